Context: an optimization exercise on an open-source flow, tuned for small area, a short achievable clock period and few clock cycles. The choices shown serve that exercise and are no tape-out recipe.
RTL that was checked went through simulation tests only; none was proved equivalent to the original.
Order is by start time. A run may have started before the one above it ended, and the first run may already hold edits.
Not every run is shown, and edits may drop behaviour that the tests do not exercise.
Only the layout flow was run in run 2; the RTL was not checked for function there.

--- design/flow/constraint.sdc ---
create_clock -name core_clock -period 9.0 [get_ports {clock}]
set_input_delay 1.8000 -clock core_clock [delete_from_list [all_inputs] [get_ports {clock}]]
set_output_delay 1.8000 -clock core_clock [all_outputs]
set_load 0.01 [all_outputs]
--- design/flow/run.sh ---
#!/bin/bash
# synth_recipe.tcl (not shown) runs the flow's synth.tcl, then flattens the netlist and writes it again
# the make line also repeats each setting of config.mk as NAME=value (left out here)
make -C /OpenROAD-flow-scripts/flow DESIGN_CONFIG=/design/flow/config.mk WORK_HOME=/design/flow/orfs CLKGATE_MAP_FILE= SYNTH_SCRIPT=/design/flow/synth_recipe.tcl finish
--- design/flow/design.v ---
package gmdfs_pkg;
   localparam int ROWS_DEF        = 16;
   localparam int COLS_DEF        = 16;
   localparam int STACK_DEPTH_DEF = 256;
   localparam int COORD_W   = 4;
   localparam int CFG_W     = 5;
   localparam int LEN_W     = 9;
   localparam int CMD_W     = 2;
   localparam int MARK_W    = 2;
   localparam int REQ_W     = 32;
   localparam int RSP_W     = 16;
   localparam logic [LEN_W-1:0] LEN_MAX    = 9'd511;
   localparam logic [CFG_W-1:0] SIZE_RESET = 5'd10;
   localparam logic [CMD_W-1:0] CMD_WRITE = 2'd0;
   localparam logic [CMD_W-1:0] CMD_SOLVE = 2'd1;
   localparam logic [CMD_W-1:0] CMD_READ  = 2'd2;
   localparam logic [MARK_W-1:0] MARK_OPEN = 2'd0;
   localparam logic [MARK_W-1:0] MARK_WALL = 2'd1;
   localparam logic [MARK_W-1:0] MARK_PATH = 2'd2;
   localparam logic [MARK_W-1:0] MARK_DEAD = 2'd3;
   localparam logic [1:0] DIR_COL_INC = 2'd0;
   localparam logic [1:0] DIR_ROW_INC = 2'd1;
   localparam logic [1:0] DIR_COL_DEC = 2'd2;
   localparam logic [1:0] DIR_ROW_DEC = 2'd3;
   localparam logic [0:0] CSR_ROWS = 1'b0;
   localparam logic [0:0] CSR_COLS = 1'b1;
   typedef struct packed {
      logic clear;
      logic push;
      logic pop;
   } stk_ctl_type;
endpackage
module gmdfs_stack #(
   parameter int DEPTH = gmdfs_pkg::STACK_DEPTH_DEF,
   parameter int EW    = 10
) (
   input  logic                       clock,
   input  logic                       reset,
   input  gmdfs_pkg::stk_ctl_type     ctl,
   input  logic [EW-1:0]              push_entry,
   output logic [EW-1:0]              pop_entry,
   output logic [$clog2(DEPTH+1)-1:0] top
);
   localparam int TW = $clog2(DEPTH + 1);
   localparam int SW = $clog2(DEPTH);
   logic [EW-1:0] stk_mem [DEPTH];
   logic [TW-1:0] top_ff;
   logic [TW-1:0] top_in;
   logic [TW-1:0] top_dec;
   logic [EW-1:0] rd_ff;
   assign top_dec = top_ff - TW'(1);
   always_comb begin
      top_in = top_ff;
      if (ctl.clear) begin
         top_in = '0;
      end else if (ctl.push) begin
         top_in = top_ff + TW'(1);
      end else if (ctl.pop) begin
         top_in = top_dec;
      end
   end
   always_ff @(posedge clock) begin
      if (reset) begin
         top_ff <= '0;
      end else begin
         top_ff <= top_in;
      end
   end
   always_ff @(posedge clock) begin
      if (ctl.push) begin
         stk_mem[top_ff[SW-1:0]] <= push_entry;
      end
      if (ctl.pop) begin
         rd_ff <= stk_mem[top_dec[SW-1:0]];
      end
   end
   assign pop_entry = rd_ff;
   assign top       = top_ff;
endmodule
module grid_maze_dfs_path_search #(
   parameter int ROWS        = gmdfs_pkg::ROWS_DEF,
   parameter int COLS        = gmdfs_pkg::COLS_DEF,
   parameter int STACK_DEPTH = gmdfs_pkg::STACK_DEPTH_DEF
) (
   input  logic                            clock,
   input  logic                            reset,
   input  logic                            req_tvalid,
   output logic                            req_tready,
   input  logic [gmdfs_pkg::REQ_W-1:0]     req_tdata,
   output logic                            rsp_tvalid,
   input  logic                            rsp_tready,
   output logic [gmdfs_pkg::RSP_W-1:0]     rsp_tdata,
   input  logic                            csr_valid,
   output logic                            csr_ready,
   input  logic [0:0]                      csr_index,
   input  logic [gmdfs_pkg::CFG_W-1:0]     csr_wdata
);
   localparam int N     = ROWS * COLS;
   localparam int AW    = $clog2(N);
   localparam int RI    = $clog2(ROWS);
   localparam int CI    = $clog2(COLS);
   localparam int RSPAN = ROWS > 16 ? ROWS : 16;
   localparam int CSPAN = COLS > 16 ? COLS : 16;
   localparam int RB    = $clog2(RSPAN) + 1;
   localparam int CB    = $clog2(CSPAN) + 1;
   localparam int EW    = RI + CI + 2;
   localparam int TW    = $clog2(STACK_DEPTH + 1);
   localparam int LW    = TW > gmdfs_pkg::LEN_W ? TW : gmdfs_pkg::LEN_W;
   typedef enum logic [7:0] {
      ST_CLEAR      = 8'b0000_0001,
      ST_IDLE       = 8'b0000_0010,
      ST_RD_WAIT    = 8'b0000_0100,
      ST_CHECK      = 8'b0000_1000,
      ST_CHECK_WAIT = 8'b0001_0000,
      ST_POP        = 8'b0010_0000,
      ST_POP_WAIT   = 8'b0100_0000,
      ST_FINISH     = 8'b1000_0000
   } state_type;
   state_type state_ff, state_in;
   logic [AW-1:0]                   clr_ff, clr_in;
   logic [RB-1:0]                   cr_ff, cr_in;
   logic [CB-1:0]                   cc_ff, cc_in;
   logic [gmdfs_pkg::COORD_W-1:0]   er_ff, er_in, ec_ff, ec_in;
   logic                            res_found_ff, res_found_in;
   logic [gmdfs_pkg::LEN_W-1:0]     res_len_ff, res_len_in;
   logic [gmdfs_pkg::MARK_W-1:0]    res_mark_ff, res_mark_in;
   logic                            rd_inuse_ff, rd_inuse_in;
   logic [gmdfs_pkg::CFG_W-1:0]     rows_ff, cols_ff;
   logic                            rsp_valid_ff, rsp_valid_in;
   logic [gmdfs_pkg::RSP_W-1:0]     rsp_data_ff, rsp_data_in;
   logic [1:0]                      grid_mem [N];
   logic                            grid_we, grid_re;
   logic [AW-1:0]                   grid_waddr, grid_raddr;
   logic [1:0]                      grid_wdata;
   logic [1:0]                      grid_rdata_ff;
   gmdfs_pkg::stk_ctl_type          stk_ctl;
   logic [EW-1:0]                   stk_push_entry;
   logic [EW-1:0]                   stk_pop_entry;
   logic [TW-1:0]                   stk_top;
   logic [gmdfs_pkg::CMD_W-1:0]     f_cmd;
   logic [RB-1:0]                   f_cell_row, f_start_row;
   logic [CB-1:0]                   f_cell_col, f_start_col;
   logic                            f_wall;
   logic [1:0]                      e_dir, e_dir_next;
   logic [RB-1:0]                   e_row, nb_row;
   logic [CB-1:0]                   e_col, nb_col;
   logic [LW-1:0]                   len_raw;
   logic                            req_fire, finish_load;
   function automatic logic in_use_f(input logic [RB-1:0] r, input logic [CB-1:0] c,
                                     input logic [gmdfs_pkg::CFG_W-1:0] nr,
                                     input logic [gmdfs_pkg::CFG_W-1:0] nc);
      in_use_f = (r < RB'(ROWS)) && (r < RB'(nr)) && (c < CB'(COLS)) && (c < CB'(nc));
   endfunction
   function automatic logic [AW-1:0] addr_f(input logic [RB-1:0] r, input logic [CB-1:0] c);
      addr_f = AW'(r[RI-1:0]) * AW'(COLS) + AW'(c[CI-1:0]);
   endfunction
   assign f_cmd       = req_tdata[1:0];
   assign f_cell_row  = RB'(req_tdata[5:2]);
   assign f_cell_col  = CB'(req_tdata[9:6]);
   assign f_wall      = req_tdata[10];
   assign f_start_row = RB'(req_tdata[14:11]);
   assign f_start_col = CB'(req_tdata[18:15]);
   assign e_dir      = stk_pop_entry[1:0];
   assign e_col      = CB'(stk_pop_entry[CI+1:2]);
   assign e_row      = RB'(stk_pop_entry[EW-1:CI+2]);
   assign e_dir_next = e_dir + 2'd1;
   assign len_raw    = LW'(stk_top) + LW'(1);
   always_comb begin
      nb_row = e_row;
      nb_col = e_col;
      case (e_dir_next)
         gmdfs_pkg::DIR_COL_INC: nb_col = e_col + CB'(1);
         gmdfs_pkg::DIR_ROW_INC: nb_row = e_row + RB'(1);
         gmdfs_pkg::DIR_COL_DEC: nb_col = e_col - CB'(1);
         default:                nb_row = e_row - RB'(1);
      endcase
   end
   assign req_tready  = (state_ff == ST_IDLE);
   assign req_fire    = req_tvalid && req_tready;
   assign finish_load = (state_ff == ST_FINISH) && (!rsp_valid_ff || rsp_tready);
   always_comb begin
      state_in       = state_ff;
      clr_in         = clr_ff;
      cr_in          = cr_ff;
      cc_in          = cc_ff;
      er_in          = er_ff;
      ec_in          = ec_ff;
      res_found_in   = res_found_ff;
      res_len_in     = res_len_ff;
      res_mark_in    = res_mark_ff;
      rd_inuse_in    = rd_inuse_ff;
      grid_we        = 1'b0;
      grid_waddr     = addr_f(cr_ff, cc_ff);
      grid_wdata     = gmdfs_pkg::MARK_OPEN;
      grid_re        = 1'b0;
      grid_raddr     = addr_f(cr_ff, cc_ff);
      stk_ctl        = '0;
      stk_push_entry = {cr_ff[RI-1:0], cc_ff[CI-1:0], gmdfs_pkg::DIR_COL_INC};
      unique case (state_ff)
         ST_CLEAR: begin
            grid_we    = 1'b1;
            grid_waddr = clr_ff;
            clr_in     = clr_ff + AW'(1);
            if (clr_ff == AW'(N - 1)) begin
               state_in = ST_IDLE;
            end
         end
         ST_IDLE: begin
            if (req_fire) begin
               res_found_in = 1'b0;
               res_len_in   = '0;
               res_mark_in  = gmdfs_pkg::MARK_OPEN;
               case (f_cmd)
                  gmdfs_pkg::CMD_WRITE: begin
                     grid_we    = (f_cell_row < RB'(ROWS)) && (f_cell_col < CB'(COLS));
                     grid_waddr = addr_f(f_cell_row, f_cell_col);
                     grid_wdata = f_wall ? gmdfs_pkg::MARK_WALL : gmdfs_pkg::MARK_OPEN;
                     state_in   = ST_FINISH;
                  end
                  gmdfs_pkg::CMD_SOLVE: begin
                     cr_in         = f_start_row;
                     cc_in         = f_start_col;
                     er_in         = req_tdata[22:19];
                     ec_in         = req_tdata[26:23];
                     stk_ctl.clear = 1'b1;
                     state_in      = ST_CHECK;
                  end
                  gmdfs_pkg::CMD_READ: begin
                     grid_re     = 1'b1;
                     grid_raddr  = addr_f(f_cell_row, f_cell_col);
                     rd_inuse_in = in_use_f(f_cell_row, f_cell_col, rows_ff, cols_ff);
                     state_in    = ST_RD_WAIT;
                  end
                  default: begin
                     state_in = ST_FINISH;
                  end
               endcase
            end
         end
         ST_RD_WAIT: begin
            res_mark_in = rd_inuse_ff ? grid_rdata_ff : gmdfs_pkg::MARK_WALL;
            state_in    = ST_FINISH;
         end
         ST_CHECK: begin
            if (in_use_f(cr_ff, cc_ff, rows_ff, cols_ff)) begin
               grid_re  = 1'b1;
               state_in = ST_CHECK_WAIT;
            end else if (stk_top != '0) begin
               state_in = ST_POP;
            end else begin
               state_in = ST_FINISH;
            end
         end
         ST_CHECK_WAIT: begin
            if (grid_rdata_ff == gmdfs_pkg::MARK_OPEN) begin
               grid_we    = 1'b1;
               grid_wdata = gmdfs_pkg::MARK_PATH;
               if (stk_top >= TW'(STACK_DEPTH)) begin
                  state_in = ST_FINISH;
               end else begin
                  stk_ctl.push = 1'b1;
                  if ((cr_ff == RB'(er_ff)) && (cc_ff == CB'(ec_ff))) begin
                     res_found_in = 1'b1;
                     res_len_in   = (len_raw > LW'(gmdfs_pkg::LEN_MAX)) ?
                                    gmdfs_pkg::LEN_MAX : len_raw[gmdfs_pkg::LEN_W-1:0];
                     state_in     = ST_FINISH;
                  end else begin
                     cc_in    = cc_ff + CB'(1);
                     state_in = ST_CHECK;
                  end
               end
            end else if (stk_top != '0) begin
               state_in = ST_POP;
            end else begin
               state_in = ST_FINISH;
            end
         end
         ST_POP: begin
            stk_ctl.pop = 1'b1;
            state_in    = ST_POP_WAIT;
         end
         ST_POP_WAIT: begin
            if ((e_dir == gmdfs_pkg::DIR_ROW_DEC) && (stk_top != '0)) begin
               grid_we     = 1'b1;
               grid_waddr  = addr_f(e_row, e_col);
               grid_wdata  = gmdfs_pkg::MARK_DEAD;
               stk_ctl.pop = 1'b1;
            end else if (e_dir != gmdfs_pkg::DIR_ROW_DEC) begin
               stk_ctl.push   = 1'b1;
               stk_push_entry = {stk_pop_entry[EW-1:2], e_dir_next};
               cr_in          = nb_row;
               cc_in          = nb_col;
               state_in       = ST_CHECK;
            end else begin
               state_in = ST_FINISH;
            end
         end
         ST_FINISH: begin
            if (finish_load) begin
               state_in = ST_IDLE;
            end
         end
         default: begin
            state_in = ST_IDLE;
         end
      endcase
   end
   always_comb begin
      rsp_valid_in = rsp_valid_ff;
      rsp_data_in  = rsp_data_ff;
      if (finish_load) begin
         rsp_valid_in = 1'b1;
         rsp_data_in  = {4'd0, res_mark_ff, res_len_ff, res_found_ff};
      end else if (rsp_tready) begin
         rsp_valid_in = 1'b0;
      end
   end
   always_ff @(posedge clock) begin
      if (reset) begin
         state_ff     <= ST_CLEAR;
         clr_ff       <= '0;
         rsp_valid_ff <= 1'b0;
         rows_ff      <= gmdfs_pkg::SIZE_RESET;
         cols_ff      <= gmdfs_pkg::SIZE_RESET;
      end else begin
         state_ff     <= state_in;
         clr_ff       <= clr_in;
         rsp_valid_ff <= rsp_valid_in;
         if (csr_valid && csr_ready) begin
            unique case (csr_index)
               gmdfs_pkg::CSR_ROWS: rows_ff <= csr_wdata;
               gmdfs_pkg::CSR_COLS: cols_ff <= csr_wdata;
               default:             rows_ff <= rows_ff;
            endcase
         end
      end
   end
   always_ff @(posedge clock) begin
      cr_ff        <= cr_in;
      cc_ff        <= cc_in;
      er_ff        <= er_in;
      ec_ff        <= ec_in;
      res_found_ff <= res_found_in;
      res_len_ff   <= res_len_in;
      res_mark_ff  <= res_mark_in;
      rd_inuse_ff  <= rd_inuse_in;
      rsp_data_ff  <= rsp_data_in;
   end
   always_ff @(posedge clock) begin
      if (grid_we) begin
         grid_mem[grid_waddr] <= grid_wdata;
      end
      if (grid_re) begin
         grid_rdata_ff <= grid_mem[grid_raddr];
      end
   end
   gmdfs_stack #(
      .DEPTH (STACK_DEPTH),
      .EW    (EW)
   ) u_stack (
      .clock      (clock),
      .reset      (reset),
      .ctl        (stk_ctl),
      .push_entry (stk_push_entry),
      .pop_entry  (stk_pop_entry),
      .top        (stk_top)
   );
   assign csr_ready  = 1'b1;
   assign rsp_tvalid = rsp_valid_ff;
   assign rsp_tdata  = rsp_data_ff;
endmodule
--- design/flow/config.mk ---
export PLATFORM = sky130hd
export DESIGN_NAME = grid_maze_dfs_path_search
export DESIGN_NICKNAME = grid_maze_dfs_path_search
export VERILOG_FILES = /design/flow/design.v
export SDC_FILE = /design/flow/constraint.sdc
export NUM_CORES = 4
export LEC_CHECK = 0
export CAP_MARGIN = 20
export CORE_MARGIN = 2
export CORE_UTILIZATION = 40
export SLEW_MARGIN = 20
==> impl_metrics.env, run 1 <==
export IMPL_outcome="finished clean"
export IMPL_required_ns=9.63
export IMPL_fin_crit_sh_pct=73.01
export IMPL_numPortBuffers=51
export IMPL_worst_path_max_fanout=37
export IMPL_core_rowCount=205
export IMPL_cts_resized_gates=0
export IMPL_grt_max_degree=257
export IMPL_rr_startpoint="state_ff[5]$_SDFFE_PP0P_"
export IMPL_postCtsSetupBuffers=0
export IMPL_firstDrtPassIters=6
export IMPL_grt_pass1_wl_mm=448.9
export IMPL_hold_viol=0
export IMPL_worstHoldPathType="reg2reg"
export IMPL_final_util_pct=45.46
export IMPL_htree_levels=5
export IMPL_numCtsBuffers=335
export IMPL_start_util_pct=40.23
export IMPL_synth_seq_area_share_pct=75.41
export IMPL_reg2reg_slack_ns=3.62
export IMPL_synthCells=6252
export IMPL_routabilityCongestion=0.8461
export IMPL_nets=6491
export IMPL_fill_cells=26260
export IMPL_grt_total_usage_pct=19.45
export IMPL_syn_avg_cell_area_um2=20.07
export IMPL_worstRegToRegCells=7
export IMPL_drive_gt1_share_pct=23.41
export IMPL_synth_most_common_cell="edfxtp_1"
export IMPL_holdWs_ns=0.4174
export IMPL_yosysTopAreaCellShare_pct=74.83
export IMPL_netlist_top_cells_count="3127 x edfxtp_1, 850 x mux4_2, 573 x nor2_1, 406 x nand2_1, 243 x clkbuf_1"
export IMPL_maxCapViolations=0
export IMPL_insertion_delay_ns=0.89
export IMPL_pin_count=62
export IMPL_hp_start="res_len_ff[1]$_SDFFCE_PN0P_"
export IMPL_critPathLaunchType="primary input"
export IMPL_period_needed_ns=6.571
export IMPL_grt_pass1_vias=62620
export IMPL_final_setup_viol_count=0
export IMPL_coreArea_um2=311900
export IMPL_fmax_mhz=152.2
export IMPL_drt_vias_per_instance=5.746
export IMPL_synth_flop_cell="edfxtp_1"
export IMPL_die_width_um=564.1
export IMPL_antenna_found_initial=10
export IMPL_clock_skew_ns=0.07064
export IMPL_drt_iter0_drc=7078
export IMPL_drt_total_wl_mm=312.8
export IMPL_area_growth_pct=13.01
export IMPL_whs_path_depth=0
export IMPL_cp_data_arrival_time_ns=7.20
export IMPL_relSlewSlack_pct=21.55
export IMPL_synth_largest_area_cell="edfxtp_1"
export IMPL_synth_seq_cells=3163
export IMPL_vias=62140
export IMPL_yosysWarnings=2
export IMPL_finalMaxSlewViolations=0
export IMPL_rr_endpoint="u_stack.stk_mem[177][4]$_DFFE_PP_"
export IMPL_synth_async_reset_ratio_pct=0
export IMPL_tightest_slew_ns=1.177
export IMPL_cts_root_buffer="clkbuf_16"
export IMPL_critical_path_class="in2reg"
export IMPL_clock_path_buffers=4
export IMPL_drc=0
export IMPL_end_kind="flop"
export IMPL_fin_tns_setup_ns=0
export IMPL_post_dp_cell_area_um2=131200
export IMPL_hold_buffers=0
export IMPL_design_area_um2=141800
export IMPL_synth_edf_count=3127
export IMPL_hold_path_end="rsp_data_ff[2]$_DFFE_PP_"
export IMPL_cts_sinks=3163
export IMPL_synth_area_top_cells="edfxtp_1 75%, mux4_2 15%, nor2_1 1.7%"
export IMPL_die_h_um=564.1
export IMPL_drtAntennaViolNets=0
export IMPL_die_area_um2=318200
export IMPL_syn_area_um2=125500
export IMPL_grt_overflow=0
export IMPL_clk_pin_slew_ns=0.06
export IMPL_tritoncts="built"
export IMPL_rsz0062_at_grt="false"
export IMPL_synth_cell_types=100
export IMPL_detail_route_wl_per_cell_um=28.93
export IMPL_place_hpwl_mm=184.8
-- final cells by class --
cell class | instances | area (um2) | share of cell area (%)
inverters | 38 | 142.6 | 0.1006
well taps | 4140 | 5180 | 3.653
diodes | 5 | 12.51 | 0.008824
flip-flops and latches | 3163 | 94620 | 66.73
repair buffers | 214 | 1997 | 1.408
clock buffers | 411 | 8773 | 6.187
multi-input cells | 2661 | 29460 | 20.77
clock inverters | 182 | 1615 | 1.139
-- how the worst max path moves through the flow --
stage,from,to,slack (ns),cells after the start
CTS,req_tdata[0],grid_rdata_ff[1]$_DFFE_PP_,2.56,13
detailed placement,req_tdata[1],grid_rdata_ff[1]$_DFFE_PP_,1.63,12
floorplan,u_stack.rd_ff[0]$_DFFE_PP_,u_stack.stk_mem[0][6]$_DFFE_PP_,0.06,5
finish,req_tdata[1],grid_rdata_ff[1]$_DFFE_PP_,2.43,12
global placement,req_tdata[0],grid_rdata_ff[1]$_DFFE_PP_,1.75,13
global route,req_tdata[0],grid_rdata_ff[1]$_DFFE_PP_,2.38,13
-- placed cells by master, fill, tap and decap left out, types with 39 or more instances in the layout --
cell type        synthesis  final
edfxtp_1              3127   3127
mux4_2                 850    850
nor2_1                 573    552
nand2_1                406    400
clkbuf_16                0    339
buf_4                   19    141
nand3_1                129    113
clkinv_1                 1     77
clkbuf_1               243     70
mux2i_1                 60     60
clkinv_2                 0     57
and3_1                  54     54
clkdlybuf4s50_1          0     51
a31oi_1                 49     48
a21oi_1                 47     47
a211oi_1                40     39
-- critical path, stage by stage --
cell	delay, ns
clkdlybuf4s50_1	0.79
ha_1	0.50
nand2_1	0.55
o31a_1	0.64
nor2_4	0.74
buf_4	0.53
o211ai_1	0.14
a41oi_1	0.28
o41ai_1	0.22
a2111oi_2	0.53
a22oi_1	0.24
o311a_1	0.15
-- state kept, by name, indices dropped and copies added, names as in the netlist, 8 cells and up --
| signal | count |
|---|---|
| u_stack.top_ff | 9 |
| state_ff | 8 |
| rsp_data_ff | 12 |
| u_stack.stk_mem | 2560 |
| u_stack.rd_ff | 10 |
| clr_ff | 8 |
| grid_mem | 512 |
| res_len_ff | 9 |
-- metrics by stage --
step / worst slack, ns / std cells
after global placement: 1.748 / 10200
final: 2.429 / 10810
after detailed placement: 1.629 / 10210
after floorplan: 0.06360 / 6255
after CTS: 2.558 / 10800
after global routing: 2.379 / 10810
-- routing by layer --
layer | GRT usage [%] | vias up | routed length [um]
met1 | 26.39 | 33190 | 126100
met5 | 0 | - | 0
met4 | 6.525 | 0 | 10600
li1 | - | 25960 | -
met2 | 31.98 | 2480 | 153400
met3 | 3.250 | 512 | 22670
-- cell families after synthesis --
group                      count (synthesis)  share of synthesized area, %
and+or+nand+nor                         1316                         4.557
muxes                                    917                         15.80
other                                      2                      0.005985
AOI/OAI and AO/OA                        349                         2.143
xor gates and xnor gates                  39                        0.2722
adders and majority gates                 35                        0.3610
buffers and inverters                    431                         1.458
DFF                                     3163                         75.41
Testbench counts, summed over its fixed seeds: cycles 121,041.
Power of run 1 is not shown: the default activity estimate is doubtful for this run.
==> run 2, diff against run 1 <==
==> design/flow/design.v (replaced) <==
package gmdfs_pkg;
   localparam int COORD_W = 4;
   localparam int CFG_W   = 5;
   localparam int LEN_W   = 9;
   localparam int CMD_W   = 2;
   localparam int REQ_W   = 32;
   localparam int RSP_W   = 16;
   localparam logic [CFG_W-1:0] SIZE_RESET = 5'd10;
   localparam logic [CMD_W-1:0] CMD_WRITE = 2'd0;
   localparam logic [CMD_W-1:0] CMD_SOLVE = 2'd1;
   localparam logic [CMD_W-1:0] CMD_READ  = 2'd2;
   localparam logic [2:0] CODE_OPEN = 3'b000;
   localparam logic [2:0] CODE_WALL = 3'b001;
   localparam logic [2:0] CODE_DEAD = 3'b011;
endpackage
module grid_maze_dfs_path_search (
   input  logic                            clock,
   input  logic                            reset,
   input  logic                            req_tvalid,
   output logic                            req_tready,
   input  logic [gmdfs_pkg::REQ_W-1:0]     req_tdata,
   output logic                            rsp_tvalid,
   input  logic                            rsp_tready,
   output logic [gmdfs_pkg::RSP_W-1:0]     rsp_tdata,
   input  logic                            csr_valid,
   output logic                            csr_ready,
   input  logic [0:0]                      csr_index,
   input  logic [gmdfs_pkg::CFG_W-1:0]     csr_wdata
);
   logic [15:0][15:0][2:0] g_ff;           
   logic [4:0]             rows_ff, cols_ff;
   logic                   rdy_ff;
   logic                   ex_v_ff;        
   logic [1:0]             ex_cmd_ff;
   logic                   ex_wall_ff;
   logic                   run_ff;         
   logic [3:0]             xr_ff, xc_ff;   
   logic [3:0]             er_ff, ec_ff;   
   logic [2:0]             d_ff;           
   logic [8:0]             dep_ff;         
   logic                   o_v_ff, s_v_ff;
   logic [11:0]            o_d_ff, s_d_ff;
   logic [15:0]            rsel, csel;
   logic [15:0][2:0]       row_v;          
   logic [15:0]            row_open;
   logic [15:0]            col_open;       
   logic [2:0]             x_v;            
   logic                   x_in;           
   always_comb begin
      for (int i = 0; i < 16; i++) begin
         rsel[i] = (xr_ff == 4'(i));
         csel[i] = (xc_ff == 4'(i));
      end
      row_v = '0;
      for (int i = 0; i < 16; i++) begin
         if (rsel[i]) row_v = row_v | g_ff[i];
      end
      for (int j = 0; j < 16; j++) begin
         row_open[j] = (row_v[j] == gmdfs_pkg::CODE_OPEN);
      end
      col_open = '0;
      for (int i = 0; i < 16; i++) begin
         for (int j = 0; j < 16; j++) begin
            if (csel[j] && g_ff[i][j] == gmdfs_pkg::CODE_OPEN) col_open[i] = 1'b1;
         end
      end
      x_v = '0;
      for (int j = 0; j < 16; j++) begin
         if (csel[j]) x_v = x_v | row_v[j];
      end
      x_in = ({1'b0, xr_ff} < rows_ff) && ({1'b0, xc_ff} < cols_ff);
   end
   logic [3:0] nb_open, cand;
   logic       has_cand;
   logic [1:0] k;            
   logic [1:0] mv;           
   logic [3:0] mr, mc;       
   logic       at_end;
   always_comb begin
      nb_open[0] = (xc_ff != 4'd15) && ({1'b0, xc_ff} + 5'd1 < cols_ff) &&
                   row_open[xc_ff + 4'd1];
      nb_open[1] = (xr_ff != 4'd15) && ({1'b0, xr_ff} + 5'd1 < rows_ff) &&
                   col_open[xr_ff + 4'd1];
      nb_open[2] = (xc_ff != 4'd0) && row_open[xc_ff - 4'd1];
      nb_open[3] = (xr_ff != 4'd0) && col_open[xr_ff - 4'd1];
      for (int i = 0; i < 4; i++) cand[i] = nb_open[i] && (3'(i) >= d_ff);
      has_cand = |cand;
      k = cand[0] ? 2'd0 : cand[1] ? 2'd1 : cand[2] ? 2'd2 : 2'd3;
      mv = has_cand ? k : (x_v[1:0] + 2'd2);
      mr = xr_ff;
      mc = xc_ff;
      case (mv)
         2'd0: mc = xc_ff + 4'd1;
         2'd1: mr = xr_ff + 4'd1;
         2'd2: mc = xc_ff - 4'd1;
         default: mr = xr_ff - 4'd1;
      endcase
      at_end = (mr == er_ff) && (mc == ec_ff);
   end
   logic        ex_en, ex_done, fire;
   logic        g_we;
   logic [3:0]  w_r, w_c;
   logic [2:0]  w_d;
   logic        s_done, s_found;
   logic [8:0]  s_len;
   logic [11:0] res;
   logic        start_ok, start_hit;
   assign fire      = req_tvalid && rdy_ff;
   assign ex_en     = ex_v_ff && !(o_v_ff && s_v_ff);
   assign start_ok  = x_in && (x_v == gmdfs_pkg::CODE_OPEN);
   assign start_hit = (xr_ff == er_ff) && (xc_ff == ec_ff);
   always_comb begin
      g_we    = 1'b0;
      w_r     = xr_ff;
      w_c     = xc_ff;
      w_d     = {2'b00, ex_wall_ff};
      s_done  = 1'b0;
      s_found = 1'b0;
      s_len   = dep_ff + 9'd1;
      if (ex_en) begin
         case (ex_cmd_ff)
            gmdfs_pkg::CMD_WRITE: begin
               g_we = 1'b1;
            end
            gmdfs_pkg::CMD_SOLVE: begin
               if (!run_ff) begin
                  g_we    = start_ok;
                  w_d     = 3'b100;
                  s_done  = !start_ok || start_hit;
                  s_found = start_ok && start_hit;
                  s_len   = 9'd1;
               end else if (has_cand) begin
                  g_we    = 1'b1;
                  w_r     = mr;
                  w_c     = mc;
                  w_d     = {1'b1, k};
                  s_done  = at_end;
                  s_found = at_end;
               end else begin
                  g_we   = (dep_ff != 9'd1);
                  w_d    = gmdfs_pkg::CODE_DEAD;
                  s_done = (dep_ff == 9'd1);
               end
            end
            default: ;
         endcase
      end
      ex_done = ex_en && ((ex_cmd_ff != gmdfs_pkg::CMD_SOLVE) || s_done);
      res = '0;
      if (ex_cmd_ff == gmdfs_pkg::CMD_READ) begin
         res[11:10] = x_in ? {x_v[2] | x_v[1], !x_v[2] && x_v[0]} : 2'd1;
      end else if (ex_cmd_ff == gmdfs_pkg::CMD_SOLVE) begin
         res[0]   = s_found;
         res[9:1] = s_found ? s_len : 9'd0;
      end
   end
   for (genvar r = 0; r < 16; r++) begin : g_row
      for (genvar c = 0; c < 16; c++) begin : g_col
         always_ff @(posedge clock) begin
            if (reset || (g_we && w_r == 4'(r) && w_c == 4'(c))) begin
               g_ff[r][c] <= reset ? gmdfs_pkg::CODE_OPEN : w_d;
            end
         end
      end
   end
   logic        take;
   logic        o_v_in, s_v_in;
   logic [11:0] o_d_in, s_d_in;
   logic        ex_v_in;
   logic [1:0]  ex_cmd_in;
   always_comb begin
      take   = o_v_ff && rsp_tready;
      o_v_in = o_v_ff;
      o_d_in = o_d_ff;
      s_v_in = s_v_ff;
      s_d_in = s_d_ff;
      if (!o_v_ff || take) begin
         o_v_in = s_v_ff || ex_done;
         o_d_in = s_v_ff ? s_d_ff : res;
         s_v_in = s_v_ff && ex_done;
         s_d_in = res;
      end else if (ex_done) begin
         s_v_in = 1'b1;
         s_d_in = res;
      end
      ex_v_in   = fire || (ex_v_ff && !ex_done);
      ex_cmd_in = fire ? req_tdata[1:0] : ex_cmd_ff;
   end
   always_ff @(posedge clock) begin
      if (reset) begin
         rdy_ff  <= 1'b1;
         ex_v_ff <= 1'b0;
         run_ff  <= 1'b0;
         o_v_ff  <= 1'b0;
         s_v_ff  <= 1'b0;
         rows_ff <= gmdfs_pkg::SIZE_RESET;
         cols_ff <= gmdfs_pkg::SIZE_RESET;
      end else begin
         rdy_ff  <= !ex_v_in ||
                    ((ex_cmd_in != gmdfs_pkg::CMD_SOLVE) && !(o_v_in && s_v_in));
         ex_v_ff <= ex_v_in;
         o_v_ff  <= o_v_in;
         s_v_ff  <= s_v_in;
         if (fire) begin
            run_ff <= 1'b0;
         end else if (ex_en && ex_cmd_ff == gmdfs_pkg::CMD_SOLVE) begin
            run_ff <= !s_done;
         end
         if (csr_valid) begin
            if (csr_index == 1'b0) rows_ff <= csr_wdata;
            else                   cols_ff <= csr_wdata;
         end
      end
   end
   always_ff @(posedge clock) begin
      o_d_ff    <= o_d_in;
      s_d_ff    <= s_d_in;
      ex_cmd_ff <= ex_cmd_in;
      if (fire) begin
         ex_wall_ff <= req_tdata[10];
         er_ff      <= req_tdata[22:19];
         ec_ff      <= req_tdata[26:23];
         if (req_tdata[1:0] == gmdfs_pkg::CMD_SOLVE) begin
            xr_ff <= req_tdata[14:11];
            xc_ff <= req_tdata[18:15];
         end else begin
            xr_ff <= req_tdata[5:2];
            xc_ff <= req_tdata[9:6];
         end
      end else if (ex_en && ex_cmd_ff == gmdfs_pkg::CMD_SOLVE && run_ff && !s_done) begin
         xr_ff <= mr;
         xc_ff <= mc;
      end
      if (ex_en && ex_cmd_ff == gmdfs_pkg::CMD_SOLVE) begin
         if (!run_ff) begin
            d_ff   <= 3'd0;
            dep_ff <= 9'd1;
         end else if (has_cand) begin
            d_ff   <= 3'd0;
            dep_ff <= dep_ff + 9'd1;
         end else begin
            d_ff   <= {1'b0, x_v[1:0]} + 3'd1;
            dep_ff <= dep_ff - 9'd1;
         end
      end
   end
   assign req_tready = rdy_ff;
   assign csr_ready  = 1'b1;
   assign rsp_tvalid = o_v_ff;
   assign rsp_tdata  = {4'd0, o_d_ff};
endmodule
==> run 2 against run 1 <==
Still clean on timing, DRC and antenna. Wire length down 42%. Register-to-register slack worse by 2.8 ns. Global-route usage up 15 points. Count of clock-buffer cells in the layout down 303. Cell area down 68%. Cell count down 59%. Core utilization up 0.57 points. Highest routed layer is now met5.
==> impl_metrics.env, run 2 <==
export IMPL_syn_avg_cell_area_um2=13.35
export IMPL_coreArea_um2=99860
export IMPL_clock_path_buffers=3
export IMPL_firstDrtPassIters=8
export IMPL_crit_buf_inv=3
export IMPL_fin_tns_setup_ns=0
export IMPL_nets=3169
export IMPL_fmax_mhz=121.7
export IMPL_cts_resized_gates=0
export IMPL_grt_pass1_wl_mm=246.2
export IMPL_synth_area_top_cells="edfxtp_1 61%, a21o_1 4.9%, nor4_1 3.5%"
export IMPL_synth_edf_count=821
export IMPL_synthCells=3013
export IMPL_htree_levels=3
export IMPL_critPathLaunchType="flop"
export IMPL_crit_chain="inv_1, ha_4, buf_4, nand2b_1, o22ai_1, a2111oi_0, o211ai_1, nor3_1, mux2i_1, a31oi_1, a31oi_1, nand2_1, a221oi_1, a21oi_1, mux2i_1, nand2_1, nor3_4, buf_4, a21o_1"
export IMPL_cts_root_buffer="clkbuf_16"
export IMPL_cpPeakStageDelay_ns=0.78
export IMPL_postCtsSetupBuffers=0
export IMPL_fin_cells=4474
export IMPL_largest_reg_flops=768
export IMPL_syn_area_um2=40230
export IMPL_synthMuxAreaShare_pct=3.741
export IMPL_grt_pass1_vias=30400
export IMPL_drt_total_wl_mm=180.2
export IMPL_synth_compound_area_share_pct=17.10
export IMPL_clock_skew_ns=0.03388
export IMPL_final_setup_viol_count=0
export IMPL_fill_cells=8890
export IMPL_yosysTopAreaCellShare_pct=61.27
export IMPL_die_h_um=321.2
export IMPL_final_common_cell="edfxtp_1"
export IMPL_crit_family="compound AO/OA/AOI/OAI gates"
export IMPL_drc=0
export IMPL_place_hpwl_mm=123.7
export IMPL_clk_pin_slew_ns=0.06
export IMPL_pin_count=62
export IMPL_drt_vias_per_instance=7.063
export IMPL_final_cell_mix="821 x edfxtp_1, 260 x a21o_1, 216 x nor4_1"
export IMPL_cp_data_arrival_time_ns=8.59
export IMPL_grt_total_usage_pct=34.39
export IMPL_finalMaxSlewViolations=0
export IMPL_fin_crit_sh_pct=91.28
export IMPL_hold_buffers=0
export IMPL_tightest_slew_ns=1.314
export IMPL_synth_xor_xnor_area_share_pct=1.057
export IMPL_rsz0062_at_grt="false"
export IMPL_worst_path_max_fanout=43
export IMPL_drt_iter0_drc=5357
export IMPL_synth_cell_types=109
export IMPL_start_util_pct=40.29
export IMPL_routabilityCongestion=1.040
export IMPL_area_growth_pct=14.25
export IMPL_synthAdderAreaFrac_pct=0.8707
export IMPL_drive_gt1_share_pct=14.53
export IMPL_synth_comb_area_leader="compound AO/OA/AOI/OAI gates"
export IMPL_slowest_stage="a31oi_1"
export IMPL_cts_sinks=838
export IMPL_synth_most_common_cell="edfxtp_1"
export IMPL_dpl_cell_count=4302
export IMPL_relSlewSlack_pct=11.62
export IMPL_tritoncts="built"
export IMPL_synth_async_reset_ratio_pct=0
export IMPL_end_kind="flop"
export IMPL_outcome="finished clean"
export IMPL_netlist_top_cells_count="821 x edfxtp_1, 260 x a21o_1, 227 x nor4_1, 133 x a22oi_1, 111 x nand2_1"
export IMPL_vias=31600
export IMPL_synth_flop_cell="edfxtp_1"
export IMPL_yosysWarnings=1
export IMPL_hold_viol=0
export IMPL_die_area_um2=103100
export IMPL_critical_path_class="reg2reg"
export IMPL_grt_max_degree=149
export IMPL_insertion_delay_ns=0.70
export IMPL_grt_overflow=0
export IMPL_die_width_um=321.2
export IMPL_synth_largest_area_cell="edfxtp_1"
export IMPL_synth_seq_cells=838
export IMPL_required_ns=9.38
export IMPL_core_rowCount=116
export IMPL_maxCapViolations=0
export IMPL_worstHoldPathType="reg2reg"
export IMPL_detail_route_wl_per_cell_um=40.27
export IMPL_numPortBuffers=51
export IMPL_period_needed_ns=8.215
export IMPL_antenna_found_initial=19
export IMPL_drtAntennaViolNets=0
export IMPL_synth_seq_area_share_pct=62.12
export IMPL_synth_simple_area_share_pct=11.73
export IMPL_reg2reg_slack_ns=0.78
export IMPL_numCtsBuffers=92
## run 2: tightest hold or removal path, stage by stage, from the launching register on
cell	delay, ns
dfxtp_1	0.31
nand2_1	0.05
a21oi_1	0.05
## run 2: final timing paths
kind	start	to	cells past startpoint
hold / removal	cols_ff[2]$_SDFFE_PP0P_	cols_ff[2]$_SDFFE_PP0P_	2
setup reg to reg	xr_ff[1]$_DFFE_PP_	g_ff[7]$_DFFE_PP_	19
hold reg to reg	cols_ff[2]$_SDFFE_PP0P_	cols_ff[2]$_SDFFE_PP0P_	2
setup / recovery	xr_ff[1]$_DFFE_PP_	g_ff[7]$_DFFE_PP_	19
## run 2: cell families (layout without fill, tap and decap cells)
group                      after synthesis  count (layout)
buffers and inverters                  281             437
DFF                                    838             838
AOI/OAI and AO/OA                      898             898
adders and majority gates               28              28
and+or+nand+nor                        789             789
muxes                                  137             137
other                                    2               9
xor gates and xnor gates                40              40
## run 2: final cells by class
cell class                      instances  area, um2  area share [%]
Antenna cell                            4      10.01         0.02178
Timing Repair Buffer                  226       2054           4.469
Tap cell                             1298       1624           3.533
Multi-Input combinational cell       1897      14130           30.74
Inverter                               43      161.4          0.3511
Clock inverter                         60      566.8           1.233
Sequential cell                       838      24990           54.37
Clock buffer                          108       2426           5.278
## run 2: per-layer routing
layer | track usage, % | wire (um) | vias to the layer above
met2 | 50.43 | 76150 | 2569
met5 | 0 | 188 | -
li1 | - | - | 12540
met4 | 21.80 | 13880 | 26
met3 | 9.778 | 22780 | 586
met1 | 44.79 | 67180 | 15880
## run 2: through the flow
stage / cell area [um2] / util, % / setup slack [ns] / hold slack (ns)
floorplan: 40270 / - / 0.7945 / 0.4363
global placement: 42910 / 42.97 / 1.148 / 0.4592
detailed placement: 42940 / 43.00 / 1.192 / 0.4592
CTS: 45930 / 46.00 / 1.190 / 0.4685
global route: 45960 / 46.02 / 0.7110 / 0.4948
finish: 45970 / 46.03 / 0.7846 / 0.4615
Power of run 2 is not shown: the default activity estimate is doubtful for this run.
==> run 3, diff against run 2 <==
==> design/flow/design.v (replaced) <==
package gmdfs_pkg;
   localparam int COORD_W = 4;
   localparam int CFG_W   = 5;
   localparam int LEN_W   = 9;
   localparam int CMD_W   = 2;
   localparam int REQ_W   = 32;
   localparam int RSP_W   = 16;
   localparam logic [CFG_W-1:0] SIZE_RESET = 5'd10;
   localparam logic [CMD_W-1:0] CMD_WRITE = 2'd0;
   localparam logic [CMD_W-1:0] CMD_SOLVE = 2'd1;
   localparam logic [CMD_W-1:0] CMD_READ  = 2'd2;
   localparam logic [2:0] CODE_OPEN = 3'b000;
   localparam logic [2:0] CODE_WALL = 3'b010;
   localparam logic [2:0] CODE_DEAD = 3'b011;
endpackage
module grid_maze_dfs_path_search (
   input  logic                            clock,
   input  logic                            reset,
   input  logic                            req_tvalid,
   output logic                            req_tready,
   input  logic [gmdfs_pkg::REQ_W-1:0]     req_tdata,
   output logic                            rsp_tvalid,
   input  logic                            rsp_tready,
   output logic [gmdfs_pkg::RSP_W-1:0]     rsp_tdata,
   input  logic                            csr_valid,
   output logic                            csr_ready,
   input  logic [0:0]                      csr_index,
   input  logic [gmdfs_pkg::CFG_W-1:0]     csr_wdata
);
   logic [15:0][15:0][2:0] g_ff;           
   logic [4:0]             rows_ff, cols_ff;
   logic                   rdy_ff;
   logic                   ex_v_ff;        
   logic [1:0]             ex_cmd_ff;
   logic                   ex_wall_ff;
   logic                   ini_ff;         
   logic                   run_ff;         
   logic                   fin_ff;         
   logic                   sok_ff;         
   logic                   found_ff;
   logic [15:0]            xr_ff, xc_ff;   
   logic [3:0]             er_ff, ec_ff;   
   logic [3:0]             cand_ff;        
   logic [1:0]             arr_ff;         
   logic [8:0]             dep_ff;         
   logic                   bot_ff;         
   logic                   pw_ff;          
   logic [3:0]             pr_ff, pc_ff;   
   logic [2:0]             pd_ff;
   logic                   r_v_ff;         
   logic [11:0]            r_d_ff;
   logic                   o_v_ff, s_v_ff;
   logic [11:0]            o_d_ff, s_d_ff;
   logic [15:0] rin, cin;                  
   always_comb begin
      for (int i = 0; i < 16; i++) begin
         rin[i] = (5'(i) < rows_ff);
         cin[i] = (5'(i) < cols_ff);
      end
   end
   logic [15:0] pr_oh, pc_oh;
   always_comb begin
      for (int i = 0; i < 16; i++) begin
         pr_oh[i] = (pr_ff == 4'(i));
         pc_oh[i] = (pc_ff == 4'(i));
      end
   end
   logic [15:0][15:0]      op;             
   logic [15:0][2:0]       row_v;          
   logic [15:0][2:0]       col_v;          
   logic [15:0]            ra, rb, rc;     
   logic [15:0]            cc;             
   logic                   rc_in;          
   logic [2:0]             x_g, x_v;       
   logic                   x_in;           
   logic                   p_hit;
   function automatic logic at_f(input logic [15:0] sel, input logic [15:0] v, input int off);
      logic o;
      o = 1'b0;
      for (int i = 0; i < 16; i++) begin
         if (i + off >= 0 && i + off < 16) o = o | (sel[i] & v[i + off]);
      end
      at_f = o;
   endfunction
   function automatic logic [1:0] at2_f(input logic [15:0] sel, input logic [15:0][2:0] v,
                                        input int off);
      logic [1:0] o;
      o = 2'b00;
      for (int i = 0; i < 16; i++) begin
         if (i + off >= 0 && i + off < 16) o = o | ({2{sel[i]}} & v[i + off][1:0]);
      end
      at2_f = o;
   endfunction
   always_comb begin
      for (int i = 0; i < 16; i++) begin
         for (int j = 0; j < 16; j++) begin
            op[i][j] = (g_ff[i][j][2:1] == 2'b00);
         end
      end
      row_v = '0;
      ra    = '0;
      rc    = '0;
      for (int i = 0; i < 16; i++) begin
         if (xr_ff[i]) row_v = row_v | g_ff[i];
         if (i < 15 && xr_ff[i + 1]) ra = ra | op[i];
         if (i > 0 && xr_ff[i - 1]) rc = rc | op[i];
      end
      col_v = '0;
      for (int i = 0; i < 16; i++) begin
         for (int j = 0; j < 16; j++) begin
            if (xc_ff[j]) col_v[i] = col_v[i] | g_ff[i][j];
         end
      end
      rc_in = |(xr_ff[14:0] & rin[15:1]);
      for (int j = 0; j < 16; j++) begin
         rb[j] = (row_v[j][2:1] == 2'b00) && cin[j];
         ra[j] = ra[j] && cin[j];
         rc[j] = rc[j] && cin[j] && rc_in;
      end
      for (int i = 0; i < 16; i++) begin
         cc[i] = (col_v[i][2:1] == 2'b00) && rin[i];
      end
      x_g = '0;
      for (int j = 0; j < 16; j++) begin
         if (xc_ff[j]) x_g = x_g | row_v[j];
      end
      p_hit = pw_ff && |(pr_oh & xr_ff) && |(pc_oh & xc_ff);
      x_v   = p_hit ? pd_ff : x_g;
      x_in  = |(xr_ff & rin) && |(xc_ff & cin);
   end
   logic [15:0] er_oh, ec_oh;
   logic [3:0]  n1;           
   logic [3:0]  nb0, nb1, nb2, nb3;   
   logic [1:0]  na0, na1, na2, na3;   
   logic [3:0]  nb_end;
   logic        has_cand;
   logic [1:0]  k;            
   logic [1:0]  mv;           
   logic [15:0] mr, mc;       
   logic [3:0]  cand_in;
   logic [1:0]  arr_in;
   logic        at_end;
   logic        r_end, c_end;
   always_comb begin
      for (int i = 0; i < 16; i++) begin
         er_oh[i] = (er_ff == 4'(i));
         ec_oh[i] = (ec_ff == 4'(i));
      end
      n1[0] = at_f(xc_ff, rb, 1);
      n1[1] = at_f(xr_ff, cc, 1);
      n1[2] = at_f(xc_ff, rb, -1);
      n1[3] = at_f(xr_ff, cc, -1);
      nb0   = {at_f(xc_ff, ra, 1), 1'b0, at_f(xc_ff, rc, 1), at_f(xc_ff, rb, 2)};
      nb1   = {1'b0, at_f(xc_ff, rc, -1), at_f(xr_ff, cc, 2), at_f(xc_ff, rc, 1)};
      nb2   = {at_f(xc_ff, ra, -1), at_f(xc_ff, rb, -2), at_f(xc_ff, rc, -1), 1'b0};
      nb3   = {at_f(xr_ff, cc, -2), at_f(xc_ff, ra, -1), 1'b0, at_f(xc_ff, ra, 1)};
      na0   = at2_f(xc_ff, row_v, 1);
      na1   = at2_f(xr_ff, col_v, 1);
      na2   = at2_f(xc_ff, row_v, -1);
      na3   = at2_f(xr_ff, col_v, -1);
      r_end      = |(xr_ff & er_oh);
      c_end      = |(xc_ff & ec_oh);
      nb_end[0]  = r_end && |(xc_ff[14:0] & ec_oh[15:1]);
      nb_end[1]  = c_end && |(xr_ff[14:0] & er_oh[15:1]);
      nb_end[2]  = r_end && |(xc_ff[15:1] & ec_oh[14:0]);
      nb_end[3]  = c_end && |(xr_ff[15:1] & er_oh[14:0]);
      has_cand   = |cand_ff;
      k          = cand_ff[0] ? 2'd0 : cand_ff[1] ? 2'd1 : cand_ff[2] ? 2'd2 : 2'd3;
      at_end     = nb_end[k];
      mv = has_cand ? k : (arr_ff + 2'd2);
      mr = xr_ff;
      mc = xc_ff;
      case (mv)
         2'd0:    mc = {xc_ff[14:0], 1'b0};
         2'd1:    mr = {xr_ff[14:0], 1'b0};
         2'd2:    mc = {1'b0, xc_ff[15:1]};
         default: mr = {1'b0, xr_ff[15:1]};
      endcase
      case (mv)
         2'd0:    begin cand_in = nb0; arr_in = na0; end
         2'd1:    begin cand_in = nb1; arr_in = na1; end
         2'd2:    begin cand_in = nb2; arr_in = na2; end
         default: begin cand_in = nb3; arr_in = na3; end
      endcase
      if (has_cand) begin
         arr_in = k;
      end else begin
         case (arr_ff)
            2'd0:    cand_in = cand_in & 4'b1110;
            2'd1:    cand_in = cand_in & 4'b1100;
            2'd2:    cand_in = cand_in & 4'b1000;
            default: cand_in = 4'b0000;
         endcase
      end
   end
   logic        ex_en, ex_done, fire, step, s_done;
   logic        g_we, w_mv;
   logic [2:0]  w_d;
   logic [11:0] res;
   logic        start_hit;
   logic        is_solve;
   assign fire      = req_tvalid && rdy_ff;
   assign ex_en     = ex_v_ff && !(r_v_ff && o_v_ff && s_v_ff);
   assign start_hit = r_end && c_end;
   assign is_solve  = (ex_cmd_ff == gmdfs_pkg::CMD_SOLVE);
   assign step      = ex_en && is_solve && run_ff;
   always_comb begin
      g_we   = 1'b0;
      w_mv   = 1'b0;
      w_d    = {1'b0, ex_wall_ff, 1'b0};
      s_done = 1'b0;
      if (ex_en) begin
         case (ex_cmd_ff)
            gmdfs_pkg::CMD_WRITE: begin
               g_we = 1'b1;
            end
            gmdfs_pkg::CMD_SOLVE: begin
               if (fin_ff) begin
               end else if (ini_ff) begin
                  g_we   = sok_ff;
                  w_d    = 3'b100;
                  s_done = !sok_ff || start_hit;
               end else if (!run_ff) begin
               end else if (has_cand) begin
                  g_we   = 1'b1;
                  w_mv   = 1'b1;
                  w_d    = {1'b1, k};
                  s_done = at_end;
               end else begin
                  g_we   = !bot_ff;
                  w_d    = gmdfs_pkg::CODE_DEAD;
                  s_done = bot_ff;
               end
            end
            default: ;
         endcase
      end
      ex_done = ex_en && (!is_solve || fin_ff);
      res = '0;
      if (ex_cmd_ff == gmdfs_pkg::CMD_READ) begin
         res[11:10] = x_in ? {x_v[2] | (x_v[1] & x_v[0]), !x_v[2] && x_v[1]} : 2'd1;
      end else if (is_solve) begin
         res[0]   = found_ff;
         res[9:1] = found_ff ? dep_ff : 9'd0;
      end
   end
   logic [3:0] wr_b, wc_b;
   always_comb begin
      wr_b = '0;
      wc_b = '0;
      for (int i = 0; i < 16; i++) begin
         if (w_mv ? mr[i] : xr_ff[i]) wr_b = wr_b | 4'(i);
         if (w_mv ? mc[i] : xc_ff[i]) wc_b = wc_b | 4'(i);
      end
   end
   always_ff @(posedge clock) begin
      if (reset) begin
         pw_ff <= 1'b0;
      end else begin
         pw_ff <= g_we;
      end
      pr_ff <= wr_b;
      pc_ff <= wc_b;
      pd_ff <= w_d;
   end
   logic [15:0] wr_n, wc_n;
   always_comb begin
      for (int i = 0; i < 16; i++) begin
         wr_n[i] = !(reset || (pw_ff && pr_oh[i]));
         wc_n[i] = !(reset || (pw_ff && pc_oh[i]));
      end
   end
   for (genvar r = 0; r < 16; r++) begin : g_row
      for (genvar c = 0; c < 16; c++) begin : g_col
         always_ff @(posedge clock) begin
            if (!(wr_n[r] || wc_n[c])) begin
               g_ff[r][c] <= reset ? gmdfs_pkg::CODE_OPEN : pd_ff;
            end
         end
      end
   end
   logic        take, r_go;
   logic        r_v_in, o_v_in, s_v_in;
   logic [11:0] o_d_in, s_d_in;
   logic        ex_v_in;
   logic [1:0]  ex_cmd_in;
   logic        fin_in;
   always_comb begin
      take   = o_v_ff && rsp_tready;
      r_go   = r_v_ff && !(o_v_ff && s_v_ff && !take);
      r_v_in = ex_done || (r_v_ff && !r_go);
      o_v_in = o_v_ff;
      o_d_in = o_d_ff;
      s_v_in = s_v_ff;
      s_d_in = s_d_ff;
      if (!o_v_ff || take) begin
         o_v_in = s_v_ff || r_go;
         o_d_in = s_v_ff ? s_d_ff : r_d_ff;
         s_v_in = s_v_ff && r_go;
         s_d_in = r_d_ff;
      end else if (r_go) begin
         s_v_in = 1'b1;
         s_d_in = r_d_ff;
      end
      ex_v_in   = fire || (ex_v_ff && !ex_done);
      ex_cmd_in = rdy_ff ? req_tdata[1:0] : ex_cmd_ff;
      fin_in    = !rdy_ff && (fin_ff ? !ex_done : s_done);
   end
   always_ff @(posedge clock) begin
      if (reset) begin
         rdy_ff  <= 1'b1;
         ex_v_ff <= 1'b0;
         ini_ff  <= 1'b0;
         run_ff  <= 1'b0;
         fin_ff  <= 1'b0;
         r_v_ff  <= 1'b0;
         o_v_ff  <= 1'b0;
         s_v_ff  <= 1'b0;
         rows_ff <= gmdfs_pkg::SIZE_RESET;
         cols_ff <= gmdfs_pkg::SIZE_RESET;
      end else begin
         rdy_ff  <= !ex_v_in || (((ex_cmd_in != gmdfs_pkg::CMD_SOLVE) || fin_in) &&
                                 !(r_v_in && o_v_in && s_v_in));
         ex_v_ff <= ex_v_in;
         r_v_ff  <= r_v_in;
         o_v_ff  <= o_v_in;
         s_v_ff  <= s_v_in;
         fin_ff  <= fin_in;
         if (rdy_ff) begin
            ini_ff <= 1'b0;
            run_ff <= 1'b0;
         end else if (ex_en && is_solve && !fin_ff) begin
            ini_ff <= !ini_ff && !run_ff;
            run_ff <= run_ff || (ini_ff && !s_done);
         end
         if (csr_valid) begin
            if (csr_index == 1'b0) rows_ff <= csr_wdata;
            else                   cols_ff <= csr_wdata;
         end
      end
   end
   logic [3:0] f_r, f_c;
   assign f_r = (req_tdata[1:0] == gmdfs_pkg::CMD_SOLVE) ? req_tdata[14:11] : req_tdata[5:2];
   assign f_c = (req_tdata[1:0] == gmdfs_pkg::CMD_SOLVE) ? req_tdata[18:15] : req_tdata[9:6];
   always_ff @(posedge clock) begin
      o_d_ff    <= o_d_in;
      s_d_ff    <= s_d_in;
      ex_cmd_ff <= ex_cmd_in;
      if (ex_done) begin
         r_d_ff <= res;
      end
      if (rdy_ff) begin
         ex_wall_ff <= req_tdata[10];
         er_ff      <= req_tdata[22:19];
         ec_ff      <= req_tdata[26:23];
         for (int i = 0; i < 16; i++) begin
            xr_ff[i] <= (f_r == 4'(i));
            xc_ff[i] <= (f_c == 4'(i));
         end
      end else if (step && !fin_ff) begin
         xr_ff <= mr;
         xc_ff <= mc;
      end
      if (ex_en && is_solve && !fin_ff) begin
         if (ini_ff) begin
            cand_ff  <= n1;
            dep_ff   <= 9'd1;
            bot_ff   <= 1'b1;
            found_ff <= sok_ff && start_hit;
         end else if (!run_ff) begin
            sok_ff   <= x_in && (x_v[2:1] == 2'b00);
         end else if (has_cand) begin
            cand_ff  <= cand_in;
            arr_ff   <= arr_in;
            dep_ff   <= dep_ff + 9'd1;
            bot_ff   <= 1'b0;
            found_ff <= at_end;
         end else begin
            cand_ff  <= cand_in;
            arr_ff   <= arr_in;
            dep_ff   <= dep_ff - 9'd1;
            bot_ff   <= (dep_ff == 9'd2);
            found_ff <= 1'b0;
         end
      end
   end
   assign req_tready = rdy_ff;
   assign csr_ready  = 1'b1;
   assign rsp_tvalid = o_v_ff;
   assign rsp_tdata  = {4'd0, o_d_ff};
endmodule
==> design/flow/flow/run.sh (new file) <==
#!/bin/bash
set -euo pipefail
bash standard.sh SETUP_SLACK_MARGIN=6 finish > standard.log 2>&1
==> design/flow/standard.sh (new file) <==
#!/bin/bash
# synth_recipe.tcl (not shown) runs the flow's synth.tcl, then flattens the netlist and writes it again
# the make line also repeats each setting of config.mk as NAME=value (left out here)
make -C /OpenROAD-flow-scripts/flow DESIGN_CONFIG=/design/flow/config.mk WORK_HOME=/design/flow/orfs CLKGATE_MAP_FILE= SYNTH_SCRIPT=/design/flow/synth_recipe.tcl "${@:-finish}"
--- a/design/flow/config.mk
+++ b/design/flow/config.mk
@@ -8,4 +8,4 @@
 export CAP_MARGIN = 20
 export CORE_MARGIN = 2
-export CORE_UTILIZATION = 40
+export CORE_UTILIZATION = 60
 export SLEW_MARGIN = 20
removed: design/flow/run.sh
==> run 3 against run 2 <==
The flow now stops in global routing (5_1_grt). Area after synthesis grew 18%. Synthesized cell count up 42%.
==> impl_metrics.env, run 3 <==
export IMPL_syn_avg_cell_area_um2=11.09
export IMPL_synthCells=4268
export IMPL_numCtsBuffers=93
export IMPL_synth_async_reset_ratio_pct=0
export IMPL_syn_area_um2=47320
export IMPL_routabilityCongestion=1.561
export IMPL_stop_error="[ERROR GRT-0116] Global routing finished with congestion. Check the congestion regions in the DRC Viewer."
export IMPL_synth_largest_area_cell="edfxtp_1"
export IMPL_grt_pass1_wl_mm=440.9
export IMPL_synth_seq_cells=895
export IMPL_place_hpwl_mm=185.0
export IMPL_core_rowCount=102
export IMPL_numPortBuffers=51
export IMPL_synth_flop_cell="edfxtp_1"
export IMPL_outcome="did not finish"
export IMPL_pin_count=62
export IMPL_grt_overflow=199
export IMPL_cts_root_buffer="clkbuf_16"
export IMPL_grt_pass1_vias=50730
export IMPL_grt_max_degree=127
export IMPL_die_width_um=284.8
export IMPL_synth_comb_area_leader="compound AO/OA/AOI/OAI gates"
export IMPL_synth_simple_area_share_pct=13.29
export IMPL_clock_path_buffers=3
export IMPL_die_h_um=284.8
export IMPL_start_util_pct=60.89
export IMPL_hold_buffers=0
export IMPL_synth_edf_count=863
export IMPL_synth_xor_xnor_area_share_pct=0.1110
export IMPL_grt_total_usage_pct=78.71
export IMPL_synthMuxAreaShare_pct=0.8963
export IMPL_synth_cell_types=84
export IMPL_synthAdderAreaFrac_pct=0.2485
export IMPL_synth_area_top_cells="edfxtp_1 55%, a22oi_1 6.8%, a221oi_1 5.5%"
export IMPL_cts_sinks=895
export IMPL_yosysTopAreaCellShare_pct=54.76
export IMPL_netlist_top_cells_count="863 x edfxtp_1, 643 x nor2_1, 426 x a22oi_1, 297 x a221oi_1, 294 x a22o_1"
export IMPL_synth_most_common_cell="edfxtp_1"
export IMPL_yosysWarnings=3
export IMPL_htree_levels=3
export IMPL_synth_seq_area_share_pct=56.12
export IMPL_synth_compound_area_share_pct=25.02
export IMPL_stop_stage="global routing (5_1_grt)"
==> run 3: cell count changes after synthesis, moves of 54 or more <==
cell,before,now
nor2_1,92,643
a22oi_1,133,426
a22o_1,40,294
a21o_1,260,10
a221oi_1,51,297
nor4_1,227,28
buf_2,81,163
mux2i_1,93,12
nand2_1,111,183
nand4_1,17,88
nand3_1,59,120
o21ai_0,30,91
and4_1,1,57
nor3_1,96,42
==> run 3: how the worst max path moves through the flow <==
stage                                 to  slack, ns  depth (start not counted)
detailed placement   g_ff[289]$_DFFE_PN_       4.20                          5
global placement      g_ff[92]$_DFFE_PN_       4.30                          5
CTS                 cand_ff[1]$_DFFE_PP_       5.77                         10
floorplan              g_ff[0]$_DFFE_PN_       4.08                          4
==> run 3: repair_timing <==
item | CTS
resized for setup | 484
endpoints found under the hold margin | 0
cloned | 32
setup buffers | 84
pin swaps | 73
endpoints found under the setup margin | 1561
==> run 3: routing by layer <==
layer / overflow / track usage (%)
met5: 0 / 48.60
met4: 81 / 70.03
met3: 7 / 70.59
met2: 97 / 88.55
met1: 14 / 81.85
==> run 3: stage by stage <==
step                instance area (um2)  std cells  utilization (%)  hold slack, ns  setup slack, ns
floorplan                         47430       4271                -          0.4222            4.075
global placement                  48390       5077            62.26          0.4293            4.296
CTS                               55000       5366            70.76          0.4534            5.768
detailed placement                48400       5077            62.27          0.4448            4.199
==> run 3: logic make-up after synthesis <==
group,after synthesis
compound gates,1549
mux,36
xor+xnor,6
fa+ha+maj,9
buf+inv,448
simple gates,1323
other cells,2
flops,895
Testbench counts for the RTL of run 3, summed over its fixed seeds: cycles 32,240.
==> run 4, diff against run 3 <==
--- a/design/flow/design.v
+++ b/design/flow/design.v
@@ -43,5 +43,8 @@
    logic [3:0]             cand_ff;        
    logic [1:0]             arr_ff;         
+   logic                   ark_ff;         
+   logic [3:0][2:0]        vc_ff;          
    logic [8:0]             dep_ff;         
+   logic                   up_ff, dn_ff;   
    logic                   bot_ff;         
    logic                   pw_ff;          
@@ -49,7 +52,10 @@
    logic [2:0]             pd_ff;
    logic                   r_v_ff;         
-   logic [11:0]            r_d_ff;
+   logic [5:0]             r_d_ff;
    logic                   o_v_ff, s_v_ff;
-   logic [11:0]            o_d_ff, s_d_ff;
+   logic [11:0]            o_d_ff;
+   logic [2:0]             s_d_ff;
+   logic [8:0] dep;
+   assign dep = up_ff ? dep_ff + 9'd1 : dn_ff ? dep_ff - 9'd1 : dep_ff;
    logic [15:0] rin, cin;                  
    always_comb begin
@@ -68,11 +74,18 @@
    logic [15:0][15:0]      op;             
    logic [15:0][2:0]       row_v;          
-   logic [15:0][2:0]       col_v;          
    logic [15:0]            ra, rb, rc;     
    logic [15:0]            cc;             
+   logic [15:0]            rcm;            
    logic                   rc_in;          
-   logic [2:0]             x_g, x_v;       
+   logic [2:0]             x_v;            
    logic                   x_in;           
-   logic                   p_hit;
+   function automatic logic [15:0] selm_f(input logic [15:0] sel, input logic [15:0] mask,
+                                          input int off);
+      logic [15:0] o;
+      for (int i = 0; i < 16; i++) begin
+         o[i] = (i + off >= 0 && i + off < 16) ? (sel[i] & mask[i + off]) : 1'b0;
+      end
+      selm_f = o;
+   endfunction
    function automatic logic at_f(input logic [15:0] sel, input logic [15:0] v, input int off);
       logic o;
@@ -106,25 +119,19 @@
          if (i > 0 && xr_ff[i - 1]) rc = rc | op[i];
       end
-      col_v = '0;
+      cc = '0;
       for (int i = 0; i < 16; i++) begin
          for (int j = 0; j < 16; j++) begin
-            if (xc_ff[j]) col_v[i] = col_v[i] | g_ff[i][j];
+            if (xc_ff[j] && op[i][j]) cc[i] = 1'b1;
          end
       end
       rc_in = |(xr_ff[14:0] & rin[15:1]);
+      rcm   = cin & {16{rc_in}};
       for (int j = 0; j < 16; j++) begin
-         rb[j] = (row_v[j][2:1] == 2'b00) && cin[j];
-         ra[j] = ra[j] && cin[j];
-         rc[j] = rc[j] && cin[j] && rc_in;
-      end
-      for (int i = 0; i < 16; i++) begin
-         cc[i] = (col_v[i][2:1] == 2'b00) && rin[i];
+         rb[j] = (row_v[j][2:1] == 2'b00);
       end
-      x_g = '0;
+      x_v = '0;
       for (int j = 0; j < 16; j++) begin
-         if (xc_ff[j]) x_g = x_g | row_v[j];
+         if (xc_ff[j]) x_v = x_v | row_v[j];
       end
-      p_hit = pw_ff && |(pr_oh & xr_ff) && |(pc_oh & xc_ff);
-      x_v   = p_hit ? pd_ff : x_g;
       x_in  = |(xr_ff & rin) && |(xc_ff & cin);
    end
@@ -132,5 +139,5 @@
    logic [3:0]  n1;           
    logic [3:0]  nb0, nb1, nb2, nb3;   
-   logic [1:0]  na0, na1, na2, na3;   
+   logic [1:0]  na0, na2;     
    logic [3:0]  nb_end;
    logic        has_cand;
@@ -147,16 +154,18 @@
          ec_oh[i] = (ec_ff == 4'(i));
       end
-      n1[0] = at_f(xc_ff, rb, 1);
-      n1[1] = at_f(xr_ff, cc, 1);
-      n1[2] = at_f(xc_ff, rb, -1);
-      n1[3] = at_f(xr_ff, cc, -1);
-      nb0   = {at_f(xc_ff, ra, 1), 1'b0, at_f(xc_ff, rc, 1), at_f(xc_ff, rb, 2)};
-      nb1   = {1'b0, at_f(xc_ff, rc, -1), at_f(xr_ff, cc, 2), at_f(xc_ff, rc, 1)};
-      nb2   = {at_f(xc_ff, ra, -1), at_f(xc_ff, rb, -2), at_f(xc_ff, rc, -1), 1'b0};
-      nb3   = {at_f(xr_ff, cc, -2), at_f(xc_ff, ra, -1), 1'b0, at_f(xc_ff, ra, 1)};
+      n1[0] = at_f(selm_f(xc_ff, cin, 1), rb, 1);
+      n1[1] = at_f(selm_f(xr_ff, rin, 1), cc, 1);
+      n1[2] = at_f(selm_f(xc_ff, cin, -1), rb, -1);
+      n1[3] = at_f(selm_f(xr_ff, rin, -1), cc, -1);
+      nb0   = {at_f(selm_f(xc_ff, cin, 1), ra, 1), 1'b0,
+               at_f(selm_f(xc_ff, rcm, 1), rc, 1), at_f(selm_f(xc_ff, cin, 2), rb, 2)};
+      nb1   = {1'b0, at_f(selm_f(xc_ff, rcm, -1), rc, -1),
+               at_f(selm_f(xr_ff, rin, 2), cc, 2), at_f(selm_f(xc_ff, rcm, 1), rc, 1)};
+      nb2   = {at_f(selm_f(xc_ff, cin, -1), ra, -1), at_f(selm_f(xc_ff, cin, -2), rb, -2),
+               at_f(selm_f(xc_ff, rcm, -1), rc, -1), 1'b0};
+      nb3   = {at_f(selm_f(xr_ff, rin, -2), cc, -2), at_f(selm_f(xc_ff, cin, -1), ra, -1),
+               1'b0, at_f(selm_f(xc_ff, cin, 1), ra, 1)};
       na0   = at2_f(xc_ff, row_v, 1);
-      na1   = at2_f(xr_ff, col_v, 1);
       na2   = at2_f(xc_ff, row_v, -1);
-      na3   = at2_f(xr_ff, col_v, -1);
       r_end      = |(xr_ff & er_oh);
       c_end      = |(xc_ff & ec_oh);
@@ -178,9 +187,10 @@
       endcase
       case (mv)
-         2'd0:    begin cand_in = nb0; arr_in = na0; end
-         2'd1:    begin cand_in = nb1; arr_in = na1; end
-         2'd2:    begin cand_in = nb2; arr_in = na2; end
-         default: begin cand_in = nb3; arr_in = na3; end
+         2'd0:    cand_in = nb0;
+         2'd1:    cand_in = nb1;
+         2'd2:    cand_in = nb2;
+         default: cand_in = nb3;
       endcase
+      arr_in = mv[1] ? na2 : na0;
       if (has_cand) begin
          arr_in = k;
@@ -195,31 +205,33 @@
    end
    logic        ex_en, ex_done, fire, step, s_done;
-   logic        g_we, w_mv;
+   logic        g_we, w_mv, wq;
    logic [2:0]  w_d;
-   logic [11:0] res;
+   logic [5:0]  res;
+   logic        sol_held, s0_wait;
    logic        start_hit;
    logic        is_solve;
+   logic        a_wait;       
    assign fire      = req_tvalid && rdy_ff;
-   assign ex_en     = ex_v_ff && !(r_v_ff && o_v_ff && s_v_ff);
+   assign sol_held  = (r_v_ff && r_d_ff[5]) || (s_v_ff && s_d_ff[2]);
+   assign s0_wait   = is_solve && !ini_ff && !run_ff && !fin_ff && sol_held;
+   assign ex_en     = ex_v_ff && !(r_v_ff && o_v_ff && s_v_ff) && !s0_wait;
    assign start_hit = r_end && c_end;
    assign is_solve  = (ex_cmd_ff == gmdfs_pkg::CMD_SOLVE);
-   assign step      = ex_en && is_solve && run_ff;
+   assign a_wait    = run_ff && !has_cand && !bot_ff && !ark_ff;
+   assign step      = ex_en && is_solve && run_ff && !a_wait;
+   assign wq        = ex_en && (ex_cmd_ff == gmdfs_pkg::CMD_WRITE);
    always_comb begin
       g_we   = 1'b0;
       w_mv   = 1'b0;
-      w_d    = {1'b0, ex_wall_ff, 1'b0};
+      w_d    = 3'b100;
       s_done = 1'b0;
       if (ex_en) begin
          case (ex_cmd_ff)
-            gmdfs_pkg::CMD_WRITE: begin
-               g_we = 1'b1;
-            end
             gmdfs_pkg::CMD_SOLVE: begin
                if (fin_ff) begin
                end else if (ini_ff) begin
                   g_we   = sok_ff;
-                  w_d    = 3'b100;
                   s_done = !sok_ff || start_hit;
-               end else if (!run_ff) begin
+               end else if (!run_ff || a_wait) begin
                end else if (has_cand) begin
                   g_we   = 1'b1;
@@ -239,8 +251,7 @@
       res = '0;
       if (ex_cmd_ff == gmdfs_pkg::CMD_READ) begin
-         res[11:10] = x_in ? {x_v[2] | (x_v[1] & x_v[0]), !x_v[2] && x_v[1]} : 2'd1;
+         res[4:0] = {x_in, !x_in, x_v};
       end else if (is_solve) begin
-         res[0]   = found_ff;
-         res[9:1] = found_ff ? dep_ff : 9'd0;
+         res[5] = 1'b1;
       end
    end
@@ -265,9 +276,11 @@
    end
    logic [15:0] wr_n, wc_n;
+   logic [2:0]  g_d;
    always_comb begin
       for (int i = 0; i < 16; i++) begin
-         wr_n[i] = !(reset || (pw_ff && pr_oh[i]));
-         wc_n[i] = !(reset || (pw_ff && pc_oh[i]));
+         wr_n[i] = !(reset || (pw_ff && pr_oh[i]) || (wq && xr_ff[i]));
+         wc_n[i] = !(reset || (pw_ff && pc_oh[i]) || (wq && xc_ff[i]));
       end
+      g_d = reset ? gmdfs_pkg::CODE_OPEN : pw_ff ? pd_ff : {1'b0, ex_wall_ff, 1'b0};
    end
    for (genvar r = 0; r < 16; r++) begin : g_row
@@ -275,5 +288,5 @@
          always_ff @(posedge clock) begin
             if (!(wr_n[r] || wc_n[c])) begin
-               g_ff[r][c] <= reset ? gmdfs_pkg::CODE_OPEN : pd_ff;
+               g_ff[r][c] <= g_d;
             end
          end
@@ -282,5 +295,6 @@
    logic        take, r_go;
    logic        r_v_in, o_v_in, s_v_in;
-   logic [11:0] o_d_in, s_d_in;
+   logic [11:0] o_d_in;
+   logic [2:0]  s_d_in, o_e, r_e;
    logic        ex_v_in;
    logic [1:0]  ex_cmd_in;
@@ -288,18 +302,22 @@
    always_comb begin
       take   = o_v_ff && rsp_tready;
+      r_e    = {r_d_ff[5], r_d_ff[4] ? {r_d_ff[2] | (r_d_ff[1] & r_d_ff[0]),
+                                        !r_d_ff[2] && r_d_ff[1]} : {1'b0, r_d_ff[3]}};
       r_go   = r_v_ff && !(o_v_ff && s_v_ff && !take);
       r_v_in = ex_done || (r_v_ff && !r_go);
       o_v_in = o_v_ff;
       o_d_in = o_d_ff;
+      o_e    = '0;
       s_v_in = s_v_ff;
       s_d_in = s_d_ff;
       if (!o_v_ff || take) begin
+         o_e    = s_v_ff ? s_d_ff : r_e;
          o_v_in = s_v_ff || r_go;
-         o_d_in = s_v_ff ? s_d_ff : r_d_ff;
+         o_d_in = {o_e[1:0], o_e[2] && found_ff ? dep : 9'd0, o_e[2] && found_ff};
          s_v_in = s_v_ff && r_go;
-         s_d_in = r_d_ff;
+         s_d_in = r_e;
       end else if (r_go) begin
          s_v_in = 1'b1;
-         s_d_in = r_d_ff;
+         s_d_in = r_e;
       end
       ex_v_in   = fire || (ex_v_ff && !ex_done);
@@ -366,19 +384,41 @@
             cand_ff  <= n1;
             dep_ff   <= 9'd1;
+            up_ff    <= 1'b0;
+            dn_ff    <= 1'b0;
             bot_ff   <= 1'b1;
             found_ff <= sok_ff && start_hit;
+            ark_ff   <= 1'b1;
+            vc_ff    <= '0;
          end else if (!run_ff) begin
             sok_ff   <= x_in && (x_v[2:1] == 2'b00);
+         end else if (a_wait) begin
+            arr_ff   <= x_v[1:0];
+            ark_ff   <= 1'b1;
          end else if (has_cand) begin
             cand_ff  <= cand_in;
             arr_ff   <= arr_in;
-            dep_ff   <= dep_ff + 9'd1;
+            ark_ff   <= 1'b1;
+            if (k[0]) begin
+               vc_ff <= {vc_ff[2:0], {ark_ff, arr_ff}};
+            end
+            dep_ff   <= dep;
+            up_ff    <= 1'b1;
+            dn_ff    <= 1'b0;
             bot_ff   <= 1'b0;
             found_ff <= at_end;
          end else begin
             cand_ff  <= cand_in;
-            arr_ff   <= arr_in;
-            dep_ff   <= dep_ff - 9'd1;
-            bot_ff   <= (dep_ff == 9'd2);
+            if (mv[0]) begin
+               arr_ff <= vc_ff[0][1:0];
+               ark_ff <= vc_ff[0][2];
+               vc_ff  <= {3'b000, vc_ff[3:1]};
+            end else begin
+               arr_ff <= arr_in;
+               ark_ff <= 1'b1;
+            end
+            dep_ff   <= dep;
+            up_ff    <= 1'b0;
+            dn_ff    <= 1'b1;
+            bot_ff   <= (dep == 9'd2);
             found_ff <= 1'b0;
          end
--- a/design/flow/config.mk
+++ b/design/flow/config.mk
@@ -7,5 +7,9 @@
 export LEC_CHECK = 0
 export CAP_MARGIN = 20
+export CELL_PAD_IN_SITES_DETAIL_PLACEMENT = 1
+export CELL_PAD_IN_SITES_GLOBAL_PLACEMENT = 1
 export CORE_MARGIN = 2
-export CORE_UTILIZATION = 60
+export CORE_UTILIZATION = 38
+export CTS_CLUSTER_DIAMETER = 100
+export CTS_CLUSTER_SIZE = 20
 export SLEW_MARGIN = 20
==> run 4 against run 3 <==
The run now finishes clean. Area after synthesis shrank 6.8%. Synthesized cell count fell by 10%.
==> impl_metrics.env, run 4 <==
export IMPL_cp_data_arrival_time_ns=3.86
export IMPL_hold_buffers=0
export IMPL_reg2reg_slack_ns=5.59
export IMPL_syn_avg_cell_area_um2=11.49
export IMPL_cts_sinks=895
export IMPL_period_needed_ns=3.409
export IMPL_finalWorstSetupSlack_ns=5.591
export IMPL_critical_path_class="reg2reg"
export IMPL_yosysTopAreaCellShare_pct=58.79
export IMPL_routabilityCongestion=1.014
export IMPL_critPathLaunchType="flop"
export IMPL_grt_total_usage_pct=42.65
export IMPL_rsz0062_at_grt="true"
export IMPL_fin_tns_setup_ns=0
export IMPL_drtAntennaViolNets=0
export IMPL_slowest_stage="or4_4"
export IMPL_area_growth_pct=21.54
export IMPL_synth_seq_cells=895
export IMPL_met1_length_mm=94.00
export IMPL_synth_flop_cell="edfxtp_1"
export IMPL_worstHoldPathType="reg2reg"
export IMPL_synth_largest_area_cell="edfxtp_1"
export IMPL_drive_gt1_share_pct=19.91
export IMPL_endpoint="arr_ff[1]$_DFFE_PP_"
export IMPL_cpPeakStageDelay_ns=0.57
export IMPL_firstDrtPassIters=7
export IMPL_place_hpwl_mm=144.2
export IMPL_synth_most_common_cell="edfxtp_1"
export IMPL_start_util_pct=38.45
export IMPL_synth_area_top_cells="edfxtp_1 59%, a22oi_1 6.4%, nor2_1 5.5%"
export IMPL_hold_viol=0
export IMPL_synth_seq_area_share_pct=60.24
export IMPL_relSlewSlack_pct=9.883
export IMPL_die_area_um2=118700
export IMPL_required_ns=9.45
export IMPL_fill_cells=11780
export IMPL_pin_count=62
export IMPL_outcome="finished clean"
export IMPL_vias=41840
export IMPL_path_depth=10
export IMPL_grt_max_degree=151
export IMPL_largest_reg_flops=768
export IMPL_crit_buf_inv=1
export IMPL_rr_startpoint="xr_ff[9]$_DFFE_PP_"
export IMPL_numPortBuffers=51
export IMPL_rr_endpoint="arr_ff[1]$_DFFE_PP_"
export IMPL_worstRegToRegCells=10
export IMPL_worst_path_max_fanout=40
export IMPL_synth_cell_types=83
export IMPL_dp_slack_ns=4.056
export IMPL_antenna_found_initial=45
export IMPL_insertion_delay_ns=0.74
export IMPL_netlist_top_cells_count="863 x edfxtp_1, 651 x nor2_1, 375 x a22oi_1, 189 x a221oi_1, 179 x nand2_1"
export IMPL_end_kind="flop"
export IMPL_fmax_mhz=293.4
export IMPL_finalMaxSlewViolations=0
export IMPL_critPathLaunch="xr_ff[9]$_DFFE_PP_"
export IMPL_synth_edf_count=863
export IMPL_detail_route_wl_per_cell_um=47.71
export IMPL_numCtsBuffers=55
export IMPL_die_width_um=344.6
export IMPL_yosysWarnings=3
export IMPL_crit_chain="buf_8, a22o_1, a221oi_1, and4_4, o22ai_2, or4_4, nor4_4, a21o_1, o211ai_1, a22o_1"
export IMPL_drt_total_wl_mm=264.3
export IMPL_drt_iter0_drc=7491
export IMPL_clk_pin_slew_ns=0.09
export IMPL_coreArea_um2=114700
export IMPL_top_layer="met5"
export IMPL_grt_pass1_wl_mm=344.1
export IMPL_maxCapViolations=0
export IMPL_tritoncts="built"
export IMPL_wl_met3_mm=38.55
export IMPL_htree_levels=2
export IMPL_clock_path_buffers=3
export IMPL_synthCells=3837
export IMPL_final_cell_mix="863 x edfxtp_1, 608 x nor2_1, 363 x a22oi_1"
export IMPL_core_rowCount=124
export IMPL_drc=0
export IMPL_tightest_slew_ns=1.347
export IMPL_crit_family="simple AND/OR/NAND/NOR gates"
export IMPL_cts_root_buffer="clkbuf_16"
export IMPL_syn_area_um2=44080
export IMPL_synth_async_reset_ratio_pct=0
export IMPL_final_setup_viol_count=0
export IMPL_cp_common_cell="a22o_1"
export IMPL_nets=4016
export IMPL_fin_crit_sh_pct=37.88
export IMPL_grt_overflow=0
export IMPL_dr_wl_met2_mm=105.9
export IMPL_drt_vias_per_instance=7.553
export IMPL_die_h_um=344.6
export IMPL_final_common_cell="edfxtp_1"
export IMPL_clock_skew_ns=0.08441
export IMPL_grt_pass1_vias=38930
## run 4: final cells by class
cell class | instances | area, um2 | share of cell area (%)
Tap cell | 1512 | 1892 | 3.531
Sequential cell | 895 | 26560 | 49.57
Clock buffer | 69 | 1429 | 2.667
Antenna cell | 30 | 75.07 | 0.1401
Timing Repair Buffer | 391 | 5115 | 9.547
Inverter | 48 | 206.4 | 0.3853
Clock inverter | 14 | 167.7 | 0.3129
Multi-Input combinational cell | 2580 | 18130 | 33.84
## run 4: worst min path at each step
stage                       startpoint             endpoint  slack (ns)  cells past startpoint
6_report       r_d_ff[5]$_SDFFCE_PN0P_  s_d_ff[2]$_DFFE_PP_        0.53                      0
5_1_grt        r_d_ff[5]$_SDFFCE_PN0P_  s_d_ff[2]$_DFFE_PP_        0.53                      0
4_1_cts        r_d_ff[5]$_SDFFCE_PN0P_  s_d_ff[2]$_DFFE_PP_        0.52                      0
3_5_place_dp   r_d_ff[5]$_SDFFCE_PN0P_  s_d_ff[2]$_DFFE_PP_        0.49                      0
3_3_place_gp   r_d_ff[5]$_SDFFCE_PN0P_  s_d_ff[2]$_DFFE_PP_        0.47                      0
2_1_floorplan  r_d_ff[5]$_SDFFCE_PN0P_  s_d_ff[2]$_DFFE_PP_        0.45                      0
## run 4: stage by stage
stage | std cells | hold WS [ns] | util [%] | area [um2]
after global placement | 5178 | 0.4707 | 40.43 | 46360
after floorplan | 3840 | 0.4468 | - | 44130
after global routing | 5514 | 0.5336 | 46.67 | 53510
final | 5539 | 0.5252 | 46.73 | 53580
after CTS | 5432 | 0.5164 | 45.17 | 51790
after detailed placement | 5179 | 0.4932 | 40.44 | 46370
## run 4: worst reg2reg max path, cell delays in order (launching register included)
cell      delay, ns
edfxtp_1       0.53
buf_8          0.25
a22o_1         0.35
a221oi_1       0.29
and4_4         0.43
o22ai_2        0.12
or4_4          0.57
nor4_4         0.16
a21o_1         0.17
o211ai_1       0.10
a22o_1         0.20
## run 4: cells by family (layout without fill, tap and decap cells)
kind of cell	after synthesis	in the layout	synth area share (%)
buffers and inverters	370	522	3.829
adders and majority gates	3	3	0.07947
DFF	895	895	60.24
other	2	35	0.01704
AOI/OAI and AO/OA	1237	1238	21.14
and+or+nand+nor	1297	1301	13.85
xor gates and xnor gates	8	8	0.1590
muxes	25	25	0.6812
## run 4: per-layer routing
| metal | track usage, % | up-vias |
|---|---|---|
| li1 | - | 15650 |
| met5 | 1.563 | - |
| met1 | 52.19 | 21280 |
| met4 | 32.35 | 30 |
| met2 | 58.83 | 3644 |
| met3 | 18.60 | 1231 |
## run 4: repair_timing
action	4_1_cts	5_1_grt
setup buffers	126	64
pin swaps	107	105
gates resized for setup	420	213
cloned	44	13
endpoints found under the setup margin	1401	673
Testbench counts for the RTL of run 4, summed over its fixed seeds: cycles 32,591.
Power of run 4 is not shown: the default activity estimate is doubtful for this run.
==> run 5, diff against run 4 <==
==> design/flow/run.sh (new file) <==
#!/bin/bash
# synth_recipe.tcl (not shown) runs the flow's synth.tcl, then flattens the netlist and writes it again
# the make line also repeats each setting of config.mk as NAME=value (left out here)
make -C /OpenROAD-flow-scripts/flow DESIGN_CONFIG=/design/flow/config.mk WORK_HOME=/design/flow/orfs CLKGATE_MAP_FILE= SYNTH_SCRIPT=/design/flow/synth_recipe.tcl finish
--- a/design/flow/config.mk
+++ b/design/flow/config.mk
@@ -7,9 +7,8 @@
 export LEC_CHECK = 0
 export CAP_MARGIN = 20
-export CELL_PAD_IN_SITES_DETAIL_PLACEMENT = 1
-export CELL_PAD_IN_SITES_GLOBAL_PLACEMENT = 1
 export CORE_MARGIN = 2
 export CORE_UTILIZATION = 38
 export CTS_CLUSTER_DIAMETER = 100
 export CTS_CLUSTER_SIZE = 20
+export SETUP_SLACK_MARGIN = 5
 export SLEW_MARGIN = 20
removed: design/flow/flow/run.sh
removed: design/flow/standard.sh
==> run 5 against run 4 <==
Non-clock buffer count is 222 lower. Core utilization shrank 4.9 points. Critical endpoint is now arr_ff[0]$_DFFE_PP_. Maximum frequency is 17% lower. Area after synthesis is the same. Setup slack lost 0.69 ns. Count of clock-buffer cells in the layout rose by 2. Die area unchanged. Cell area down 10%. Global-route usage down 9.5 points. Cell count down 4.6%. Still clean. Via count fell by 11%. Critical path type unchanged.
==> impl_metrics.env, run 5 <==
export IMPL_fin_tns_setup_ns=0
export IMPL_dpl_cell_count=5193
export IMPL_final_cell_mix="863 x edfxtp_1, 647 x nor2_1, 375 x a22oi_1"
export IMPL_die_width_um=344.6
export IMPL_tritoncts="built"
export IMPL_final_util_pct=41.84
export IMPL_synth_area_top_cells="edfxtp_1 59%, a22oi_1 6.4%, nor2_1 5.5%"
export IMPL_yosysTopAreaCellShare_pct=58.79
export IMPL_nets=3787
export IMPL_place_hpwl_mm=133.4
export IMPL_drc=0
export IMPL_drive_gt1_share_pct=6.824
export IMPL_grt_pass1_vias=34820
export IMPL_critical_path_class="reg2reg"
export IMPL_start_util_pct=38.45
export IMPL_rr_startpoint="xr_ff[4]$_DFFE_PP_"
export IMPL_hold_path_end="s_d_ff[2]$_DFFE_PP_"
export IMPL_routabilityCongestion=1.041
export IMPL_worstRegToRegCells=11
export IMPL_die_h_um=344.6
export IMPL_reg2reg_slack_ns=4.90
export IMPL_hold_viol=0
export IMPL_rsz0062_at_grt="true"
export IMPL_synth_seq_cells=895
export IMPL_yosysWarnings=3
export IMPL_synth_edf_count=863
export IMPL_tightest_slew_ns=1.230
export IMPL_area_growth_pct=8.819
export IMPL_synth_largest_area_cell="edfxtp_1"
export IMPL_maxCapViolations=0
export IMPL_synthCells=3837
export IMPL_insertion_delay_ns=0.71
export IMPL_grt_pass1_wl_mm=278.2
export IMPL_grt_max_degree=97
export IMPL_drt_total_wl_mm=201.4
export IMPL_hp_start="r_d_ff[5]$_SDFFCE_PN0P_"
export IMPL_htree_levels=2
export IMPL_syn_area_um2=44080
export IMPL_period_needed_ns=4.100
export IMPL_grt_total_usage_pct=33.18
export IMPL_syn_avg_cell_area_um2=11.49
export IMPL_clk_pin_slew_ns=0.10
export IMPL_dp_slack_ns=4.164
export IMPL_rr_endpoint="arr_ff[0]$_DFFE_PP_"
export IMPL_antenna_found_initial=11
export IMPL_synth_seq_area_share_pct=60.24
export IMPL_whs_path_depth=0
export IMPL_final_common_cell="edfxtp_1"
export IMPL_finalWorstSetupSlack_ns=4.900
export IMPL_final_setup_viol_count=0
export IMPL_fin_crit_sh_pct=45.55
export IMPL_cts_root_buffer="clkbuf_16"
export IMPL_pin_count=62
export IMPL_vias=37150
export IMPL_required_ns=9.44
export IMPL_detail_route_wl_per_cell_um=38.12
export IMPL_core_rowCount=124
export IMPL_cp_data_arrival_time_ns=4.54
export IMPL_numCtsBuffers=53
export IMPL_drt_vias_per_instance=7.030
export IMPL_worstHoldPathType="reg2reg"
export IMPL_clock_path_buffers=3
export IMPL_netlist_top_cells_count="863 x edfxtp_1, 651 x nor2_1, 375 x a22oi_1, 189 x a221oi_1, 179 x nand2_1"
export IMPL_grt_overflow=0
export IMPL_clock_skew_ns=0.03708
export IMPL_fmax_mhz=243.9
export IMPL_largest_reg_flops=768
export IMPL_outcome="finished clean"
export IMPL_end_kind="flop"
export IMPL_drt_iter0_drc=6373
export IMPL_synth_async_reset_ratio_pct=0
export IMPL_fin_cells=5284
export IMPL_synth_most_common_cell="edfxtp_1"
export IMPL_numPortBuffers=51
export IMPL_cts_sinks=895
export IMPL_critPathLaunchType="flop"
export IMPL_die_area_um2=118700
export IMPL_drtAntennaViolNets=0
export IMPL_fill_cells=10820
export IMPL_synth_flop_cell="edfxtp_1"
export IMPL_finalMaxSlewViolations=0
export IMPL_coreArea_um2=114700
export IMPL_worst_path_max_fanout=37
export IMPL_relSlewSlack_pct=17.15
export IMPL_synth_cell_types=83
export IMPL_firstDrtPassIters=9
[run 5: cell counts after synthesis]
No cell type changed its count.
[run 5: worst max path at each step]
stage                         from                  end  slack, ns  cells past startpoint
2_1_floorplan                reset  g_ff[100]$_DFFE_PN_       4.13                      4
3_3_place_gp                 reset  g_ff[486]$_DFFE_PN_       4.23                      5
3_5_place_dp                 reset  g_ff[366]$_DFFE_PN_       4.16                      5
4_1_cts        xr_ff[14]$_DFFE_PP_  arr_ff[0]$_DFFE_PP_       4.96                     10
5_1_grt         xr_ff[4]$_DFFE_PP_  arr_ff[0]$_DFFE_PP_       4.88                     11
6_report        xr_ff[4]$_DFFE_PP_  arr_ff[0]$_DFFE_PP_       4.90                     11
[run 5: logic make-up after synthesis]
| group | synth area share [%] |
|---|---|
| AO/OA/AOI/OAI | 21.14 |
| XOR/XNOR | 0.1590 |
| adder cells (fa/ha/maj) | 0.07947 |
| buffers and inverters | 3.829 |
| flip-flops | 60.24 |
| multiplexers | 0.6812 |
| other | 0.01704 |
| AND/OR/NAND/NOR | 13.85 |
[run 5: worst max-delay path, cell delays in order (launching register included)]
cell	delay (ns)
edfxtp_1	0.39
buf_4	0.32
buf_4	0.45
a22o_1	0.29
a221oi_1	0.20
nand3_1	0.13
nor2_2	0.54
o22ai_1	0.14
or4_1	0.51
or4_1	0.48
a21oi_1	0.19
o31ai_1	0.09
[run 5: cell type report]
type	instances	area, um2	area share [%]
Clock buffer	71	1436	2.994
Timing Repair Buffer	169	1533	3.195
Tap cell	1512	1892	3.944
Inverter	48	180.2	0.3756
Antenna cell	6	15.01	0.03130
Clock inverter	8	90.09	0.1878
Multi-Input combinational cell	2575	16270	33.91
Sequential cell	895	26560	55.36
[run 5: layer usage]
| metal | share of wire [%] | vias up | GRT usage [%] |
|---|---|---|---|
| met5 | 0.024 | - | 0 |
| met4 | 7.3 | 8 | 20.79 |
| met3 | 12 | 602 | 8.438 |
| met2 | 43 | 2885 | 49.18 |
| met1 | 38 | 18530 | 43.48 |
| li1 | - | 15120 | - |
[run 5: through the flow]
| stage | cell area [um2] | hold slack, ns |
|---|---|---|
| 6_report | 47970 | 0.4861 |
| 5_1_grt | 47960 | 0.5167 |
| 4_1_cts | 47880 | 0.4887 |
| 3_5_place_dp | 46320 | 0.4653 |
| 3_3_place_gp | 46320 | 0.4588 |
| 2_1_floorplan | 44130 | 0.4468 |
[run 5: what timing repair did]
item	in CTS	in global routing
setup endpoints to repair	166	194
setup buffers	1	5
hold buffers	0	0
resized for setup	6	8
pin swaps	0	1
Power of run 5 is not shown: the default activity estimate is doubtful for this run.
==> run 6, diff against run 5 <==
==> design/flow/flow/run.sh (new file) <==
#!/bin/bash
set -euo pipefail
bash standard.sh SETUP_SLACK_MARGIN=6 finish > standard.log 2>&1
==> design/flow/standard.sh (new file) <==
#!/bin/bash
# synth_recipe.tcl (not shown) runs the flow's synth.tcl, then flattens the netlist and writes it again
# the make line also repeats each setting of config.mk as NAME=value (left out here)
make -C /OpenROAD-flow-scripts/flow DESIGN_CONFIG=/design/flow/config.mk WORK_HOME=/design/flow/orfs CLKGATE_MAP_FILE= SYNTH_SCRIPT=/design/flow/synth_recipe.tcl "${@:-finish}"
--- a/design/flow/config.mk
+++ b/design/flow/config.mk
@@ -11,4 +11,3 @@
 export CTS_CLUSTER_DIAMETER = 100
 export CTS_CLUSTER_SIZE = 20
-export SETUP_SLACK_MARGIN = 5
 export SLEW_MARGIN = 20
removed: design/flow/run.sh
==> run 6 against run 5 <==
Cell count increased by 3.0%. Clock skew down 0.0029 ns. Count of clock-buffer cells in the layout is the same. Register-to-register slack better by 0.76 ns. Area after synthesis unchanged. Setup slack better by 0.76 ns. Sequential share of layout area decreased by 4.0 points. First-iteration DRC count grew 26%. Highest routed layer unchanged.
==> impl_metrics.env, run 6 <==
export IMPL_hold_path_end="s_d_ff[2]$_DFFE_PP_"
export IMPL_die_width_um=344.6
export IMPL_rsz0062_at_grt="true"
export IMPL_grt_pass1_vias=36770
export IMPL_htree_levels=2
export IMPL_synth_edf_count=863
export IMPL_start_util_pct=38.45
export IMPL_drt_total_wl_mm=232.5
export IMPL_grt_pass1_wl_mm=306.8
export IMPL_cts_root_buffer="clkbuf_16"
export IMPL_synth_async_reset_ratio_pct=0
export IMPL_nets=3943
export IMPL_area_growth_pct=17.33
export IMPL_synth_cell_types=83
export IMPL_final_common_cell="edfxtp_1"
export IMPL_clk_pin_slew_ns=0.09
export IMPL_hold_viol=0
export IMPL_insertion_delay_ns=0.71
export IMPL_critical_path_class="reg2reg"
export IMPL_grt_total_usage_pct=37.41
export IMPL_drtAntennaViolNets=0
export IMPL_clock_path_buffers=3
export IMPL_end_kind="flop"
export IMPL_required_ns=9.46
export IMPL_drt_vias_per_instance=7.351
export IMPL_synth_largest_area_cell="edfxtp_1"
export IMPL_synth_seq_cells=895
export IMPL_numPortBuffers=51
export IMPL_netlist_top_cells_count="863 x edfxtp_1, 651 x nor2_1, 375 x a22oi_1, 189 x a221oi_1, 179 x nand2_1"
export IMPL_detail_route_wl_per_cell_um=42.73
export IMPL_outcome="finished clean"
export IMPL_relSlewSlack_pct=19.66
export IMPL_period_needed_ns=3.342
export IMPL_yosysWarnings=3
export IMPL_worstRegToRegCells=11
export IMPL_syn_area_um2=44080
export IMPL_synth_area_top_cells="edfxtp_1 59%, a22oi_1 6.4%, nor2_1 5.5%"
export IMPL_final_cell_mix="863 x edfxtp_1, 636 x nor2_1, 369 x a22oi_1"
export IMPL_yosysTopAreaCellShare_pct=58.79
export IMPL_fmax_mhz=299.3
export IMPL_fin_crit_sh_pct=37.13
export IMPL_syn_avg_cell_area_um2=11.49
export IMPL_whs_path_depth=0
export IMPL_die_h_um=344.6
export IMPL_cts_sinks=895
export IMPL_synthCells=3837
export IMPL_worstHoldPathType="reg2reg"
export IMPL_final_setup_viol_count=0
export IMPL_pin_count=62
export IMPL_worst_path_max_fanout=44
export IMPL_place_hpwl_mm=133.4
export IMPL_drt_iter0_drc=8059
export IMPL_hp_start="r_d_ff[5]$_SDFFCE_PN0P_"
export IMPL_fin_tns_setup_ns=0
export IMPL_firstDrtPassIters=7
export IMPL_tightest_slew_ns=1.205
export IMPL_routabilityCongestion=1.041
export IMPL_tritoncts="built"
export IMPL_core_rowCount=124
export IMPL_drc=0
export IMPL_synth_flop_cell="edfxtp_1"
export IMPL_critPathLaunchType="flop"
export IMPL_finalMaxSlewViolations=0
export IMPL_maxCapViolations=0
export IMPL_cp_data_arrival_time_ns=3.80
export IMPL_rr_endpoint="arr_ff[1]$_DFFE_PP_"
export IMPL_vias=40000
export IMPL_synth_seq_area_share_pct=60.24
export IMPL_numCtsBuffers=53
export IMPL_largest_reg_flops=768
export IMPL_synth_most_common_cell="edfxtp_1"
export IMPL_coreArea_um2=114700
export IMPL_antenna_found_initial=15
export IMPL_grt_max_degree=97
export IMPL_rr_startpoint="xr_ff[14]$_DFFE_PP_"
export IMPL_grt_overflow=0
export IMPL_reg2reg_slack_ns=5.66
export IMPL_drive_gt1_share_pct=15.53
export IMPL_die_area_um2=118700
export IMPL_clock_skew_ns=0.03418
## run 6: cell counts after synthesis
Identical to the previous run, type by type.
## run 6: logic make-up after synthesis
family	count (synthesis)	share of synthesized area (%)
AOI/OAI and AO/OA	1237	21.14
xor gates and xnor gates	8	0.1590
adders and majority gates	3	0.07947
buffers and inverters	370	3.829
DFF	895	60.24
muxes	25	0.6812
other	2	0.01704
and+or+nand+nor	1297	13.85
## run 6: per-stage QoR
stage          std cells  setup WS, ns  util [%]  cell area [um2]  hold WS (ns)
6_report            5441         5.659     45.11            51720        0.4856
5_1_grt             5434         5.649     45.09            51700        0.5167
4_1_cts             5374         5.779     43.96            50400        0.4887
3_5_place_dp        5193         4.164     40.40            46320        0.4653
3_3_place_gp        5193         4.232     40.40            46320        0.4588
2_1_floorplan       3840         4.131         -            44130        0.4468
## run 6: final cells by class
class                   instances  area (um2)
diodes                          7       17.52
clock buffers                  71        1436
clock inverters                 8       90.09
fillers                     10500       62940
inverters                      48       203.9
multi-input cells            2578       17340
flip-flops and latches        895       26560
well taps                    1512        1892
repair buffers                322        4177
## run 6: worst max-delay path by stage
stage / startpoint / end / cells past startpoint
after floorplan: reset / g_ff[100]$_DFFE_PN_ / 4
after global placement: reset / g_ff[486]$_DFFE_PN_ / 5
after detailed placement: reset / g_ff[366]$_DFFE_PN_ / 5
after CTS: xr_ff[2]$_DFFE_PP_ / arr_ff[1]$_DFFE_PP_ / 10
after global routing: xr_ff[1]$_DFFE_PP_ / arr_ff[1]$_DFFE_PP_ / 12
final: xr_ff[14]$_DFFE_PP_ / arr_ff[1]$_DFFE_PP_ / 11
## run 6: timing repair
action	in CTS	in global routing
pin swaps	39	68
gates resized for setup	312	165
hold buffers	0	0
cloned	34	9
setup endpoints to repair	1278	369
setup buffers	68	51
## run 6: worst max-delay path, cell delays in order, from the launching register on
cell and delay [ns]:
edfxtp_1 0.41, buf_4 0.19, buf_12 0.18, a22o_1 0.27, a221oi_2 0.21, and4_4 0.35, o22ai_2 0.09, or4_4 0.54
nor4_2 0.22, a21o_1 0.21, o211ai_1 0.12, a22o_1 0.22
## run 6: layer usage
metal  vias up  GRT usage, %  routed length [um]
met1     19690         47.10               81000
met4        14         27.07               21780
met3      1031         13.65               36240
met5         -             0                 118
met2      3790         52.86               93360
li1      15470             -                   -
Power of run 6 is not shown: the default activity estimate is doubtful for this run.
==> run 7, diff against run 6 <==
--- a/design/flow/config.mk
+++ b/design/flow/config.mk
@@ -12,2 +12,3 @@
 export CTS_CLUSTER_SIZE = 20
 export SLEW_MARGIN = 20
+export TNS_END_PERCENT = 10
==> run 7 against run 6 <==
Wire length increased by 0.71%. Largest cell class unchanged. Setup slack got worse by 0.18 ns. Die area unchanged. Global-route usage is 0.44 points higher. Sequential share of layout area up 0.63 points.
==> impl_metrics.env, run 7 <==
export IMPL_outcome="finished clean"
export IMPL_grt_total_usage_pct=37.85
export IMPL_cts_root_buffer="clkbuf_16"
export IMPL_cts_sinks=895
export IMPL_synth_edf_count=863
export IMPL_clk_pin_slew_ns=0.09
export IMPL_insertion_delay_ns=0.72
export IMPL_synth_most_common_cell="edfxtp_1"
export IMPL_die_h_um=344.6
export IMPL_required_ns=9.56
export IMPL_period_needed_ns=3.526
export IMPL_syn_area_um2=44080
export IMPL_final_common_cell="edfxtp_1"
export IMPL_fin_cells=5424
export IMPL_synth_seq_cells=895
export IMPL_firstDrtPassIters=9
export IMPL_clock_path_buffers=3
export IMPL_synth_flop_cell="edfxtp_1"
export IMPL_slowest_stage="nor3b_1"
export IMPL_fin_crit_sh_pct=39.18
export IMPL_start_util_pct=38.45
export IMPL_fin_tns_setup_ns=0
export IMPL_cpPeakStageDelay_ns=1.17
export IMPL_grt_overflow=0
export IMPL_core_rowCount=124
export IMPL_critical_path_class="reg2reg"
export IMPL_die_area_um2=118700
export IMPL_relSlewSlack_pct=4.798
export IMPL_dpl_cell_count=5185
export IMPL_worstHoldPathType="reg2reg"
export IMPL_worst_path_max_fanout=12
export IMPL_htree_levels=2
export IMPL_area_growth_pct=15.88
export IMPL_synth_area_top_cells="edfxtp_1 59%, a22oi_1 6.4%, nor2_1 5.5%"
export IMPL_hold_buffers=0
export IMPL_drtAntennaViolNets=0
export IMPL_nets=3914
export IMPL_grt_max_degree=106
export IMPL_grt_pass1_wl_mm=309.8
export IMPL_crit_chain="buf_4, nor3b_1, a2111oi_2, nand3_1, o21a_1, a32oi_1, and4_1, a31oi_1, a21oi_1, o21ai_1"
export IMPL_tightest_slew_ns=1.425
export IMPL_maxCapViolations=0
export IMPL_clock_skew_ns=0.04618
export IMPL_vias=40690
export IMPL_pin_count=62
export IMPL_synthCells=3837
export IMPL_largest_reg_flops=768
export IMPL_detail_route_wl_per_cell_um=43.17
export IMPL_syn_avg_cell_area_um2=11.49
export IMPL_hold_viol=0
export IMPL_final_cell_mix="863 x edfxtp_1, 635 x nor2_1, 371 x a22oi_1"
export IMPL_place_hpwl_mm=130.0
export IMPL_synth_seq_area_share_pct=60.24
export IMPL_end_kind="flop"
export IMPL_coreArea_um2=114700
export IMPL_critPathLaunchType="flop"
export IMPL_drive_gt1_share_pct=13.24
export IMPL_cp_data_arrival_time_ns=4.09
export IMPL_synth_cell_types=83
export IMPL_numPortBuffers=51
export IMPL_final_setup_viol_count=0
export IMPL_routabilityCongestion=1.081
export IMPL_synth_async_reset_ratio_pct=0
export IMPL_die_width_um=344.6
export IMPL_drc=0
export IMPL_drt_vias_per_instance=7.502
export IMPL_grt_pass1_vias=37020
export IMPL_rsz0062_at_grt="true"
export IMPL_yosysWarnings=3
export IMPL_fmax_mhz=283.6
export IMPL_numCtsBuffers=53
export IMPL_finalMaxSlewViolations=0
export IMPL_netlist_top_cells_count="863 x edfxtp_1, 651 x nor2_1, 375 x a22oi_1, 189 x a221oi_1, 179 x nand2_1"
export IMPL_synth_largest_area_cell="edfxtp_1"
export IMPL_antenna_found_initial=22
export IMPL_tritoncts="built"
export IMPL_drt_total_wl_mm=234.1
export IMPL_drt_iter0_drc=8098
export IMPL_yosysTopAreaCellShare_pct=58.79
-- run 7: path summary, 6_finish.rpt --
check,depth (start not counted),startpoint,slack [ns],endpoint
worst min-delay path,0,r_d_ff[5]$_SDFFCE_PN0P_,0.51,s_d_ff[2]$_DFFE_PP_
worst max-delay path,10,xc_ff[7]$_DFFE_PP_,5.47,cand_ff[1]$_DFFE_PP_
worst max register to register,10,xc_ff[7]$_DFFE_PP_,5.47,cand_ff[1]$_DFFE_PP_
worst min register to register,0,r_d_ff[5]$_SDFFCE_PN0P_,0.51,s_d_ff[2]$_DFFE_PP_
-- run 7: through the flow --
| stage | worst slack [ns] | util, % | cell area (um2) | hold WS [ns] |
|---|---|---|---|---|
| global placement | 4.393 | 40.42 | 46340 | 0.4628 |
| detailed placement | 4.428 | 40.43 | 46350 | 0.4715 |
| CTS | 5.707 | 43.90 | 50330 | 0.5057 |
| global route | 5.627 | 44.51 | 51040 | 0.5309 |
| floorplan | 4.131 | - | 44130 | 0.4468 |
| finish | 5.474 | 44.55 | 51080 | 0.5051 |
-- run 7: metal layers --
| layer | routed length [um] | global-route usage, % | vias up |
|---|---|---|---|
| met3 | 40530 | 18.30 | 1177 |
| met1 | 79970 | 46.76 | 19930 |
| li1 | - | - | 15430 |
| met5 | 426 | 0.8814 | - |
| met2 | 91320 | 51.28 | 4134 |
| met4 | 21900 | 26.86 | 20 |
-- run 7: cell families (layout without fill, tap and decap cells) --
logic type               Yosys count  in the layout  synth area share (%)
multiplexers                      25             25                0.6812
XOR/XNOR                           8              8                0.1590
adder cells (fa/ha/maj)            3              3               0.07947
flip-flops                       895            895                 60.24
AND/OR/NAND/NOR                 1297           1301                 13.85
other                              2             28               0.01704
buffers and inverters            370            415                 3.829
AO/OA/AOI/OAI                   1237           1237                 21.14
-- run 7: timing repair --
item	in CTS	in global routing
pin swaps	49	39
setup buffers	79	19
gates resized for setup	195	113
setup endpoints to repair	1469	1352
cloned	35	7
-- run 7: final cells by class --
cell class,count,area [um2]
Clock inverter,8,117.6
Fill cell,10600,63570
Timing Repair Buffer,292,3822
Inverter,48,195.2
Antenna cell,23,57.56
Clock buffer,67,1379
Sequential cell,895,26560
Tap cell,1512,1892
Multi-Input combinational cell,2579,17060
-- run 7: worst max-delay path, delay by kind of cell, from the launching register on --
family	cells	cell delay, ns
and+or+nand+nor	3	1.71
AOI/OAI and AO/OA	6	0.94
DFF	1	0.34
buffers and inverters	1	0.34
Power of run 7 is not shown: the default activity estimate is doubtful for this run.
==> run 8, diff against run 7 <==
--- a/design/flow/config.mk
+++ b/design/flow/config.mk
@@ -8,7 +8,6 @@
 export CAP_MARGIN = 20
 export CORE_MARGIN = 2
-export CORE_UTILIZATION = 38
-export CTS_CLUSTER_DIAMETER = 100
-export CTS_CLUSTER_SIZE = 20
+export CORE_UTILIZATION = 42
+export CTS_CLUSTER_DIAMETER = 110
+export CTS_CLUSTER_SIZE = 22
 export SLEW_MARGIN = 20
-export TNS_END_PERCENT = 10
==> run 8 against run 7 <==
Still clean on timing, DRC and antenna. Sequential share of layout area is 0.17 points higher. Wire length is 5.6% lower. First-iteration DRC count is 12% lower. Maximum frequency is 5.4% higher. Register-to-register slack better by 0.18 ns. Non-clock buffer count is 6 higher. Die area is 9.4% lower. Critical path depth stayed put. Count of clock-buffer cells in the layout is 2 higher.
==> impl_metrics.env, run 8 <==
export IMPL_outcome="finished clean"
export IMPL_core_rowCount=118
export IMPL_synth_flop_cell="edfxtp_1"
export IMPL_worstRegToRegCells=10
export IMPL_cpPeakStageDelay_ns=0.49
export IMPL_final_common_cell="edfxtp_1"
export IMPL_fill_cells=9288
export IMPL_grt_pass1_wl_mm=293.1
export IMPL_grt_overflow=0
export IMPL_tritoncts="built"
export IMPL_drive_gt1_share_pct=14.92
export IMPL_critPathLaunchType="flop"
export IMPL_final_cell_mix="863 x edfxtp_1, 628 x nor2_1, 362 x a22oi_1"
export IMPL_crit_chain="buf_6, a22o_1, a221oi_1, nand3_1, nor2_4, o22ai_1, or4_1, or4_1, a21oi_2, o31ai_1"
export IMPL_syn_area_um2=44080
export IMPL_drtAntennaViolNets=0
export IMPL_routabilityCongestion=1.057
export IMPL_finalMaxSlewViolations=0
export IMPL_critPathLaunch="xr_ff[14]$_DFFE_PP_"
export IMPL_coreArea_um2=103800
export IMPL_yosysWarnings=3
export IMPL_grt_max_degree=177
export IMPL_synth_async_reset_ratio_pct=0
export IMPL_hold_viol=0
export IMPL_reg2reg_slack_ns=5.65
export IMPL_start_util_pct=42.47
export IMPL_tightest_slew_ns=1.074
export IMPL_firstDrtPassIters=8
export IMPL_dpl_cell_count=5053
export IMPL_drt_vias_per_instance=7.447
export IMPL_post_dp_cell_area_um2=46190
export IMPL_grt_pass1_vias=35990
export IMPL_htree_levels=2
export IMPL_worstHoldPathType="reg2reg"
export IMPL_synth_seq_cells=895
export IMPL_die_area_um2=107600
export IMPL_clock_skew_ns=0.05751
export IMPL_synth_seq_area_share_pct=60.24
export IMPL_synth_largest_area_cell="edfxtp_1"
export IMPL_fin_crit_sh_pct=37.18
export IMPL_cts_root_buffer="clkbuf_16"
export IMPL_slowest_stage="or4_1"
export IMPL_numCtsBuffers=49
export IMPL_die_width_um=328.0
export IMPL_drc=0
export IMPL_vias=39340
export IMPL_worst_path_max_fanout=35
export IMPL_syn_avg_cell_area_um2=11.49
export IMPL_relSlewSlack_pct=28.16
export IMPL_numPortBuffers=51
export IMPL_synth_most_common_cell="edfxtp_1"
export IMPL_dp_slack_ns=4.507
export IMPL_pin_count=62
export IMPL_clk_pin_slew_ns=0.10
export IMPL_fin_tns_setup_ns=0
export IMPL_final_setup_viol_count=0
export IMPL_place_hpwl_mm=134.6
export IMPL_drt_iter0_drc=7100
export IMPL_cp_data_arrival_time_ns=3.80
export IMPL_yosysTopAreaCellShare_pct=58.79
export IMPL_cts_sinks=895
export IMPL_area_growth_pct=15.51
export IMPL_fin_cells=5283
export IMPL_end_kind="flop"
export IMPL_antenna_found_initial=10
export IMPL_synth_cell_types=83
export IMPL_design_area_um2=50920
export IMPL_detail_route_wl_per_cell_um=41.85
export IMPL_nets=3916
export IMPL_synthCells=3837
export IMPL_grt_total_usage_pct=38.97
export IMPL_finalWorstSetupSlack_ns=5.654
export IMPL_rr_startpoint="xr_ff[14]$_DFFE_PP_"
export IMPL_fmax_mhz=298.9
export IMPL_die_h_um=328.0
export IMPL_critical_path_class="reg2reg"
export IMPL_endpoint="arr_ff[0]$_DFFE_PP_"
export IMPL_rsz0062_at_grt="true"
export IMPL_largest_reg_flops=768
export IMPL_required_ns=9.46
export IMPL_cp_common_cell="or4_1"
export IMPL_rr_endpoint="arr_ff[0]$_DFFE_PP_"
export IMPL_maxCapViolations=0
export IMPL_clock_path_buffers=3
export IMPL_insertion_delay_ns=0.69
export IMPL_netlist_top_cells_count="863 x edfxtp_1, 651 x nor2_1, 375 x a22oi_1, 189 x a221oi_1, 179 x nand2_1"
export IMPL_period_needed_ns=3.346
export IMPL_synth_edf_count=863
export IMPL_synth_area_top_cells="edfxtp_1 59%, a22oi_1 6.4%, nor2_1 5.5%"
export IMPL_hold_buffers=0
export IMPL_drt_total_wl_mm=221.1
run 8: cells by family (layout without fill, tap and decap cells):
kind of cell / Yosys count / after routing / share of synthesized area [%]
compound gates: 1237 / 1238 / 21.14
xor+xnor: 8 / 8 / 0.1590
fa+ha+maj: 3 / 3 / 0.07947
buf+inv: 370 / 421 / 3.829
flops: 895 / 895 / 60.24
mux: 25 / 25 / 0.6812
other cells: 2 / 13 / 0.01704
simple gates: 1297 / 1300 / 13.85
run 8: worst max-delay path, delay by kind of cell, from the launching register on:
family	cells	cell delay, ns
buf+inv	1	0.26
flops	1	0.47
simple gates	4	1.46
compound gates	5	0.83
run 8: layer usage:
metal	vias up	GRT usage [%]	share of wire [%]
li1	15390	-	-
met2	3608	55.68	41
met3	948	12.29	15
met1	19390	50.55	35
met4	6	26.51	8.9
met5	-	0	0.016
run 8: per-stage QoR:
stage          hold slack (ns)  util, %
4_1_cts                 0.4905    47.95
6_report                0.4876    49.06
3_5_place_dp            0.4697    44.50
3_3_place_gp            0.4646    44.49
5_1_grt                 0.5033    49.04
2_1_floorplan           0.4468        -
run 8: worst min path at each step:
stage	startpoint	end	slack [ns]	depth (start not counted)
6_report	r_d_ff[5]$_SDFFCE_PN0P_	s_d_ff[2]$_DFFE_PP_	0.49	0
5_1_grt	r_d_ff[5]$_SDFFCE_PN0P_	s_d_ff[2]$_DFFE_PP_	0.50	0
4_1_cts	r_d_ff[5]$_SDFFCE_PN0P_	s_d_ff[2]$_DFFE_PP_	0.49	0
3_5_place_dp	r_d_ff[5]$_SDFFCE_PN0P_	s_d_ff[2]$_DFFE_PP_	0.47	0
3_3_place_gp	r_d_ff[5]$_SDFFCE_PN0P_	s_d_ff[2]$_DFFE_PP_	0.46	0
2_1_floorplan	r_d_ff[5]$_SDFFCE_PN0P_	s_d_ff[2]$_DFFE_PP_	0.45	0
run 8: layout make-up:
| type | instances | area, um2 | share of cell area (%) |
|---|---|---|---|
| diodes | 8 | 20.02 | 0.03931 |
| clock buffers | 69 | 1344 | 2.639 |
| flip-flops and latches | 895 | 26560 | 52.16 |
| well taps | 1380 | 1727 | 3.391 |
| clock inverters | 6 | 90.09 | 0.1769 |
| multi-input cells | 2579 | 17390 | 34.15 |
| inverters | 48 | 206.4 | 0.4054 |
| repair buffers | 298 | 3585 | 7.040 |
run 8: timing repair:
action | CTS | global route
setup buffers | 76 | 40
pin swaps | 56 | 62
endpoints found under the setup margin | 1306 | 181
gates cloned | 21 | 10
resized for setup | 312 | 152
Power of run 8 is not shown: the default activity estimate is doubtful for this run.

==> static timing again, ports no longer ideal <==
Ports are ideal in the flow. The routed layouts listed here were re-timed in OpenROAD.
Step 1 sets driving cells, clkbuf_16 on the clock port and buf_2 on the other inputs (assumed; they add their load-dependent delay and slew).
Step 2, shift: input delay + t, output delay - t, t = (earliest + latest rising clock arrival at the registers) / 2. This alone moves slack from input paths to output paths.
a / b / c = no drivers / after step 1 / after step 2; a / b = the first two.
| run | shift t [ns] | setup WS [ns] | clock arrival spread, ns | pins driven straight from the clock port |
|---|---|---|---|---|
| run 1 | 0.958 | 2.429 / 2.488 / 1.531 | 0.079 / 0.079 | 1 |
| run 2 | 0.748 | 0.785 / 0.785 / 0.785 | 0.034 / 0.034 | 1 |
| run 4 | 0.779 | 5.591 / 5.591 / 5.186 | 0.085 / 0.084 | 1 |
| run 5 | 0.765 | 4.900 / 4.900 / 4.308 | 0.038 / 0.038 | 1 |
| run 6 | 0.774 | 5.659 / 5.659 / 5.182 | 0.034 / 0.034 | 1 |
| run 7 | 0.774 | 5.474 / 5.474 / 4.923 | 0.046 / 0.047 | 1 |
| run 8 | 0.739 | 5.654 / 5.654 / 5.253 | 0.058 / 0.058 | 1 |
After both steps every run listed still meets setup and hold. For run 1, which loses most, drivers alone change the setup slack by +0.059 ns; drivers and shift together by -0.898 ns.
